Context: an optimization exercise on an open-source flow, tuned for small area, a short achievable clock period and few clock cycles. The choices shown serve that exercise and are no tape-out recipe. At most, simulation tests tie the RTL to the original design; equivalence was not proved. The runs stand in the order in which they began. Some may have run side by side, so a run need not build on the results above it, and the first need not be the original design. Some runs may be left out. An edit can pass the tests and still lose a function that they never use. For runs 2 to 5, only the layout was checked, not whether the RTL still works.

### flow/constraint.sdc
create_clock -name core_clock -period 5.0 [get_ports {clk_sys}]
set_input_delay 1.0000 -clock core_clock [delete_from_list [all_inputs] [get_ports {clk_sys}]]
set_output_delay 1.0000 -clock core_clock [all_outputs]
set_load 0.01 [all_outputs]
### flow/config.mk
export PLATFORM = sky130hd
export DESIGN_NAME = pcie_tlp_bridge
export DESIGN_NICKNAME = pcie_tlp_bridge
export VERILOG_FILES = /design/flow/design.v
export SDC_FILE = /design/flow/constraint.sdc
export NUM_CORES = 4
export LEC_CHECK = 0
export CAP_MARGIN = 20
export CORE_MARGIN = 2
export CORE_UTILIZATION = 40
export SLEW_MARGIN = 20
### flow/design.v
`default_nettype none
module tlp_packer
(
    input  wire logic                                    clk_sys,
    input  wire logic                                    rst,
    input  wire logic [2*32-1:0]   rx_data,
    input  wire logic [2*4-1:0]              rx_keep,
    input  wire logic                                    rx_last,
    input  wire logic                                    rx_valid,
    output logic                                         rx_ready,
    output logic                                         pack_valid,
    output logic [(4*32 + 4 + 1)-1:0]               pack_beat,
    input  wire logic                                    pack_ready
);
    localparam int CNT_W = $clog2(4 + 1);
    logic [4*32-1:0]  stage_dw;
    logic [CNT_W-1:0]           dw_cnt;
    logic                       last_q;
    logic                       take;
    logic                       word_out;
    logic [CNT_W-1:0]           base;
    logic [CNT_W-1:0]           cnt_next;
    logic [4-1:0]   keepdw;
    assign rx_ready = pack_ready;
    assign take     = rx_valid && rx_ready;
    assign word_out = last_q || (dw_cnt > CNT_W'(2));
    assign base     = word_out ? '0 : dw_cnt;
    assign cnt_next = base + CNT_W'(1) + CNT_W'(rx_keep[32/8]);
    always_ff @(posedge clk_sys)
    begin
        if (rst)
        begin
            dw_cnt <= '0;
            last_q <= 1'b0;
        end
        else if (take)
        begin
            dw_cnt <= cnt_next;
            last_q <= rx_last;
        end
        else if (word_out)
        begin
            dw_cnt <= '0;
            last_q <= 1'b0;
        end
    end
    always_ff @(posedge clk_sys)
    begin
        if (take)
        begin
            stage_dw[base*32 +: 2*32] <= rx_data;
        end
    end
    assign keepdw = {dw_cnt > CNT_W'(3), dw_cnt > CNT_W'(2), dw_cnt > CNT_W'(1), 1'b1};
    assign pack_valid = word_out;
    assign pack_beat  = {stage_dw, keepdw, last_q};
endmodule
`default_nettype wire
`default_nettype none
module tlp_fifo
#(
    parameter int WIDTH = (4*32 + 4 + 1)
)
(
    input  wire logic               clk_sys,
    input  wire logic               rst,
    input  wire logic               wr_valid,
    input  wire logic [WIDTH-1:0]   wr_beat,
    output logic                    wr_ready,
    output logic                    rd_valid,
    output logic [WIDTH-1:0]        rd_beat,
    input  wire logic               rd_ready
);
    localparam int DEPTH = 8;
    localparam int PTR_W = $clog2(DEPTH);
    localparam int CNT_W = $clog2(DEPTH + 1);
    logic [WIDTH-1:0]   mem [DEPTH];
    logic [PTR_W-1:0]   wr_ptr;
    logic [PTR_W-1:0]   rd_ptr;
    logic [CNT_W-1:0]   fill;
    logic               do_wr;
    logic               do_rd;
    assign do_wr = wr_valid;
    assign do_rd = rd_valid && rd_ready;
    assign wr_ready = fill <= CNT_W'(DEPTH - 2);
    assign rd_valid = fill != '0;
    assign rd_beat  = mem[rd_ptr];
    always_ff @(posedge clk_sys)
    begin
        if (do_wr)
        begin
            mem[wr_ptr] <= wr_beat;
        end
    end
    always_ff @(posedge clk_sys)
    begin
        if (rst)
        begin
            wr_ptr <= '0;
            rd_ptr <= '0;
            fill   <= '0;
        end
        else
        begin
            if (do_wr)
                wr_ptr <= (wr_ptr == PTR_W'(DEPTH - 1)) ? '0 : wr_ptr + 1'b1;
            if (do_rd)
                rd_ptr <= (rd_ptr == PTR_W'(DEPTH - 1)) ? '0 : rd_ptr + 1'b1;
            case ({do_wr, do_rd})
                2'b10:   fill <= fill + 1'b1;
                2'b01:   fill <= fill - 1'b1;
                default: fill <= fill;
            endcase
        end
    end
endmodule
`default_nettype wire
`default_nettype none
module tlp_unpacker
(
    input  wire logic                                    clk_sys,
    input  wire logic                                    rst,
    input  wire logic                                    wide_valid,
    input  wire logic [(4*32 + 4 + 1)-1:0]          wide_beat,
    output logic                                         wide_ready,
    output logic [2*32-1:0]        tx_data,
    output logic [2*4-1:0]                   tx_keep,
    output logic                                         tx_last,
    output logic                                         tx_valid,
    input  wire logic                                    tx_ready
);
    localparam int BEAT_BITS = 2*32;
    logic [4*32-1:0] w_data;
    logic [4-1:0]   w_keepdw;
    logic                       w_last;
    logic [BEAT_BITS-1:0]       hi_data;
    logic                       hi_two;
    logic                       hi_last;
    logic                       hi_pend;
    logic                       two_dw;
    logic                       wide_take;
    assign {w_data, w_keepdw, w_last} = wide_beat;
    assign wide_ready = tx_ready && !hi_pend;
    assign wide_take  = wide_valid && wide_ready;
    assign two_dw   = hi_pend ? hi_two : w_keepdw[1];
    assign tx_valid = hi_pend || wide_valid;
    assign tx_data  = hi_pend ? hi_data : w_data[BEAT_BITS-1:0];
    assign tx_keep  = two_dw ? 8'hff : 8'h0f;
    assign tx_last  = hi_pend ? hi_last : (w_last && !w_keepdw[2]);
    always_ff @(posedge clk_sys)
    begin
        if (rst)
        begin
            hi_pend <= 1'b0;
        end
        else if (wide_take)
        begin
            hi_pend <= w_keepdw[2];
        end
        else if (hi_pend && tx_ready)
        begin
            hi_pend <= 1'b0;
        end
    end
    always_ff @(posedge clk_sys)
    begin
        if (wide_take)
        begin
            hi_data <= w_data[2*BEAT_BITS-1:BEAT_BITS];
            hi_two  <= w_keepdw[3];
            hi_last <= w_last;
        end
    end
endmodule
`default_nettype wire
`default_nettype none
module intx_pacer (
    input  wire logic   clk_sys,
    input  wire logic   rst,
    input  wire logic   int_rdy,
    output logic        int_assert
);
    localparam logic [31:0] LFSR_TAPS = 32'h0000_00ae;
    localparam int          HOLD_W    = $clog2(64 + 1);
    typedef enum logic [1:0] {
        ST_REQ,
        ST_DRAW,
        ST_HOLD
    } state_t;
    state_t             state;
    logic [31:0]        lfsr;
    logic [31:0]        lfsr_next;
    logic [HOLD_W-1:0]  hold_cnt;
    logic               int_q;
    assign lfsr_next  = {lfsr[30:0], lfsr[31]} ^ (lfsr[31] ? LFSR_TAPS : 32'h0);
    assign int_assert = int_q;
    always_ff @(posedge clk_sys)
    begin
        if (rst)
            lfsr <= 32'h097d_7840;
        else if (state == ST_DRAW)
            lfsr <= lfsr_next;
    end
    always_ff @(posedge clk_sys)
    begin
        if (rst)
        begin
            state    <= ST_REQ;
            int_q    <= 1'b0;
            hold_cnt <= '0;
        end
        else
        begin
            case (state)
                ST_REQ:
                begin
                    int_q <= 1'b1;
                    if (int_q && int_rdy)
                    begin
                        int_q <= 1'b0;
                        state <= ST_DRAW;
                    end
                end
                ST_DRAW:
                begin
                    if (lfsr > 32'h6000_0000)
                    begin
                        hold_cnt <= '0;
                        state    <= ST_HOLD;
                    end
                end
                ST_HOLD:
                begin
                    if (hold_cnt == HOLD_W'(64 - 1))
                    begin
                        int_q <= 1'b1;
                        state <= ST_REQ;
                    end
                    else
                    begin
                        hold_cnt <= hold_cnt + 1'b1;
                    end
                end
                default:
                begin
                    state <= ST_REQ;
                end
            endcase
        end
    end
endmodule
`default_nettype wire
`default_nettype none
module pcie_tlp_bridge
(
    input  wire logic                                    clk_sys,
    input  wire logic                                    rst,
    input  wire logic [2*32-1:0]   rx_data,
    input  wire logic [2*4-1:0]              rx_keep,
    input  wire logic                                    rx_last,
    input  wire logic                                    rx_valid,
    output logic                                         rx_ready,
    output logic [2*32-1:0]        tx_data,
    output logic [2*4-1:0]                   tx_keep,
    output logic                                         tx_last,
    output logic                                         tx_valid,
    input  wire logic                                    tx_ready,
    input  wire logic                                    int_rdy,
    output logic                                         int_assert
);
    logic                               pack_valid;
    logic [(4*32 + 4 + 1)-1:0]     pack_beat;
    logic                               pack_ready;
    logic                               wide_valid;
    logic [(4*32 + 4 + 1)-1:0]     wide_beat;
    logic                               wide_ready;
    tlp_packer i_tlp_packer (
        .clk_sys    ( clk_sys           ),
        .rst        ( rst               ),
        .rx_data    ( rx_data           ),
        .rx_keep    ( rx_keep           ),
        .rx_last    ( rx_last           ),
        .rx_valid   ( rx_valid          ),
        .rx_ready   ( rx_ready          ),
        .pack_valid ( pack_valid        ),
        .pack_beat  ( pack_beat         ),
        .pack_ready ( pack_ready        )
    );
    tlp_fifo i_tlp_fifo (
        .clk_sys    ( clk_sys           ),
        .rst        ( rst               ),
        .wr_valid   ( pack_valid        ),
        .wr_beat    ( pack_beat         ),
        .wr_ready   ( pack_ready        ),
        .rd_valid   ( wide_valid        ),
        .rd_beat    ( wide_beat         ),
        .rd_ready   ( wide_ready        )
    );
    tlp_unpacker i_tlp_unpacker (
        .clk_sys    ( clk_sys           ),
        .rst        ( rst               ),
        .wide_valid ( wide_valid        ),
        .wide_beat  ( wide_beat         ),
        .wide_ready ( wide_ready        ),
        .tx_data    ( tx_data           ),
        .tx_keep    ( tx_keep           ),
        .tx_last    ( tx_last           ),
        .tx_valid   ( tx_valid          ),
        .tx_ready   ( tx_ready          )
    );
    intx_pacer i_intx_pacer (
        .clk_sys    ( clk_sys           ),
        .rst        ( rst               ),
        .int_rdy    ( int_rdy           ),
        .int_assert ( int_assert        )
    );
endmodule
`default_nettype wire
### flow/run.sh
#!/bin/bash
# synth_recipe.tcl (not shown) runs the flow's synth.tcl, then flattens the netlist and writes it again
# the make line also repeats each setting of config.mk as NAME=value (left out here)
make -C /OpenROAD-flow-scripts/flow DESIGN_CONFIG=/design/flow/config.mk WORK_HOME=/design/flow/orfs CLKGATE_MAP_FILE= SYNTH_SCRIPT=/design/flow/synth_recipe.tcl finish
==> flow_summary.ini, run 1 <==
[outcome]
status = no timing/DRC/antenna violations

[final_layout]
drive_above_1_share_pct = 19.2
nFillCells = 10600
fin_nets = 2857
area.growth.synth_to_final_pct = 15.3
seq_area_um2 = 38800
multi_input_area_um2 = 11800

[sta]
grt_setup_unrepaired = false
fmax_mhz = 225
setup_viol = 0
period_needed_ns = 4.44
slew_headroom_pct = 27.5
hold_viol = 0
fin_crit_sh_pct = 88.8
tightest_slew_ns = 1.09
hold-worst-slack_ns = 0.460
slew_viol_final = 0
fin_skew_ns = 0.0260

[worst_setup_path]
r2r_end = i_tlp_packer.stage_dw[85]
start_kind = flip-flop
critPathKind = reg -> out
worstPathArrival_ns = 3.44
critPathBufInv = 3
slowest_delay_ns = 0.66
critical-path-top-delay-family = buffers and inverters
r2r_slack_ns = 1.63
required_ns = 4.00
crit_path_end_kind = primary output
timing.reg2reg.worst_path_depth = 11
cp_slowest_cell = clkdlybuf4s50_1
crit_fanout = 36
path_cells = buf_12 -> buf_4 -> mux4_2 -> mux2i_1 -> o21ai_0 -> clkdlybuf4s50_1
crit-reg2reg-launch = i_tlp_packer.last_q

[global_routing]
grt_max_degree = 105
grtUsageTotal_pct = 17.7
grt_pass1_wl_um = 171000
antenna_found_initial = 17
first_global_vias = 26200
grt-ovfl-total = 0

[synthesis]
ys_seq_area_share_pct = 75.5
syn_area_um2 = 51300
ys_async_sr_fraction_pct = 0
synth_area_per_cell_um2 = 20.1
synthFlopType = edfxtp_1
yosysMostFrequentCell = edfxtp_1
synth.distinct_cells = 54
synth_top_area_share_pct = 73.1
synth_edf_count = 1250
yosysWarningCount = 4
yosys.area.top_type = edfxtp_1
netlist_instances = 2553
synth_area_leaders = edfxtp_1 73%, mux4_2 8.3%, mux4_1 3.8%
synthTopCellsByCount = 1250 x edfxtp_1, 212 x nand2_1, 190 x mux4_2
ys_ff_latch = 1310

[floorplan]
die_x_um = 362
core_um2 = 128000
initial_utilization_pct = 40.2
die-area_um2 = 131000
ioPinCount = 154
rows = 131
die_y_um = 362

[worst_hold_path]
hold_depth = 2
hold_path.class = reg -> reg
min_from = i_intx_pacer.hold_cnt[6]
hold_path_end = i_intx_pacer.hold_cnt[6]

[cts]
cts_sinks = 1310
cts_root_buf = clkbuf_16
cts_hold_buffers = 0
tritoncts = done
clockBufferDepth = 3
insertion_delay_ns = 0.72
cts-buffers-inserted = 133
postCtsSetupBuffers = 0
cts.clk_slew.worst_paths_ns = 0.06
cts_resized = 0
h-tree-depth = 4

[route]
drt-total-wl_um = 116000
first_pass_iters = 5
wire_per_inst_um = 25.7
ant_nets = 0
drc = 0
via_count = 25200
drtIter0Drc = 2395
vias_per_cell = 5.56

[placed_design]
portBuffers = 142
hpwl_um = 66900
place.gp.congestion = 0.793

[job]
cap_viol_max_count = 0
[metrics by stage]
stage	TNS, ns	std cells	utilization [%]	area, um^2	setup WS, ns
final	0	4532	46.4	59200	0.559
after global routing	0	4525	46.4	59200	0.411
after CTS	0	4525	46.4	59200	0.511
after detailed placement	0	4287	43.1	55000	1.30
after global placement	0	4287	43.1	55000	1.33
after floorplan	-1450.97	2557	-	51400	-1.91
[final cells by class]
| class | instances | share of cell area [%] |
|---|---|---|
| flip-flops and latches | 1310 | 65.5 |
| repair buffers | 218 | 3.91 |
| clock buffers | 176 | 6.11 |
| inverters | 14 | 0.0972 |
| diodes | 7 | 0.0296 |
| clock inverters | 62 | 0.913 |
| multi-input cells | 1083 | 20.0 |
| well taps | 1662 | 3.51 |
[how the worst max path moves through the flow]
stage / endpoint / cells past startpoint / from
6_report: tx_data[63] / 6 / flip-flop
5_1_grt: tx_keep[7] / 5 / flip-flop
4_1_cts: tx_keep[7] / 5 / flip-flop
3_5_place_dp: tx_keep[7] / 5 / flip-flop
3_3_place_gp: flip-flop / 6 / tx_ready
2_1_floorplan: i_tlp_fifo.mem[7][0] / 2 / i_tlp_fifo.wr_ptr[0]
[logic make-up after synthesis]
kind of cell / share of synthesized area (%)
flops: 75.5
mux: 15.9
simple gates: 2.70
compound gates: 3.56
buf+inv: 1.76
fa+ha+maj: 0.478
xor+xnor: 0.137
other cells: 0.00731
[cell usage in the layout (no fill, tap or decap), drive strengths merged, types with 2 or more instances in the layout]
| cell type | Yosys | routed |
|---|---|---|
| mux2i | 116 | 116 |
| a21oi | 16 | 16 |
| inv | 14 | 19 |
| a21o | 2 | 2 |
| nand3 | 3 | 3 |
| or2 | 2 | 2 |
| mux2 | 68 | 68 |
| nand4 | 2 | 2 |
| conb | 1 | 5 |
| nor2 | 45 | 45 |
| nor2b | 18 | 18 |
| clkdlybuf4s50 | 0 | 141 |
| a31oi | 3 | 3 |
| nand2b | 7 | 7 |
| nand2 | 212 | 212 |
| a211oi | 7 | 7 |
| clkinvlp | 0 | 2 |
| clkbuf | 65 | 176 |
| ha | 18 | 18 |
| dfxtp | 60 | 60 |
| a22oi | 65 | 65 |
| nor3 | 9 | 9 |
| edfxtp | 1250 | 1250 |
| clkinv | 0 | 48 |
| and2 | 3 | 3 |
| a22o | 34 | 34 |
| xnor2 | 6 | 6 |
| a211o | 13 | 13 |
| nor4 | 10 | 10 |
| bufinv | 0 | 7 |
| mux4 | 264 | 264 |
| diode | 0 | 7 |
| nor3b | 5 | 5 |
| o21ai | 139 | 139 |
| buf | 85 | 77 |
| xor2 | 2 | 2 |
[flip-flops by register name (all words and copies together), names as in the netlist, 2 cells and up, named ones only]
name and cells:
i_intx_pacer.hold_cnt 7, i_intx_pacer.lfsr 32, i_intx_pacer.state 2, i_tlp_fifo.fill 4, i_tlp_fifo.mem 1056, i_tlp_fifo.rd_ptr 3, i_tlp_fifo.wr_ptr 3, i_tlp_packer.dw_cnt 3
i_tlp_packer.stage_dw 128, i_tlp_unpacker.hi_data 64
[worst register-to-register path: cells and delay by family, from the launching register on]
family                   cells  cell delay [ns]
AND/OR/NAND/NOR              4             1.26
adder cells (fa/ha/maj)      3             0.70
buffers and inverters        3             0.66
flip-flops                   1             0.39
AO/OA/AOI/OAI                1             0.20
[routing by layer]
metal	routed length, um	up-vias	global-route usage [%]
li1	-	10900	-
met1	48000	13400	23.3
met2	58100	772	29.8
met3	8410	169	4.26
met4	1790	22	3.91
met5	103	-	0
Testbench counts, summed over its fixed seeds: cycles 26,116.
Power of run 1 is not shown: the default activity estimate is doubtful for this run.
==> run 2: changes to the inputs <==
==> flow/design.v (replaced) <==
`default_nettype none
module intx_pacer (
    input  wire logic   clk_sys,
    input  wire logic   rst,
    input  wire logic   int_rdy,
    output logic        int_assert
);
    localparam logic [31:0] LFSR_TAPS = 32'h0000_00ae;
    localparam int          HOLD_W    = $clog2(64);
    typedef enum logic [1:0] {
        ST_REQ,
        ST_DRAW,
        ST_HOLD
    } state_t;
    state_t             state;
    logic [31:0]        lfsr;
    logic [HOLD_W-1:0]  hold_cnt;
    logic               int_q;
    assign int_assert = int_q;
    always_ff @(posedge clk_sys)
    begin
        if (rst)
            lfsr <= 32'h097d_7840;
        else if (state == ST_DRAW)
            lfsr <= {lfsr[30:0], lfsr[31]} ^ (lfsr[31] ? LFSR_TAPS : 32'h0);
    end
    always_ff @(posedge clk_sys)
    begin
        if (rst)
            hold_cnt <= '0;
        else if (state == ST_HOLD)
            hold_cnt <= hold_cnt + 1'b1;
    end
    always_ff @(posedge clk_sys)
    begin
        if (rst)
        begin
            state <= ST_REQ;
            int_q <= 1'b0;
        end
        else
        begin
            case (state)
                ST_REQ:
                begin
                    int_q <= !(int_q && int_rdy);
                    if (int_q && int_rdy)
                        state <= ST_DRAW;
                end
                ST_DRAW:
                begin
                    if (lfsr > 32'h6000_0000)
                        state <= ST_HOLD;
                end
                ST_HOLD:
                begin
                    if (&hold_cnt)
                    begin
                        int_q <= 1'b1;
                        state <= ST_REQ;
                    end
                end
                default:
                begin
                    state <= ST_REQ;
                end
            endcase
        end
    end
endmodule
`default_nettype wire
`default_nettype none
module pcie_tlp_bridge
(
    input  wire logic           clk_sys,
    input  wire logic           rst,
    input  wire logic [63:0]    rx_data,
    input  wire logic [7:0]     rx_keep,
    input  wire logic           rx_last,
    input  wire logic           rx_valid,
    output logic                rx_ready,
    output logic [63:0]         tx_data,
    output logic [7:0]          tx_keep,
    output logic                tx_last,
    output logic                tx_valid,
    input  wire logic           tx_ready,
    input  wire logic           int_rdy,
    output logic                int_assert
);
    localparam int K  = 3;
    localparam int NW = $clog2(K + 1);
    logic [31:0]    q_lo   [K];
    logic [31:0]    q_hi   [K];
    logic           q_two  [K];
    logic           q_last [K];
    logic [NW-1:0]  n;           
    logic [NW-1:0]  n_nx;
    logic [1:0]     c;           
    logic [1:0]     c_nx;
    logic [1:0]     nclose;
    logic           vld_q;
    logic           rdy_q;
    logic           two;
    logic           take;
    logic           pop;
    logic [31:0]    w_lo;
    logic [31:0]    w_hi;
    logic           w_two_cur;
    logic           w_last_cur;
    logic           w_two_nxt;
    assign two  = rx_keep[4];
    assign take = rx_valid && rdy_q;
    assign pop  = vld_q && tx_ready;
    assign rx_ready = rdy_q;
    assign tx_valid = vld_q;
    assign tx_data  = {q_hi[0], q_lo[0]};
    assign tx_keep  = q_two[0] ? 8'hff : 8'h0f;
    assign tx_last  = q_last[0];
    always_comb
    begin
        c_nx   = c;
        nclose = 2'd0;
        if (take)
        begin
            case (c)
                2'd0:
                begin
                    c_nx   = rx_last ? 2'd0 : (two ? 2'd2 : 2'd1);
                    nclose = rx_last ? 2'd1 : 2'd0;
                end
                2'd1:
                begin
                    c_nx   = (two || rx_last) ? 2'd0 : 2'd2;
                    nclose = two ? 2'd2 : (rx_last ? 2'd1 : 2'd0);
                end
                default:
                begin
                    c_nx   = 2'd0;
                    nclose = 2'd2;
                end
            endcase
        end
        n_nx = n + NW'(nclose) - NW'(pop);
    end
    always_ff @(posedge clk_sys)
    begin
        if (rst)
        begin
            n     <= '0;
            c     <= 2'd0;
            vld_q <= 1'b0;
            rdy_q <= 1'b1;
        end
        else
        begin
            n     <= n_nx;
            c     <= c_nx;
            vld_q <= n_nx != '0;
            rdy_q <= (c_nx == 2'd0) ? (n_nx < NW'(K)) : (n_nx < NW'(K - 1));
        end
    end
    assign w_lo       = (c == 2'd1) ? rx_data[63:32] : rx_data[31:0];
    assign w_hi       = (c == 2'd1) ? rx_data[31:0]  : rx_data[63:32];
    assign w_two_cur  = (c == 2'd0) ? two : 1'b1;
    assign w_last_cur = rx_last && !((c == 2'd1) && two);
    assign w_two_nxt  = c[1] && two;
    always_ff @(posedge clk_sys)
    begin
        for (int i = 0; i < K; i++)
        begin
            logic [NW:0] j;
            logic        cur;
            logic        nxt;
            j   = (NW+1)'(i) + (NW+1)'(pop);
            cur = rdy_q && (j == (NW+1)'(n));
            nxt = rdy_q && (j == (NW+1)'(n) + 1'b1);
            if (pop && (i + 1 < K))
            begin
                q_lo[i]   <= q_lo[(i + 1) % K];
                q_hi[i]   <= q_hi[(i + 1) % K];
                q_two[i]  <= q_two[(i + 1) % K];
                q_last[i] <= q_last[(i + 1) % K];
            end
            if ((cur && (c == 2'd0)) || nxt)
                q_lo[i] <= w_lo;
            if ((cur && (c != 2'd2)) || nxt)
                q_hi[i] <= w_hi;
            if (cur && (c != 2'd2))
            begin
                q_two[i]  <= w_two_cur;
                q_last[i] <= w_last_cur;
            end
            if (nxt)
            begin
                q_two[i]  <= w_two_nxt;
                q_last[i] <= rx_last;
            end
        end
    end
    intx_pacer i_intx_pacer (
        .clk_sys    ( clk_sys    ),
        .rst        ( rst        ),
        .int_rdy    ( int_rdy    ),
        .int_assert ( int_assert )
    );
endmodule
`default_nettype wire
==> run 2 against run 1 <==
Against the previous run: still clean; global-route usage down 2.6 points; die area down 78%; sequential cell count down 1065; cell count down 73%; hold slack better by 0.013 ns; wire length down 81%; cell area down 77%; critical path type is now in -> reg; critical endpoint is now q_hi[0][0]; largest cell class unchanged.
==> flow_summary.ini, run 2 <==
[floorplan]
initial_utilization_pct = 40.7
ioPinCount = 154
rows = 60
die-area_um2 = 28900
die_y_um = 170
die_x_um = 170
core_um2 = 27000

[cts]
h-tree-depth = 1
cts.clk_slew.worst_paths_ns = 0.06
cts_resized = 0
tritoncts = done
insertion_delay_ns = 0.52
cts_sinks = 245
cts_root_buf = clkbuf_16
clockBufferDepth = 3
cts_hold_buffers = 0
cts-buffers-inserted = 27
postCtsSetupBuffers = 0

[synthesis]
ys_seq_area_share_pct = 62.5
yosys.area.top_type = edfxtp_1
yosysWarningCount = 6
synth_top_area_share_pct = 54.0
synth_area_per_cell_um2 = 15.6
synth_area_leaders = edfxtp_1 54%, mux2_2 11%, mux2_4 11%
synth_edf_count = 198
syn_area_um2 = 11000
synthTopCellsByCount = 198 x edfxtp_1, 109 x mux2_2, 81 x mux2_4
yosysMostFrequentCell = edfxtp_1
synth.distinct_cells = 58
ys_async_sr_fraction_pct = 0
ys_ff_latch = 245
synthFlopType = edfxtp_1
netlist_instances = 705

[worst_hold_path]
hold_path.class = reg -> reg

[sta]
fmax_mhz = 299
hold_viol = 0
hold-worst-slack_ns = 0.472
tightest_slew_ns = 0.985
grt_setup_unrepaired = false
slew_headroom_pct = 34.2
finalSetupTns_ns = 0
slew_viol_final = 0
period_needed_ns = 3.34
setup_viol = 0
fin_crit_sh_pct = 66.9
fin_skew_ns = 0.0100

[worst_setup_path]
path_cells = clkdlybuf4s50_1 -> a21bo_2 -> nand4b_4 -> o21ai_4 -> or2b_2
required_ns = 5.14
slowest_delay_ns = 0.80
crit_fanout = 32
start_kind = primary input
critPathKind = in -> reg
worstPathArrival_ns = 3.48
critPathBufInv = 1
critical-path-top-delay-family = simple AND/OR/NAND/NOR gates
crit_path_end_kind = flip-flop
cp_slowest_cell = or2b_2

[route]
drt-total-wl_um = 22100
top_layer_used = met4
via_count = 6026
first_pass_iters = 4
drc = 0
wire_per_inst_um = 18.4
wl_met2_um = 10500
wl_met1_um = 10100
met3_length_um = 1210
drtIter0Drc = 373
ant_nets = 0
vias_per_cell = 5.01

[global_routing]
grtUsageTotal_pct = 15.1
first_global_vias = 5962
grt-ovfl-total = 0
grt_max_degree = 39
antenna_found_initial = 0
grt_pass1_wl_um = 34100

[final_layout]
seq_area_um2 = 6890
fin_nets = 924
nFillCells = 2328
layout_commonest_cell = edfxtp_1
final_cell_mix = 198 x edfxtp_1, 142 x clkdlybuf4s50_1, 109 x mux2_2
reg_top3 = q_hi: 96 flops, q_lo: 96 flops, i_intx_pacer.lfsr: 32 flops
layoutNonFillerInstCount = 1203
drive_above_1_share_pct = 30.5
area.growth.synth_to_final_pct = 22.7
multi_input_area_um2 = 3780
antenna_cells = 0

[placed_design]
dp.cells = 1153
place.gp.congestion = 0.732
portBuffers = 142
hpwl_um = 13700

[outcome]
status = no timing/DRC/antenna violations

[job]
cap_viol_max_count = 0
run 2: cell types whose count changed after synthesis, sizes merged, moves of 14 or more:
cell / delta
nand2: -150
o21ai: -136
mux2i: -115
a22oi: -65
mux4: -264
ha: -14
a22o: -34
buf: -51
nor2: -27
edfxtp: -1052
clkbuf: -53
mux2: +124
run 2: cells by family (layout without fill, tap and decap cells):
group / after synthesis / in the layout / share of synthesized area, %
flops: 245 / 245 / 62.5
mux: 193 / 193 / 22.5
simple gates: 142 / 142 / 6.32
compound gates: 56 / 56 / 3.67
buf+inv: 52 / 206 / 3.40
xor+xnor: 12 / 12 / 1.09
fa+ha+maj: 4 / 4 / 0.455
other cells: 1 / 4 / 0.0341
run 2: path summary, 6_finish.rpt:
path	from	to	slack (ns)	depth (start not counted)
worst min-delay path	i_intx_pacer.lfsr[22]	i_intx_pacer.lfsr[23]	0.47	2
worst min register to register	i_intx_pacer.lfsr[22]	i_intx_pacer.lfsr[23]	0.47	2
worst max-delay path	tx_ready	q_hi[0][0]	1.66	5
worst max register to register	c[0]	q_hi[1][31]	2.14	4
run 2: metrics by stage:
| step | utilization (%) | instance area, um^2 | worst slack (ns) |
|---|---|---|---|
| 2_1_floorplan | - | 11000 | 1.83 |
| 3_3_place_gp | 46.6 | 12600 | 1.09 |
| 3_5_place_dp | 46.6 | 12600 | 1.07 |
| 6_report | 50.0 | 13500 | 1.66 |
| 5_1_grt | 50.0 | 13500 | 1.44 |
| 4_1_cts | 49.9 | 13500 | 1.61 |
run 2: metal layers:
layer  global-route usage (%)  vias to the layer above
met5                        0                        -
li1                         -                     2912
met2                     25.1                      146
met1                     20.6                     2940
met4                     2.79                        0
met3                     3.23                       28
run 2: final cells by class:
class / instances / share of cell area, %
Clock inverter: 11 / 0.815
Inverter: 6 / 0.167
Timing Repair Buffer: 151 / 11.1
Multi-Input combinational cell: 411 / 28.0
Clock buffer: 38 / 5.78
Tap cell: 341 / 3.16
Sequential cell: 245 / 51.0
run 2: worst register-to-register path, stage by stage (launching register included):
cell and delay, ns:
dfxtp_1 0.59, nor2b_4 0.89, buf_4 0.43, mux2_2 0.43, mux2_2 0.27
Power of run 2 is not shown: the default activity estimate is doubtful for this run.
==> run 3: changes to the inputs <==
--- a/flow/config.mk
+++ b/flow/config.mk
@@ -7,5 +7,6 @@
 export LEC_CHECK = 0
 export CAP_MARGIN = 20
 export CORE_MARGIN = 2
-export CORE_UTILIZATION = 40
+export CORE_UTILIZATION = 60
+export SETUP_SLACK_MARGIN = 3.0
 export SLEW_MARGIN = 20
==> run 3 against run 2 <==
Against the previous run: global-route usage increased by 13 points; cell count is 1.2% lower; cell area up 9.6%; critical path depth is 5 higher; synthesized cell count is the same; register-to-register slack improved by 0.24 ns; die area fell by 33%; non-clock buffer count grew 88.
==> flow_summary.ini, run 3 <==
[outcome]
status = no timing/DRC/antenna violations

[sta]
setup_viol = 0
fmax_mhz = 366
hold_viol = 0
slew_viol_final = 0
grt_setup_unrepaired = true
slew_headroom_pct = 33.2
tightest_slew_ns = 1.00
finalSetupTns_ns = 0
fin_crit_sh_pct = 54.6
fin_skew_ns = 0.00945
period_needed_ns = 2.73

[synthesis]
ys_async_sr_fraction_pct = 0
synthTopCellsByCount = 198 x edfxtp_1, 109 x mux2_2, 81 x mux2_4
synth_area_leaders = edfxtp_1 54%, mux2_2 11%, mux2_4 11%
syn_area_um2 = 11000
yosysMostFrequentCell = edfxtp_1
synthFlopType = edfxtp_1
yosysWarningCount = 6
ys_ff_latch = 245
yosys.area.top_type = edfxtp_1
synth_top_area_share_pct = 54.0
ys_seq_area_share_pct = 62.5
synth_area_per_cell_um2 = 15.6
netlist_instances = 705
synth.distinct_cells = 58
synth_edf_count = 198

[final_layout]
drive_above_1_share_pct = 47.7
antenna_cells = 0
layout_commonest_cell = edfxtp_1
area.growth.synth_to_final_pct = 34.5
reg_top3 = q_hi: 96 flops, q_lo: 96 flops, i_intx_pacer.lfsr: 32 flops
final_cell_mix = 198 x edfxtp_1, 127 x mux2_4, 67 x buf_2
fin_nets = 1024
nFillCells = 870

[worst_setup_path]
slowest_delay_ns = 0.40
critical-path-top-delay-family = simple AND/OR/NAND/NOR gates
critPathKind = in -> reg
path_cells = buf_4 -> inv_1 -> or3_1 -> ha_1 -> inv_1 -> ha_2 -> xor3_1 -> or3_1 -> a21oi_2 -> o31ai_2
critPathBufInv = 3
crit_fanout = 5
start_kind = primary input
timing.reg2reg.worst_path_depth = 9
worstPathArrival_ns = 3.12
cp_slowest_cell = or3_1
required_ns = 5.39
cp.depth = 10
crit_path_end_kind = flip-flop

[floorplan]
die-area_um2 = 19500
initial_utilization_pct = 61.3
core_um2 = 18000
ioPinCount = 154
die_x_um = 139
die_y_um = 139
rows = 49

[route]
drt-total-wl_um = 31600
drtIter0Drc = 659
ant_nets = 0
wire_per_inst_um = 26.6
first_pass_iters = 7
vias_per_cell = 6.19
drc = 0
via_count = 7352

[global_routing]
grtUsageTotal_pct = 27.7
grt-ovfl-total = 0
use_met1_pct = 35.3
use_met3_pct = 5.95
grt_max_degree = 43
antenna_found_initial = 0
top_usage_layer = met2
grt_pass1_wl_um = 41700
use_met2_pct = 47.5
first_global_vias = 7273

[cts]
cts_hold_buffers = 0
cts_root_buf = clkbuf_16
clockBufferDepth = 3
cts.clk_slew.worst_paths_ns = 0.06
h-tree-depth = 1
insertion_delay_ns = 0.52
cts-buffers-inserted = 25
cts_sinks = 245
tritoncts = done

[job]
cap_viol_max_count = 0

[worst_hold_path]
hold_depth = 2
hold_path.class = reg -> reg

[placed_design]
portBuffers = 142
hpwl_um = 13800
place.gp.congestion = 0.887
[run 3: cell counts after synthesis]
Identical to the previous run, type by type.
[run 3: cell type report]
class,instances,area [um^2],area share [%]
sequential,245,6910,46.6
multi-input combinational,425,4310,29.1
timing repair buffer,239,2520,17.0
clock buffer,36,734,4.96
tap,229,287,1.93
clock inverter,8,37.5,0.253
inverter,6,22.5,0.152
[run 3: layer usage]
| layer | wire, um | up-vias |
|---|---|---|
| met5 | 0 | - |
| met4 | 1360 | 0 |
| met3 | 2720 | 113 |
| met2 | 15500 | 432 |
| met1 | 12000 | 3668 |
| li1 | - | 3139 |
[run 3: cells by family (layout without fill, tap and decap cells)]
| logic type | Yosys count | after routing | synth area share, % |
|---|---|---|---|
| buf+inv | 52 | 289 | 3.40 |
| flops | 245 | 245 | 62.5 |
| xor+xnor | 12 | 12 | 1.09 |
| fa+ha+maj | 4 | 4 | 0.455 |
| compound gates | 56 | 60 | 3.67 |
| mux | 193 | 193 | 22.5 |
| other cells | 1 | 4 | 0.0341 |
| simple gates | 142 | 152 | 6.32 |
[run 3: worst paths after layout]
kind / from / slack [ns] / endpoint
worst max-delay path: rx_last / 2.27 / rdy_q
worst min-delay path: i_intx_pacer.lfsr[14] / 0.48 / i_intx_pacer.lfsr[15]
worst max register to register: c[0] / 2.38 / rdy_q
worst min register to register: i_intx_pacer.lfsr[14] / 0.48 / i_intx_pacer.lfsr[15]
[run 3: per-stage QoR]
step	hold slack (ns)	cells	instance area [um^2]	utilization (%)	worst slack, ns
6_report	0.476	1188	14800	82.4	2.27
5_1_grt	0.500	1188	14800	82.4	2.29
4_1_cts	0.476	1153	14100	78.7	2.36
3_5_place_dp	0.467	1041	12600	70.0	1.16
3_3_place_gp	0.453	1041	12600	70.0	1.24
2_1_floorplan	0.445	708	11200	-	2.04
[run 3: timing repair]
| item | CTS | global route |
|---|---|---|
| setup endpoints to repair | 472 | 419 |
| cloned | 17 | 10 |
| pin swaps | 14 | 18 |
| setup buffers | 51 | 25 |
| gates resized for setup | 397 | 58 |
[run 3: worst register-to-register path, stage by stage, from the launching register on]
cell	delay, ns
dfxtp_2	0.42
a21o_1	0.24
or3_1	0.34
ha_1	0.29
inv_1	0.11
ha_2	0.20
xor3_1	0.23
or3_1	0.35
a21oi_2	0.22
o31ai_2	0.10
Power of run 3 is not shown: the default activity estimate is doubtful for this run.
==> run 4: changes to the inputs <==
--- a/flow/config.mk
+++ b/flow/config.mk
@@ -5,8 +5,10 @@
 export SDC_FILE = /design/flow/constraint.sdc
 export NUM_CORES = 4
 export LEC_CHECK = 0
+export ABC_CLOCK_PERIOD_IN_PS = 2000
 export CAP_MARGIN = 20
 export CORE_MARGIN = 2
 export CORE_UTILIZATION = 60
+export CTS_BUF_LIST = sky130_fd_sc_hd__clkbuf_4 sky130_fd_sc_hd__clkbuf_8
 export SETUP_SLACK_MARGIN = 3.0
 export SLEW_MARGIN = 20
==> run 4 against run 3 <==
Against the previous run: area after synthesis unchanged; highest routed layer unchanged; global-route usage down 0.50 points; die area unchanged; sequential share of layout area up 0.063 points; non-clock buffer count down 5; cell area down 0.14%; clock skew up 0.017 ns; fmax up 2.5%; cell count up 1.9%; critical path depth unchanged; still clean; via count up 1.9%.
==> flow_summary.ini, run 4 <==
[worst_hold_path]
min_from = i_intx_pacer.lfsr[8]
hold_path.class = reg -> reg

[synthesis]
ys_seq_area_share_pct = 62.5
ys_async_sr_fraction_pct = 0
synth_area_leaders = edfxtp_1 54%, mux2_2 11%, mux2_4 11%
synth_edf_count = 198
yosysWarningCount = 6
synth.distinct_cells = 58
synth_top_area_share_pct = 54.0
synthTopCellsByCount = 198 x edfxtp_1, 109 x mux2_2, 81 x mux2_4
syn_area_um2 = 11000
yosysMostFrequentCell = edfxtp_1
yosys.area.top_type = edfxtp_1
synthFlopType = edfxtp_1
synth_area_per_cell_um2 = 15.6
ys_ff_latch = 245
netlist_instances = 705

[global_routing]
grt_pass1_wl_um = 41000
grt_max_degree = 43
grt-ovfl-total = 0
grtUsageTotal_pct = 27.2
antenna_found_initial = 0
first_global_vias = 7264

[sta]
period_needed_ns = 2.66
grt_setup_unrepaired = true
setup_slack_ns = 2.34
slew_viol_final = 0
finalSetupTns_ns = 0
setup_viol = 0
fmax_mhz = 375
tightest_slew_ns = 0.999
fin_skew_ns = 0.0262
hold_viol = 0
fin_crit_sh_pct = 53.3
slew_headroom_pct = 33.4

[placed_design]
hpwl_um = 13800
place.gp.congestion = 0.887
portBuffers = 142
place_ws_ns = 1.16

[final_layout]
area.growth.synth_to_final_pct = 34.3
final_cell_mix = 198 x edfxtp_1, 128 x mux2_4, 68 x buf_2
nFillCells = 892
layout_commonest_cell = edfxtp_1
antenna_cells = 0
multi_input_area_um2 = 4370
seq_area_um2 = 6910
drive_above_1_share_pct = 48.5
fin_nets = 1035
reg_top3 = q_hi: 96 flops, q_lo: 96 flops, i_intx_pacer.lfsr: 32 flops

[worst_setup_path]
cp_slowest_cell = ha_1
worstPathArrival_ns = 3.08
crit_fanout = 3
path_cells = buf_12 -> a21o_1 -> or3_1 -> ha_1 -> inv_1 -> ha_4 -> xor3_1 -> o21ai_0 -> a21oi_4 -> or2_2
crit_path_end_kind = flip-flop
required_ns = 5.42
slowest_delay_ns = 0.32
critPathKind = in -> reg
crit-reg2reg-launch = c[1]
critPathLaunch = rx_keep[4]
start_kind = primary input

[cts]
cts_root_buf = clkbuf_8
tritoncts = done
h-tree-depth = 2
cts_sinks = 245
cts_hold_buffers = 0
cts-buffers-inserted = 39
clockBufferDepth = 3
cts.clk_slew.worst_paths_ns = 0.07
insertion_delay_ns = 0.54

[route]
via_count = 7491
wire_per_inst_um = 25.9
vias_per_cell = 6.19
drtIter0Drc = 610
ant_nets = 0
first_pass_iters = 7
drt-total-wl_um = 31300
drc = 0

[floorplan]
die_x_um = 139
ioPinCount = 154
core_um2 = 18000
rows = 49
die_y_um = 139
initial_utilization_pct = 61.3
die-area_um2 = 19500

[outcome]
status = no timing/DRC/antenna violations

[job]
cap_viol_max_count = 0
[run 4: per-stage QoR]
| stage | util, % | cells | instance area (um^2) | hold WS [ns] |
|---|---|---|---|---|
| after detailed placement | 70.0 | 1041 | 12600 | 0.467 |
| after global placement | 70.0 | 1041 | 12600 | 0.453 |
| final | 82.3 | 1210 | 14800 | 0.477 |
| after CTS | 78.2 | 1171 | 14100 | 0.475 |
| after floorplan | - | 708 | 11200 | 0.445 |
| after global routing | 82.3 | 1210 | 14800 | 0.500 |
[run 4: path summary, 6_finish.rpt]
check,slack (ns),cells past startpoint,endpoint
setup / recovery,2.34,10,vld_q
hold / removal,0.48,2,i_intx_pacer.lfsr[9]
setup reg to reg,2.43,9,vld_q
hold reg to reg,0.48,2,i_intx_pacer.lfsr[9]
[run 4: metal layers]
metal  part of all wire, %  GRT usage [%]  up-vias
met5                     0              0        -
met4                   3.7           9.52        0
met3                   8.4           5.85      104
met2                    50           46.8      473
met1                    38           34.4     3726
li1                      -              -     3188
[run 4: repair_timing]
item | CTS | global route
pin swaps | 13 | 22
setup endpoints to repair | 472 | 407
hold endpoints to repair | 0 | 0
gates cloned | 16 | 10
gates resized for setup | 392 | 71
setup buffers | 45 | 29
[run 4: cell families (layout without fill, tap and decap cells)]
| kind of cell | Yosys count | in the layout | synth area share, % |
|---|---|---|---|
| xor+xnor | 12 | 12 | 1.09 |
| compound gates | 56 | 60 | 3.67 |
| simple gates | 142 | 154 | 6.32 |
| flops | 245 | 245 | 62.5 |
| mux | 193 | 193 | 22.5 |
| buf+inv | 52 | 309 | 3.40 |
| fa+ha+maj | 4 | 4 | 0.455 |
| other cells | 1 | 4 | 0.0341 |
[run 4: worst max-delay path, delay by kind of cell]
kind | cells | cell delay [ns]
XOR/XNOR | 1 | 0.26
buffers and inverters | 2 | 0.21
AO/OA/AOI/OAI | 3 | 0.53
AND/OR/NAND/NOR | 2 | 0.62
adder cells (fa/ha/maj) | 2 | 0.45
[run 4: final cells by class]
type	instances	share of cell area, %
Clock buffer	52	4.37
Clock inverter	17	0.812
Inverter	6	0.152
Multi-Input combinational cell	427	29.6
Sequential cell	245	46.7
Tap cell	229	1.94
Timing Repair Buffer	234	16.5
Power of run 4 is not shown: the default activity estimate is doubtful for this run.
==> run 5: changes to the inputs <==
==> flow/design.v (replaced) <==
`default_nettype none
module intx_pacer (
    input  wire logic   clk_sys,
    input  wire logic   rst,
    input  wire logic   int_rdy,
    output logic        int_assert
);
    localparam logic [31:0] LFSR_TAPS = 32'h0000_00ae;
    localparam int          HOLD_W    = $clog2(64);
    typedef enum logic [1:0] {
        ST_REQ,
        ST_DRAW,
        ST_HOLD
    } state_t;
    state_t             state;
    logic [31:0]        lfsr;
    logic [HOLD_W-1:0]  hold_cnt;
    logic               int_q;
    assign int_assert = int_q;
    always_ff @(posedge clk_sys)
    begin
        if (rst)
            lfsr <= 32'h097d_7840;
        else if (state == ST_DRAW)
            lfsr <= {lfsr[30:0], lfsr[31]} ^ (lfsr[31] ? LFSR_TAPS : 32'h0);
    end
    always_ff @(posedge clk_sys)
    begin
        if (rst)
            hold_cnt <= '0;
        else if (state == ST_HOLD)
            hold_cnt <= hold_cnt + 1'b1;
    end
    always_ff @(posedge clk_sys)
    begin
        if (rst)
        begin
            state <= ST_REQ;
            int_q <= 1'b0;
        end
        else
        begin
            case (state)
                ST_REQ:
                begin
                    int_q <= !(int_q && int_rdy);
                    if (int_q && int_rdy)
                        state <= ST_DRAW;
                end
                ST_DRAW:
                begin
                    if (lfsr > 32'h6000_0000)
                        state <= ST_HOLD;
                end
                ST_HOLD:
                begin
                    if (&hold_cnt)
                    begin
                        int_q <= 1'b1;
                        state <= ST_REQ;
                    end
                end
                default:
                begin
                    state <= ST_REQ;
                end
            endcase
        end
    end
endmodule
`default_nettype wire
`default_nettype none
module pcie_tlp_bridge
(
    input  wire logic           clk_sys,
    input  wire logic           rst,
    input  wire logic [63:0]    rx_data,
    input  wire logic [7:0]     rx_keep,
    input  wire logic           rx_last,
    input  wire logic           rx_valid,
    output logic                rx_ready,
    output logic [63:0]         tx_data,
    output logic [7:0]          tx_keep,
    output logic                tx_last,
    output logic                tx_valid,
    input  wire logic           tx_ready,
    input  wire logic           int_rdy,
    output logic                int_assert
);
    logic [31:0]    q_lo   [3];
    logic [31:0]    q_hi   [3];
    logic           q_two  [3];
    logic           q_last [3];
    logic [2:0]     t;
    logic [2:0]     t_nx;
    logic           c1, c2;
    logic           c1_nx, c2_nx;
    logic           rdy_q;
    logic           two;
    logic           take;
    logic           pop;
    logic           cl1, cl2;        
    logic [3:0]     at;              
    assign two  = rx_keep[4];
    assign take = rx_valid && rdy_q;
    assign pop  = t[0] && tx_ready;
    assign rx_ready = rdy_q;
    assign tx_valid = t[0];
    assign tx_data  = {q_hi[0], q_lo[0]};
    assign tx_keep  = q_two[0] ? 8'hff : 8'h0f;
    assign tx_last  = q_last[0];
    assign at = {t[2], t[1] && !t[2], t[0] && !t[1], !t[0]};
    always_comb
    begin
        cl1   = 1'b0;
        cl2   = 1'b0;
        c1_nx = c1;
        c2_nx = c2;
        if (take)
        begin
            if (c2)
            begin
                cl2   = 1'b1;
                c2_nx = 1'b0;
            end
            else if (c1)
            begin
                cl2   = two;
                cl1   = !two && rx_last;
                c1_nx = 1'b0;
                c2_nx = !two && !rx_last;
            end
            else
            begin
                cl1   = rx_last;
                c1_nx = !rx_last && !two;
                c2_nx = !rx_last && two;
            end
        end
        case ({cl2, cl1, pop})
            3'b001:  t_nx = {1'b0, t[2:1]};
            3'b010:  t_nx = {t[1:0], 1'b1};
            3'b100:  t_nx = {t[0], 2'b11};
            3'b101:  t_nx = {t[1:0], 1'b1};
            default: t_nx = t;
        endcase
    end
    always_ff @(posedge clk_sys)
    begin
        if (rst)
        begin
            t     <= 3'b000;
            c1    <= 1'b0;
            c2    <= 1'b0;
            rdy_q <= 1'b1;
        end
        else
        begin
            t     <= t_nx;
            c1    <= c1_nx;
            c2    <= c2_nx;
            rdy_q <= (c1_nx || c2_nx) ? !t_nx[1] : !t_nx[2];
        end
    end
    logic [31:0]    w_lo;
    logic [31:0]    w_hi;
    logic           w_two_cur;
    logic           w_last_cur;
    logic           w_two_nxt;
    logic [2:0]     cur0, cur1, nxt0, nxt1;      
    logic [2:0]     lo_we, hi_we, cur_fl, nxt_fl;
    assign w_lo       = c1 ? rx_data[63:32] : rx_data[31:0];
    assign w_hi       = c1 ? rx_data[31:0]  : rx_data[63:32];
    assign w_two_cur  = c1 || two;
    assign w_last_cur = rx_last && !(c1 && two);
    assign w_two_nxt  = c2 && two;
    assign cur0 = {3{rdy_q}} & at[2:0];
    assign nxt0 = {3{rdy_q}} & {at[1:0], 1'b0};
    assign cur1 = {3{rdy_q}} & at[3:1];
    assign nxt1 = {3{rdy_q}} & at[2:0];
    always_comb
    begin
        for (int i = 0; i < 3; i++)
        begin
            logic cu, nx;
            cu        = pop ? cur1[i] : cur0[i];
            nx        = pop ? nxt1[i] : nxt0[i];
            lo_we[i]  = (cu && !c1 && !c2) || nx;
            hi_we[i]  = (cu && !c2) || nx;
            cur_fl[i] = cu && !c2;
            nxt_fl[i] = nx;
        end
    end
    always_ff @(posedge clk_sys)
    begin
        for (int i = 0; i < 3; i++)
        begin
            if (lo_we[i])
                q_lo[i] <= w_lo;
            else if (pop && (i < 2))
                q_lo[i] <= q_lo[(i + 1) % 3];
            if (hi_we[i])
                q_hi[i] <= w_hi;
            else if (pop && (i < 2))
                q_hi[i] <= q_hi[(i + 1) % 3];
            if (cur_fl[i])
            begin
                q_two[i]  <= w_two_cur;
                q_last[i] <= w_last_cur;
            end
            else if (nxt_fl[i])
            begin
                q_two[i]  <= w_two_nxt;
                q_last[i] <= rx_last;
            end
            else if (pop && (i < 2))
            begin
                q_two[i]  <= q_two[(i + 1) % 3];
                q_last[i] <= q_last[(i + 1) % 3];
            end
        end
    end
    intx_pacer i_intx_pacer (
        .clk_sys    ( clk_sys    ),
        .rst        ( rst        ),
        .int_rdy    ( int_rdy    ),
        .int_assert ( int_assert )
    );
endmodule
`default_nettype wire
==> run 5 against run 4 <==
Against the previous run: area after synthesis is 3.7% lower; critical path type unchanged; fmax grew 19%; critical path depth is 1 lower; clock skew down 0.0078 ns; cell count is 3.9% higher.
==> flow_summary.ini, run 5 <==
[global_routing]
top_usage_layer = met2
use_met1_pct = 34.1
grt_pass1_wl_um = 37000
antenna_found_initial = 0
grtUsageTotal_pct = 26.3
use_met3_pct = 5.26
first_global_vias = 6911
use_met2_pct = 43.8
grt_max_degree = 67
grt-ovfl-total = 0

[final_layout]
drive_above_1_share_pct = 32.9
fin_nets = 1085
final_cell_mix = 198 x edfxtp_1, 132 x nand2_1, 71 x buf_2
finish.utilization_pct = 79.3
reg_top3 = q_hi: 96 flops, q_lo: 96 flops, i_intx_pacer.lfsr: 32 flops
antenna_cells = 0
layout_commonest_cell = edfxtp_1
area.growth.synth_to_final_pct = 29.4

[worst_hold_path]
hold_depth = 2
hold_path.class = reg -> reg

[route]
drc = 0
ant_nets = 0
wire_per_inst_um = 21.3
first_pass_iters = 5
vias_per_cell = 5.78
via_count = 7269
drtIter0Drc = 547
drt-total-wl_um = 26800

[sta]
fin_crit_sh_pct = 44.8
slew_headroom_pct = 28.7
grt_setup_unrepaired = true
hold_viol = 0
fin_skew_ns = 0.0185
tightest_slew_ns = 1.07
slew_viol_final = 0
setup_viol = 0
setup_slack_ns = 2.76
fmax_mhz = 446
period_needed_ns = 2.24
finalSetupTns_ns = 0

[cts]
cts_sinks = 245
cts_root_buf = clkbuf_8
clockBufferDepth = 3
h-tree-depth = 2
cts-buffers-inserted = 38
cts_hold_buffers = 0
cts.clk_slew.worst_paths_ns = 0.06
insertion_delay_ns = 0.53
tritoncts = done

[synthesis]
synth_area_leaders = edfxtp_1 56%, dfxtp_1 8.9%, mux2_2 7.2%
ys_ff_latch = 245
synth.distinct_cells = 53
synthFlopType = edfxtp_1
ys_async_sr_fraction_pct = 0
synth_xor_area_share_pct = 0.826
synthAdderAreaFrac_pct = 0.118
yosysWarningCount = 6
netlist_instances = 807
yosys-mux-area-fraction_pct = 14.9
synth_compound_area_share_pct = 6.42
synth_top_area_share_pct = 56.1
synthTopCellsByCount = 198 x edfxtp_1, 137 x nand2_1, 73 x o21ai_0
ys_seq_area_share_pct = 65.0
synth_area_per_cell_um2 = 13.1
yosys.area.top_type = edfxtp_1
synth_edf_count = 198
synth-simple-area-share_pct = 8.58
synth_comb_area_leader = multiplexers
syn_area_um2 = 10600
yosysMostFrequentCell = edfxtp_1

[worst_setup_path]
critical-path-top-delay-family = buffers and inverters
required_ns = 5.27
path_cells = buf_12 -> inv_12 -> o21ai_4 -> buf_6 -> nand2_4 -> a21o_4 -> buf_12 -> clkbuf_16 -> mux2_4
crit_top_cell = buf_12
timing.reg2reg.worst_path_depth = 8
cp_slowest_cell = a21o_4
cp.depth = 9
crit_path_end_kind = flip-flop
start_kind = primary input
slowest_delay_ns = 0.30
critPathKind = in -> reg
worstPathArrival_ns = 2.51
crit_fanout = 7
critPathBufInv = 5

[placed_design]
hpwl_um = 13800
place_ws_ns = 1.07
portBuffers = 142
place.gp.congestion = 0.813

[floorplan]
die-area_um2 = 18700
die_x_um = 137
core_um2 = 17300
rows = 48
initial_utilization_pct = 61.3
ioPinCount = 154
die_y_um = 137

[outcome]
status = no timing/DRC/antenna violations

[job]
cap_viol_max_count = 0
## run 5: changes by cell type after synthesis, moves of 7 or more
cell,previous run,this run
mux2i_1,1,35
mux2_4,81,30
clkbuf_1,12,22
inv_1,6,35
mux2_2,109,68
or2b_1,7,0
nand2_1,62,137
o21ai_0,2,73
## run 5: routing by layer
layer  up-vias  share of wire, %
li1       3311                 -
met1      3562                39
met2       332                50
met3        64               7.9
met4         0               3.5
met5         -                 0
## run 5: cells by family (layout without fill, tap and decap cells)
kind of cell,after synthesis,count (layout)
adder cells (fa/ha/maj),1,1
buffers and inverters,91,308
flip-flops,245,245
XOR/XNOR,10,10
AND/OR/NAND/NOR,205,209
other,1,4
multiplexers,134,134
AO/OA/AOI/OAI,120,121
## run 5: worst paths after layout
kind	start	slack, ns	endpoint
min reg2reg	i_intx_pacer.lfsr[23]	0.47	i_intx_pacer.lfsr[23]
max reg2reg	t[0]	2.93	q_lo[1][1]
min	i_intx_pacer.lfsr[23]	0.47	i_intx_pacer.lfsr[23]
max	tx_ready	2.76	q_lo[1][28]
## run 5: repair_timing
item / in CTS / in global routing
pin swaps: 7 / 8
resized for setup: 348 / 49
gates cloned: 13 / 6
setup buffers: 20 / 20
setup endpoints to repair: 439 / 272
## run 5: layout make-up
type | count | area, um^2
timing repair buffer | 206 | 2030
clock buffer | 58 | 679
fill | 968 | 3580
clock inverter | 8 | 45.0
inverter | 36 | 151
multi-input combinational | 479 | 3630
sequential | 245 | 6900
tap | 225 | 282
## run 5: metrics by stage
| stage | area (um^2) | hold WS (ns) | std cells |
|---|---|---|---|
| 2_1_floorplan | 10800 | 0.445 | 810 |
| 3_3_place_gp | 12200 | 0.451 | 1132 |
| 3_5_place_dp | 12200 | 0.464 | 1132 |
| 4_1_cts | 13200 | 0.473 | 1231 |
| 5_1_grt | 13700 | 0.493 | 1257 |
| 6_report | 13700 | 0.474 | 1257 |
## run 5: tightest hold or removal path, stage by stage (launching register included)
cell	delay (ns)
dfxtp_1	0.32
nand2_1	0.05
a21oi_1	0.06
Power of run 5 is not shown: the default activity estimate is doubtful for this run.
==> run 6: changes to the inputs <==
--- a/flow/design.v
+++ b/flow/design.v
@@ -168,7 +168,8 @@
     logic           w_last_cur;
     logic           w_two_nxt;
     logic [2:0]     cur0, cur1, nxt0, nxt1;      
-    logic [2:0]     lo_we, hi_we, cur_fl, nxt_fl;
+    logic [2:0]     lo0, lo1, hi0, hi1, cf0, cf1;
+    logic [2:0]     lo_en, lo_w, hi_en, hi_w, fl_en, fl_cur, fl_nxt;
     assign w_lo       = c1 ? rx_data[63:32] : rx_data[31:0];
     assign w_hi       = c1 ? rx_data[31:0]  : rx_data[63:32];
     assign w_two_cur  = c1 || two;
@@ -178,45 +179,44 @@
     assign nxt0 = {3{rdy_q}} & {at[1:0], 1'b0};
     assign cur1 = {3{rdy_q}} & at[3:1];
     assign nxt1 = {3{rdy_q}} & at[2:0];
-    always_comb
+    assign lo0  = (cur0 & {3{!c1 && !c2}}) | nxt0;
+    assign lo1  = (cur1 & {3{!c1 && !c2}}) | nxt1;
+    assign hi0  = (cur0 & {3{!c2}}) | nxt0;
+    assign hi1  = (cur1 & {3{!c2}}) | nxt1;
+    assign cf0  = cur0 & {3{!c2}};
+    assign cf1  = cur1 & {3{!c2}};
+    assign lo_en = pop ? {lo1[2], 2'b11} : lo0;
+    assign lo_w  = pop ? lo1 : 3'b111;
+    assign hi_en = pop ? {hi1[2], 2'b11} : hi0;
+    assign hi_w  = pop ? hi1 : 3'b111;
+    assign fl_en = pop ? {cf1[2] | nxt1[2], 2'b11} : (cf0 | nxt0);
+    assign fl_cur = pop ? cf1 : cf0;
+    assign fl_nxt = pop ? nxt1 : nxt0;
+    always_ff @(posedge clk_sys)
     begin
         for (int i = 0; i < 3; i++)
         begin
-            logic cu, nx;
-            cu        = pop ? cur1[i] : cur0[i];
-            nx        = pop ? nxt1[i] : nxt0[i];
-            lo_we[i]  = (cu && !c1 && !c2) || nx;
-            hi_we[i]  = (cu && !c2) || nx;
-            cur_fl[i] = cu && !c2;
-            nxt_fl[i] = nx;
-        end
-    end
-    always_ff @(posedge clk_sys)
-    begin
-        for (int i = 0; i < 3; i++)
-        begin
-            if (lo_we[i])
-                q_lo[i] <= w_lo;
-            else if (pop && (i < 2))
-                q_lo[i] <= q_lo[(i + 1) % 3];
-            if (hi_we[i])
-                q_hi[i] <= w_hi;
-            else if (pop && (i < 2))
-                q_hi[i] <= q_hi[(i + 1) % 3];
-            if (cur_fl[i])
-            begin
-                q_two[i]  <= w_two_cur;
-                q_last[i] <= w_last_cur;
-            end
-            else if (nxt_fl[i])
-            begin
-                q_two[i]  <= w_two_nxt;
-                q_last[i] <= rx_last;
-            end
-            else if (pop && (i < 2))
-            begin
-                q_two[i]  <= q_two[(i + 1) % 3];
-                q_last[i] <= q_last[(i + 1) % 3];
+            if (lo_en[i])
+                q_lo[i] <= lo_w[i] ? w_lo : q_lo[(i + 1) % 3];
+            if (hi_en[i])
+                q_hi[i] <= hi_w[i] ? w_hi : q_hi[(i + 1) % 3];
+            if (fl_en[i])
+            begin
+                if (fl_cur[i])
+                begin
+                    q_two[i]  <= w_two_cur;
+                    q_last[i] <= w_last_cur;
+                end
+                else if (fl_nxt[i])
+                begin
+                    q_two[i]  <= w_two_nxt;
+                    q_last[i] <= rx_last;
+                end
+                else
+                begin
+                    q_two[i]  <= q_two[(i + 1) % 3];
+                    q_last[i] <= q_last[(i + 1) % 3];
+                end
             end
         end
     end
==> flow/flow/run.sh (new file) <==
#!/bin/bash
# The standard layout (standard.sh), with the port buffers inserted as
# buf_1 cells. Its full output goes to standard.log.
export BUFFER_PORTS_ARGS="-buffer_cell sky130_fd_sc_hd__buf_1"
bash standard.sh > standard.log 2>&1
==> flow/standard.sh (new file) <==
#!/bin/bash
# synth_recipe.tcl (not shown) runs the flow's synth.tcl, then flattens the netlist and writes it again
# the make line also repeats each setting of config.mk as NAME=value (left out here)
make -C /OpenROAD-flow-scripts/flow DESIGN_CONFIG=/design/flow/config.mk WORK_HOME=/design/flow/orfs CLKGATE_MAP_FILE= SYNTH_SCRIPT=/design/flow/synth_recipe.tcl "${@:-finish}"
removed: flow/run.sh
==> run 6 against run 5 <==
Against the previous run: register-to-register slack better by 0.10 ns; sequential cell count did not move; synthesized cell count grew 12%; sequential share of layout area is 0.13 points lower; clock-buffer cell count is 5 lower; cell area is 0.35% higher; wire length is 0.98% lower; clock skew is 0.0088 ns lower; cell count is 9.2% higher; area after synthesis rose by 6.8%; core utilization shrank 5.2 points; highest routed layer unchanged.
==> flow_summary.ini, run 6 <==
[outcome]
status = no timing/DRC/antenna violations

[cts]
cts.clk_slew.worst_paths_ns = 0.06
clockBufferDepth = 3
h-tree-depth = 2
insertion_delay_ns = 0.54
tritoncts = done
cts_root_buf = clkbuf_8
cts-buffers-inserted = 40
cts_sinks = 245

[route]
drt-total-wl_um = 26600
ant_nets = 0
wire_per_inst_um = 19.3
drc = 0
first_pass_iters = 7
via_count = 7882
drtIter0Drc = 460
vias_per_cell = 5.74

[global_routing]
first_global_vias = 7706
grt-ovfl-total = 0
grt_pass1_wl_um = 40300
grt_max_degree = 48
grtUsageTotal_pct = 25.9
antenna_found_initial = 1

[sta]
tightest_slew_ns = 0.974
setup_slack_ns = 2.84
fin_crit_sh_pct = 43.3
fin_skew_ns = 0.00965
setup_viol = 0
fmax_mhz = 462
period_needed_ns = 2.16
hold_viol = 0
slew_headroom_pct = 35.1
finalSetupTns_ns = 0
slew_viol_final = 0
grt_setup_unrepaired = true

[worst_setup_path]
crit_path_end_kind = primary output
crit-reg2reg-launch = c2
critPathKind = reg -> out
worstPathArrival_ns = 1.16
critPathBufInv = 1
cp_slowest_cell = edfxtp_1
timing.reg2reg.worst_path_depth = 6
required_ns = 4.00
start_kind = flip-flop
crit_fanout = 5
r2r_slack_ns = 3.03
critical-path-top-delay-family = flip-flops
slowest_delay_ns = 0.46
path_cells = buf_1
r2r_end = q_lo[1][29]

[worst_hold_path]
hold_path.class = reg -> reg
hold_path_end = i_intx_pacer.lfsr[15]
min_from = i_intx_pacer.lfsr[14]
hold_depth = 2

[final_layout]
fin_area_um2 = 13800
area.growth.synth_to_final_pct = 21.6
fin_nets = 1188
layout_commonest_cell = edfxtp_1
final_cell_mix = 198 x edfxtp_1, 96 x mux2_2, 88 x a21oi_1
drive_above_1_share_pct = 32.2
reg_top3 = q_hi: 96 flops, q_lo: 96 flops, i_intx_pacer.lfsr: 32 flops

[synthesis]
synthTopCellsByCount = 198 x edfxtp_1, 125 x mux2_2, 89 x a21oi_1
synth.distinct_cells = 51
synthFlopType = edfxtp_1
syn_area_um2 = 11300
ys_ff_latch = 245
ys_async_sr_fraction_pct = 0
synth_edf_count = 198
netlist_instances = 901
yosysWarningCount = 6
synth_area_per_cell_um2 = 12.6
ys_seq_area_share_pct = 60.8
synth_area_leaders = edfxtp_1 53%, mux2_2 12%, dfxtp_1 8.3%
yosys.area.top_type = edfxtp_1
yosysMostFrequentCell = edfxtp_1
synth_top_area_share_pct = 52.5

[floorplan]
initial_utilization_pct = 60.9
die-area_um2 = 20000
rows = 50
die_x_um = 141
core_um2 = 18600
ioPinCount = 154
die_y_um = 141

[placed_design]
hpwl_um = 15800
place.gp.congestion = 0.879
place_area_um2 = 12200
place_ws_ns = 1.66
portBuffers = 142

[job]
cap_viol_max_count = 0
## run 6: changes by cell type in the layout (fill, tap and decap cells not counted), sizes merged, moves of 29 or more
cell           delta
a21oi            +68
o21ai            -60
mux2             +30
clkbuf           +29
clkdlybuf4s50    -66
mux2i            +31
nor2             +65
buf              +51
nand2            -62
## run 6: final cells by class
type	instances	area (um^2)
Sequential cell	245	6910
Clock inverter	18	133
Fill cell	1272	4820
Multi-Input combinational cell	561	4240
Antenna cell	1	2.50
Inverter	38	150
Tap cell	234	293
Timing Repair inverter	1	7.51
Timing Repair Buffer	222	1370
Clock buffer	53	661
## run 6: per-layer routing
metal / global-route usage [%] / vias up / wire length (um)
met5: 0 / - / 0
met4: 8.47 / 0 / 482
met3: 4.96 / 45 / 1830
met2: 43.9 / 320 / 13000
met1: 34.1 / 3835 / 11300
li1: - / 3682 / -
## run 6: worst max-delay path by stage
stage          startpoint           to  slack (ns)  depth (start not counted)
6_report         q_two[0]   tx_keep[5]        2.84                          1
4_1_cts          q_two[0]   tx_keep[5]        2.81                          1
3_3_place_gp     tx_ready  q_hi[2][11]        1.70                          6
2_1_floorplan    tx_ready   q_hi[2][0]        2.53                          6
3_5_place_dp     tx_ready  q_hi[2][11]        1.66                          6
5_1_grt          q_two[0]   tx_keep[7]        2.81                          1
## run 6: timing repair
item / 4_1_cts / 5_1_grt
pin swaps: 8 / 2
setup buffers: 44 / 24
resized for setup: 57 / 56
gates cloned: 2 / 0
hold buffers: 0 / 0
setup endpoints to repair: 420 / 205
## run 6: through the flow
stage,instances,utilization [%],hold WS [ns]
6_report,1373,74.1,0.471
5_1_grt,1373,74.1,0.498
4_1_cts,1348,72.5,0.474
3_5_place_dp,1231,65.5,0.463
3_3_place_gp,1231,65.5,0.452
2_1_floorplan,904,-,0.445
## run 6: cells by family (layout without fill, tap and decap cells)
kind of cell / after synthesis / count (layout) / synth area share [%]
DFF: 245 / 245 / 60.8
adders and majority gates: 1 / 1 / 0.111
muxes: 195 / 195 / 18.7
other: 1 / 5 / 0.0331
buffers and inverters: 99 / 332 / 4.19
xor gates and xnor gates: 10 / 10 / 0.774
and+or+nand+nor: 216 / 216 / 8.47
AOI/OAI and AO/OA: 134 / 135 / 6.93
Testbench counts for the RTL of run 6, summed over its fixed seeds: cycles 28,534.
Power of run 6 is not shown: the default activity estimate is doubtful for this run.
==> run 7: changes to the inputs <==
==> flow/flow/run.sh (replaced) <==
#!/bin/bash
# The standard layout (standard.sh), with the port buffers inserted as
# buf_1 cells and a clock tree built without dummy load cells. Its full
# output goes to standard.log.
export BUFFER_PORTS_ARGS="-buffer_cell sky130_fd_sc_hd__buf_1"
export CTS_ARGS="-sink_clustering_enable -repair_clock_nets -buf_list {sky130_fd_sc_hd__clkbuf_4 sky130_fd_sc_hd__clkbuf_8} -dont_use_dummy_load"
bash standard.sh > standard.log 2>&1
==> run 7 against run 6 <==
Against the previous run: global-route usage is 0.21 points lower; critical path depth stayed put; cell area is 1.3% lower; setup slack better by 0.025 ns; clock-buffer cell count is 13 lower; synthesized cell count stayed put; via count is 1.3% lower; hold slack worse by 0.0045 ns; sequential share of layout area is 0.66 points higher; die area stayed put; fmax is 1.2% higher; critical path type unchanged; critical endpoint is now tx_data[20].
==> flow_summary.ini, run 7 <==
[outcome]
status = no timing/DRC/antenna violations

[floorplan]
initial_utilization_pct = 60.9
core_um2 = 18600
die-area_um2 = 20000
ioPinCount = 154
die_y_um = 141
die_x_um = 141
rows = 50

[route]
ant_nets = 0
drc = 0
first_pass_iters = 5
drt-total-wl_um = 26600
via_count = 7782
wire_per_inst_um = 19.8
vias_per_cell = 5.78
drtIter0Drc = 489

[sta]
fin_skew_ns = 0.0379
grt_setup_unrepaired = true
finalSetupTns_ns = 0
period_needed_ns = 2.14
slew_headroom_pct = 34.2
tightest_slew_ns = 0.987
hold_viol = 0
setup_viol = 0
fin_crit_sh_pct = 42.7
slew_viol_final = 0
fmax_mhz = 468

[worst_setup_path]
path_cells = buf_6
r2r_end = q_lo[2][31]
timing.reg2reg.worst_path_depth = 6
critPathLaunch = q_lo[0][20]
required_ns = 4.00
start_kind = flip-flop
crit_fanout = 2
crit-reg2reg-launch = c2
worstPathArrival_ns = 1.14
critical-path-top-delay-family = flip-flops
r2r_slack_ns = 3.00
crit_path_end_kind = primary output
slowest_delay_ns = 0.44
critPathBufInv = 1
cp.depth = 1
cp_slowest_cell = edfxtp_1
critPathKind = reg -> out
crit_end = tx_data[20]

[global_routing]
grt_max_degree = 48
grt_pass1_wl_um = 40000
antenna_found_initial = 0
grt-ovfl-total = 0
grtUsageTotal_pct = 25.7
first_global_vias = 7611

[cts]
cts_hold_buffers = 0
h-tree-depth = 2
cts-buffers-inserted = 40
clockBufferDepth = 3
cts_sinks = 245
cts.clk_slew.worst_paths_ns = 0.06
insertion_delay_ns = 0.54
cts_root_buf = clkbuf_8
tritoncts = done

[synthesis]
yosys.area.top_type = edfxtp_1
synth_area_leaders = edfxtp_1 53%, mux2_2 12%, dfxtp_1 8.3%
yosysMostFrequentCell = edfxtp_1
yosysWarningCount = 6
ys_seq_area_share_pct = 60.8
synth_edf_count = 198
yosys-mux-area-fraction_pct = 18.7
synthFlopType = edfxtp_1
synth.distinct_cells = 51
syn_area_um2 = 11300
synth_comb_area_leader = multiplexers
synth_area_per_cell_um2 = 12.6
synth_xor_area_share_pct = 0.774
synthTopCellsByCount = 198 x edfxtp_1, 125 x mux2_2, 89 x a21oi_1
synth_compound_area_share_pct = 6.93
ys_ff_latch = 245
synth_top_area_share_pct = 52.5
synth-simple-area-share_pct = 8.47
netlist_instances = 901
ys_async_sr_fraction_pct = 0
synthAdderAreaFrac_pct = 0.111

[final_layout]
final_cell_mix = 198 x edfxtp_1, 96 x mux2_2, 88 x a21oi_1
layout_commonest_cell = edfxtp_1
nFillCells = 1262
reg_top3 = q_hi: 96 flops, q_lo: 96 flops, i_intx_pacer.lfsr: 32 flops
antenna_cells = 0
fin_area_um2 = 13600
finish.utilization_pct = 73.1
drive_above_1_share_pct = 31.5
fin_nets = 1193
area.growth.synth_to_final_pct = 20.0

[placed_design]
hpwl_um = 15800
portBuffers = 142
place_area_um2 = 12200
place.gp.congestion = 0.879

[worst_hold_path]
hold_depth = 2
hold_path.class = reg -> reg

[job]
cap_viol_max_count = 0
run 7: cell counts after synthesis:
No cell type changed its count.
run 7: timing repair:
item | CTS | global route
gates cloned | 2 | 1
endpoints found under the setup margin | 421 | 173
resized for setup | 59 | 58
setup buffers | 46 | 26
pin swaps | 8 | 2
run 7: cells by family after synthesis:
kind of cell	Yosys count
xor+xnor	10
buf+inv	99
fa+ha+maj	1
mux	195
other cells	1
simple gates	216
flops	245
compound gates	134
run 7: worst min path at each step:
stage	startpoint	end	slack, ns
4_1_cts	i_intx_pacer.lfsr[7]	i_intx_pacer.lfsr[8]	0.47
3_3_place_gp	i_intx_pacer.lfsr[29]	i_intx_pacer.lfsr[30]	0.45
5_1_grt	i_intx_pacer.lfsr[7]	i_intx_pacer.lfsr[8]	0.50
2_1_floorplan	i_intx_pacer.lfsr[14]	i_intx_pacer.lfsr[15]	0.44
6_report	i_intx_pacer.lfsr[28]	i_intx_pacer.lfsr[29]	0.47
3_5_place_dp	i_intx_pacer.lfsr[26]	i_intx_pacer.lfsr[26]	0.46
run 7: worst register-to-register path: stages (launching register included):
cell,delay (ns)
dfxtp_4,0.37
buf_4,0.16
nor2_1,0.19
nand2_1,0.09
a221o_1,0.41
a21oi_4,0.22
buf_4,0.27
run 7: stage by stage:
stage	setup slack [ns]	hold WS, ns	instances
global route	2.83	0.497	1346
global placement	1.70	0.452	1231
CTS	2.85	0.467	1319
floorplan	2.53	0.445	904
detailed placement	1.66	0.463	1231
finish	2.86	0.467	1346
run 7: per-layer routing:
layer | track usage [%] | up-vias | wire (um)
met3 | 5.53 | 50 | 1730
met1 | 34.0 | 3803 | 11500
li1 | - | 3651 | -
met5 | 0 | - | 0
met4 | 8.16 | 0 | 612
met2 | 42.9 | 278 | 12800
run 7: area by class of cell:
type                       count  area (um^2)  area share (%)
sequential                   245         6910            50.8
timing repair buffer         227         1440            10.6
clock buffer                  40          551            4.05
multi-input combinational    561         4240            31.2
inverter                      38          150            1.11
tap                          234          293            2.16
timing repair inverter         1         7.51          0.0553
Power of run 7 is not shown: the default activity estimate is doubtful for this run.
==> run 8: changes to the inputs <==
--- a/flow/config.mk
+++ b/flow/config.mk
@@ -10,5 +10,5 @@
 export CORE_MARGIN = 2
 export CORE_UTILIZATION = 60
 export CTS_BUF_LIST = sky130_fd_sc_hd__clkbuf_4 sky130_fd_sc_hd__clkbuf_8
-export SETUP_SLACK_MARGIN = 3.0
+export SETUP_SLACK_MARGIN = 2.85
 export SLEW_MARGIN = 20
==> run 8 against run 7 <==
Against the previous run: wire length decreased by 3.0%; critical endpoint is now tx_keep[6]; sequential share of layout area increased by 3.0 points; non-clock buffer count decreased by 57; clock skew increased by 0.0027 ns; highest routed layer unchanged; clock-buffer cell count increased by 1; still clean; critical path depth unchanged; cell area decreased by 5.6%; hold slack improved by 0.0049 ns; register-to-register slack got worse by 0.10 ns.
==> flow_summary.ini, run 8 <==
[outcome]
status = no timing/DRC/antenna violations

[final_layout]
area.growth.synth_to_final_pct = 13.3
layout_commonest_cell = edfxtp_1
reg_top3 = q_hi: 96 flops, q_lo: 96 flops, i_intx_pacer.lfsr: 32 flops
seq_area_um2 = 6900
finish.utilization_pct = 69.0
final_cell_mix = 198 x edfxtp_1, 136 x buf_1, 125 x mux2_2
nFillCells = 1377
fin_area_um2 = 12800
drive_above_1_share_pct = 22.0
fin_nets = 1136
antenna_cells = 0
multi_input_area_um2 = 4090

[route]
first_pass_iters = 7
drt-total-wl_um = 25800
drc = 0
vias_per_cell = 5.91
ant_nets = 0
drtIter0Drc = 449
wire_per_inst_um = 20.0
via_count = 7618

[worst_setup_path]
start_kind = flip-flop
slowest_delay_ns = 0.43
cp_slowest_cell = edfxtp_1
worstPathArrival_ns = 1.13
critPathBufInv = 1
required_ns = 4.00
crit_path_end_kind = primary output
crit_fanout = 5
critPathKind = reg -> out
path_cells = buf_1
critical-path-top-delay-family = flip-flops

[sta]
period_needed_ns = 2.13
hold-worst-slack_ns = 0.472
slew_viol_final = 0
fmax_mhz = 470
setup_viol = 0
fin_crit_sh_pct = 42.5
hold_viol = 0
finalSetupTns_ns = 0
tightest_slew_ns = 1.05
fin_skew_ns = 0.0406
grt_setup_unrepaired = true
slew_headroom_pct = 29.9

[cts]
clockBufferDepth = 3
h-tree-depth = 2
cts_sinks = 245
insertion_delay_ns = 0.54
cts.clk_slew.worst_paths_ns = 0.06
cts_root_buf = clkbuf_8
cts-buffers-inserted = 41
tritoncts = done

[synthesis]
synth_comb_area_leader = multiplexers
ys_async_sr_fraction_pct = 0
synth_xor_area_share_pct = 0.774
yosysWarningCount = 6
netlist_instances = 901
ys_seq_area_share_pct = 60.8
synth_area_per_cell_um2 = 12.6
synth.distinct_cells = 51
synth-simple-area-share_pct = 8.47
synthTopCellsByCount = 198 x edfxtp_1, 125 x mux2_2, 89 x a21oi_1
yosysMostFrequentCell = edfxtp_1
synth_compound_area_share_pct = 6.93
synthAdderAreaFrac_pct = 0.111
yosys.area.top_type = edfxtp_1
ys_ff_latch = 245
synth_edf_count = 198
synth_top_area_share_pct = 52.5
synthFlopType = edfxtp_1
synth_area_leaders = edfxtp_1 53%, mux2_2 12%, dfxtp_1 8.3%
syn_area_um2 = 11300
yosys-mux-area-fraction_pct = 18.7

[placed_design]
portBuffers = 142
place_area_um2 = 12000
hpwl_um = 15800
place.gp.congestion = 0.879

[global_routing]
first_global_vias = 7750
grt_max_degree = 53
grt_pass1_wl_um = 40400
antenna_found_initial = 0
grtUsageTotal_pct = 25.8
grt-ovfl-total = 0

[floorplan]
core_um2 = 18600
die_y_um = 141
rows = 50
initial_utilization_pct = 60.9
die_x_um = 141
ioPinCount = 154
die-area_um2 = 20000

[job]
cap_viol_max_count = 0

[worst_hold_path]
hold_path.class = reg -> reg
==> run 8: what timing repair did <==
item | 4_1_cts | 5_1_grt
gates resized for setup | 15 | 15
hold buffers | 0 | 0
endpoints found under the setup margin | 342 | 216
pin swaps | 3 | 0
setup buffers | 16 | 0
cloned | 1 | 0
==> run 8: area by class of cell <==
| cell class | count | area share (%) |
|---|---|---|
| repair inverters | 1 | 0.0585 |
| flip-flops and latches | 245 | 53.8 |
| multi-input cells | 560 | 31.9 |
| clock buffers | 41 | 4.40 |
| well taps | 234 | 2.28 |
| inverters | 38 | 1.14 |
| repair buffers | 170 | 6.38 |
==> run 8: final timing paths <==
check | endpoint | slack [ns] | cells after the start | from
setup reg to reg | q_lo[1][8] | 2.90 | 6 | c2
setup / recovery | tx_keep[6] | 2.87 | 1 | q_two[0]
hold / removal | i_intx_pacer.lfsr[28] | 0.47 | 2 | i_intx_pacer.lfsr[27]
hold reg to reg | i_intx_pacer.lfsr[28] | 0.47 | 2 | i_intx_pacer.lfsr[27]
==> run 8: metrics by stage <==
| stage | std cells | worst slack [ns] |
|---|---|---|
| global placement | 1231 | 1.70 |
| finish | 1289 | 2.87 |
| detailed placement | 1231 | 1.62 |
| CTS | 1289 | 2.77 |
| global route | 1289 | 2.84 |
| floorplan | 904 | 2.53 |
==> run 8: cell families (layout without fill, tap and decap cells) <==
kind of cell               after synthesis  after routing
xor gates and xnor gates                10             10
other                                    1              4
and+or+nand+nor                        216            216
buffers and inverters                   99            250
adders and majority gates                1              1
muxes                                  195            195
AOI/OAI and AO/OA                      134            134
DFF                                    245            245
==> run 8: routing by layer <==
metal	global-route usage, %	wire length (um)
met5	0	0
met3	4.32	1540
met2	43.2	12500
met4	8.89	578
met1	34.3	11200
Power of run 8 is not shown: the default activity estimate is doubtful for this run.
==> run 9: changes to the inputs <==
==> flow/flow/run.sh (replaced) <==
#!/bin/bash
# The standard layout (standard.sh), with the port buffers inserted as
# buf_1 cells and a clock tree built without dummy load cells. Its full
# output goes to standard.log.
export BUFFER_PORTS_ARGS="-buffer_cell sky130_fd_sc_hd__buf_1"
export CTS_ARGS="-sink_clustering_enable -repair_clock_nets -sink_clustering_size 20 -sink_clustering_max_diameter 60 -buf_list {sky130_fd_sc_hd__clkbuf_16} -dont_use_dummy_load"
bash standard.sh > standard.log 2>&1
==> run 9 against run 8 <==
Against the previous run: via count shrank 2.3%; global-route usage shrank 0.42 points; critical path type unchanged; cell count shrank 2.1%; sequential share of layout area grew 0.61 points; wire length shrank 1.6%; non-clock buffer count shrank 5; fmax grew 0.45%; area after synthesis is the same; synthesized cell count is the same; setup slack gained 0.0095 ns; die area is the same; highest routed layer unchanged.
==> flow_summary.ini, run 9 <==
[outcome]
status = no timing/DRC/antenna violations

[cts]
tritoncts = done
cts_hold_buffers = 0
cts-buffers-inserted = 19
h-tree-depth = 1
cts.clk_slew.worst_paths_ns = 0.07
insertion_delay_ns = 0.49
cts_sinks = 245
clockBufferDepth = 3
cts_root_buf = clkbuf_16

[synthesis]
ys_async_sr_fraction_pct = 0
ys_ff_latch = 245
synth_area_leaders = edfxtp_1 53%, mux2_2 12%, dfxtp_1 8.3%
synthTopCellsByCount = 198 x edfxtp_1, 125 x mux2_2, 89 x a21oi_1
synth_top_area_share_pct = 52.5
netlist_instances = 901
yosys.area.top_type = edfxtp_1
yosysMostFrequentCell = edfxtp_1
ys_seq_area_share_pct = 60.8
yosysWarningCount = 6
syn_area_um2 = 11300
synthFlopType = edfxtp_1
synth_area_per_cell_um2 = 12.6
synth.distinct_cells = 51
synth_edf_count = 198

[sta]
hold_viol = 0
slew_headroom_pct = 33.5
setup_slack_ns = 2.88
fin_skew_ns = 0.0306
fmax_mhz = 473
period_needed_ns = 2.12
grt_setup_unrepaired = false
fin_crit_sh_pct = 42.3
setup_viol = 0
tightest_slew_ns = 0.998
finalSetupTns_ns = 0
slew_viol_final = 0

[placed_design]
place_ws_ns = 1.62
portBuffers = 142
place.gp.congestion = 0.879
place_area_um2 = 12000
hpwl_um = 15800

[worst_hold_path]
min_from = i_intx_pacer.lfsr[24]
hold_path.class = reg -> reg
hold_path_end = i_intx_pacer.lfsr[25]
hold_depth = 2

[worst_setup_path]
path_cells = buf_2
start_kind = flip-flop
critPathKind = reg -> out
critical-path-top-delay-family = flip-flops
crit_fanout = 12
required_ns = 4.00
cp_slowest_cell = dfxtp_4
crit_path_end_kind = primary output
r2r_end = q_lo[2][26]
timing.reg2reg.worst_path_depth = 5
critPathBufInv = 1
slowest_delay_ns = 0.45
worstPathArrival_ns = 1.12
r2r_slack_ns = 2.97

[global_routing]
grt_pass1_wl_um = 39900
first_global_vias = 7548
grt_max_degree = 53
grt-ovfl-total = 0
grtUsageTotal_pct = 25.3
antenna_found_initial = 0

[final_layout]
area.growth.synth_to_final_pct = 12.0
drive_above_1_share_pct = 19.7
layout_commonest_cell = edfxtp_1
reg_top3 = q_hi: 96 flops, q_lo: 96 flops, i_intx_pacer.lfsr: 32 flops
multi_input_area_um2 = 4090
fin_nets = 1109
final_cell_mix = 198 x edfxtp_1, 138 x buf_1, 125 x mux2_2
fin_area_um2 = 12700
seq_area_um2 = 6900
nFillCells = 1386
antenna_cells = 0

[floorplan]
die_x_um = 141
rows = 50
die-area_um2 = 20000
die_y_um = 141
core_um2 = 18600
initial_utilization_pct = 60.9
ioPinCount = 154

[route]
vias_per_cell = 5.90
first_pass_iters = 6
wire_per_inst_um = 20.1
drt-total-wl_um = 25400
drc = 0
drtIter0Drc = 450
ant_nets = 0
via_count = 7441

[job]
cap_viol_max_count = 0
run 9: changes by cell type in the layout (fill, tap and decap cells not counted):
cell       previous run  this run
buf_8                 2         1
clkbuf_16             0        19
dfxtp_4               3         4
buf_12                3         2
dfxtp_2               2         1
buf_2                 3         1
buf_4                19        14
buf_1               136       138
clkbuf_8             41         0
buf_6                 4         6
run 9: kinds of logic (layout without fill, tap and decap cells):
kind of cell,count (synthesis),count (layout),share of synthesized area [%]
and+or+nand+nor,216,216,8.47
xor gates and xnor gates,10,10,0.774
buffers and inverters,99,223,4.19
muxes,195,195,18.7
DFF,245,245,60.8
adders and majority gates,1,1,0.111
AOI/OAI and AO/OA,134,134,6.93
other,1,4,0.0331
run 9: timing repair:
action,CTS,global route
pin swaps,3,0
cloned,1,0
endpoints found under the setup margin,331,136
setup buffers,11,0
resized for setup,17,7
run 9: stage by stage:
step / utilization [%] / instances / hold slack (ns)
floorplan: - / 904 / 0.445
global placement: 64.7 / 1231 / 0.453
detailed placement: 64.7 / 1231 / 0.462
CTS: 68.2 / 1262 / 0.474
global route: 68.3 / 1262 / 0.491
finish: 68.3 / 1262 / 0.473
run 9: worst max path at each step:
stage                     startpoint          end  depth (start not counted)
after global placement      tx_ready  q_hi[2][13]                          6
after global routing        q_two[0]   tx_keep[4]                          1
final                           t[0]     tx_valid                          1
after floorplan             tx_ready   q_hi[2][0]                          6
after detailed placement    tx_ready  q_hi[2][13]                          6
after CTS                   tx_ready  q_hi[1][31]                          6
run 9: metal layers:
layer | vias up | GRT usage (%) | wire (um)
li1 | 3495 | - | -
met1 | 3679 | 34.0 | 10900
met2 | 227 | 43.3 | 12400
met3 | 40 | 4.45 | 1540
met4 | 0 | 6.32 | 514
met5 | - | 0 | 0
run 9: area by class of cell:
class / instances / share of cell area, %
Clock buffer: 19 / 3.75
Multi-Input combinational cell: 560 / 32.3
Timing Repair Buffer: 165 / 6.04
Inverter: 38 / 1.15
Tap cell: 234 / 2.31
Sequential cell: 245 / 54.4
Timing Repair inverter: 1 / 0.0592
Power of run 9 is not shown: the default activity estimate is doubtful for this run.
==> run 10: changes to the inputs <==
==> flow/flow/run.sh (replaced) <==
#!/bin/bash
# The standard layout (standard.sh), with the port buffers inserted as
# buf_1 cells and a clock tree built without dummy load cells. Its full
# output goes to standard.log.
export BUFFER_PORTS_ARGS="-buffer_cell sky130_fd_sc_hd__buf_1"
export CTS_ARGS="-sink_clustering_enable -repair_clock_nets -sink_clustering_size 30 -sink_clustering_max_diameter 100 -buf_list {sky130_fd_sc_hd__clkbuf_16} -dont_use_dummy_load"
bash standard.sh > standard.log 2>&1
==> run 10 against run 9 <==
Against the previous run: still clean; critical endpoint is now tx_keep[7]; non-clock buffer count is 7 higher; hold slack got worse by 0.069 ns; clock-buffer cell count fell by 7; setup slack improved by 0.013 ns; die area is the same; via count about the same; wire length decreased by 0.38%; first-iteration DRC count up 1.6%; global-route usage barely moved; core utilization down 0.67 points; cell area is 0.98% lower; fmax up 0.64%.
==> flow_summary.ini, run 10 <==
[worst_setup_path]
slowest_delay_ns = 0.45
path_cells = buf_1
worstPathArrival_ns = 1.10
crit_fanout = 5
cp_slowest_cell = edfxtp_1
start_kind = flip-flop
critical-path-top-delay-family = flip-flops
crit_path_end_kind = primary output
critPathBufInv = 1
required_ns = 4.00
critPathKind = reg -> out

[floorplan]
initial_utilization_pct = 60.9
die-area_um2 = 20000
die_y_um = 141
rows = 50
die_x_um = 141
core_um2 = 18600
ioPinCount = 154

[outcome]
status = no timing/DRC/antenna violations

[route]
drc = 0
first_pass_iters = 8
vias_per_cell = 5.90
via_count = 7448
wire_per_inst_um = 20.1
drtIter0Drc = 457
ant_nets = 0
drt-total-wl_um = 25300

[synthesis]
yosys.area.top_type = edfxtp_1
ys_seq_area_share_pct = 60.8
synth_comb_area_leader = multiplexers
synth_compound_area_share_pct = 6.93
synthTopCellsByCount = 198 x edfxtp_1, 125 x mux2_2, 89 x a21oi_1
yosysMostFrequentCell = edfxtp_1
synth_top_area_share_pct = 52.5
synthFlopType = edfxtp_1
synthAdderAreaFrac_pct = 0.111
ys_async_sr_fraction_pct = 0
ys_ff_latch = 245
synth-simple-area-share_pct = 8.47
synth_area_per_cell_um2 = 12.6
synth_xor_area_share_pct = 0.774
yosysWarningCount = 6
synth.distinct_cells = 51
synth_edf_count = 198
yosys-mux-area-fraction_pct = 18.7
synth_area_leaders = edfxtp_1 53%, mux2_2 12%, dfxtp_1 8.3%
netlist_instances = 901
syn_area_um2 = 11300

[worst_hold_path]
hold_path.class = reg -> reg

[final_layout]
area.growth.synth_to_final_pct = 10.9
layout_commonest_cell = edfxtp_1
reg_top3 = q_hi: 96 flops, q_lo: 96 flops, i_intx_pacer.lfsr: 32 flops
final_cell_mix = 198 x edfxtp_1, 138 x buf_1, 125 x mux2_2
layoutNonFillerInstCount = 1262
nFillCells = 1418
antenna_cells = 0
fin_nets = 1109
drive_above_1_share_pct = 19.8

[sta]
slew_viol_final = 0
hold_viol = 0
period_needed_ns = 2.10
fmax_mhz = 476
slew_headroom_pct = 33.0
grt_setup_unrepaired = true
fin_crit_sh_pct = 42.1
fin_skew_ns = 0.0855
tightest_slew_ns = 1.00
setup_viol = 0
hold-worst-slack_ns = 0.404
finalSetupTns_ns = 0

[global_routing]
antenna_found_initial = 0
first_global_vias = 7553
grt_pass1_wl_um = 40000
grtUsageTotal_pct = 25.4
grt-ovfl-total = 0
grt_max_degree = 53

[job]
cap_viol_max_count = 0

[cts]
cts_root_buf = clkbuf_16
tritoncts = done
clockBufferDepth = 3
cts_hold_buffers = 0
insertion_delay_ns = 0.50
cts-buffers-inserted = 12
cts.clk_slew.worst_paths_ns = 0.12
cts_sinks = 245
h-tree-depth = 1

[placed_design]
hpwl_um = 15800
portBuffers = 142
dp.cells = 1231
place.gp.congestion = 0.879
[run 10: worst paths after layout]
check / startpoint / to / slack (ns) / cells after the start
setup reg to reg: c1 / q_lo[2][25] / 2.97 / 6
hold / removal: i_intx_pacer.lfsr[14] / i_intx_pacer.lfsr[15] / 0.40 / 2
setup / recovery: q_two[0] / tx_keep[7] / 2.90 / 1
hold reg to reg: i_intx_pacer.lfsr[14] / i_intx_pacer.lfsr[15] / 0.40 / 2
[run 10: layout make-up]
cell class | instances | area [um^2] | area share, %
clock buffer | 12 | 300 | 2.39
timing repair buffer | 172 | 815 | 6.49
timing repair inverter | 1 | 7.51 | 0.0598
sequential | 245 | 6900 | 55.0
multi-input combinational | 560 | 4100 | 32.6
tap | 234 | 293 | 2.33
inverter | 38 | 146 | 1.17
[run 10: kinds of logic after synthesis]
kind of cell	after synthesis
AOI/OAI and AO/OA	134
xor gates and xnor gates	10
adders and majority gates	1
buffers and inverters	99
DFF	245
muxes	195
other	1
and+or+nand+nor	216
[run 10: routing by layer]
layer | vias to the layer above | share of wire (%) | track usage, %
met5 | - | 0 | 0
met4 | 0 | 2.0 | 6.16
met3 | 29 | 5.6 | 3.88
met2 | 220 | 49 | 43.4
met1 | 3705 | 43 | 34.4
li1 | 3494 | - | -
[run 10: stage by stage]
step           setup WS, ns  area, um^2  utilization [%]
3_3_place_gp           1.70       12000             64.7
2_1_floorplan          2.53       11400                -
4_1_cts                2.85       12500             67.5
5_1_grt                2.84       12600             67.6
6_report               2.90       12600             67.6
3_5_place_dp           1.62       12000             64.7
[run 10: repair_timing]
action,CTS,global route
gates resized for setup,17,7
setup buffers,17,1
pin swaps,3,0
gates cloned,1,0
endpoints found under the setup margin,341,129
[run 10: tightest hold or removal path: cells and delay by family, from the launching register on]
family           cells  cell delay, ns
AND/OR/NAND/NOR      1            0.06
AO/OA/AOI/OAI        1            0.05
flip-flops           1            0.32
Power of run 10 is not shown: the default activity estimate is doubtful for this run.
==> run 11: changes to the inputs <==
--- a/flow/design.v
+++ b/flow/design.v
@@ -194,12 +194,12 @@
     assign fl_nxt = pop ? nxt1 : nxt0;
     always_ff @(posedge clk_sys)
     begin
-        for (int i = 0; i < 3; i++)
+        for (int i = 0; i < 2; i++)
         begin
             if (lo_en[i])
-                q_lo[i] <= lo_w[i] ? w_lo : q_lo[(i + 1) % 3];
+                q_lo[i] <= lo_w[i] ? w_lo : q_lo[i + 1];
             if (hi_en[i])
-                q_hi[i] <= hi_w[i] ? w_hi : q_hi[(i + 1) % 3];
+                q_hi[i] <= hi_w[i] ? w_hi : q_hi[i + 1];
             if (fl_en[i])
             begin
                 if (fl_cur[i])
@@ -214,10 +214,19 @@
                 end
                 else
                 begin
-                    q_two[i]  <= q_two[(i + 1) % 3];
-                    q_last[i] <= q_last[(i + 1) % 3];
-                end
-            end
+                    q_two[i]  <= q_two[i + 1];
+                    q_last[i] <= q_last[i + 1];
+                end
+            end
+        end
+        if (lo_en[2])
+            q_lo[2] <= w_lo;
+        if (hi_en[2])
+            q_hi[2] <= w_hi;
+        if (fl_en[2])
+        begin
+            q_two[2]  <= fl_cur[2] ? w_two_cur : w_two_nxt;
+            q_last[2] <= fl_cur[2] ? w_last_cur : rx_last;
         end
     end
     intx_pacer i_intx_pacer (
==> flow/flow/run.sh (replaced) <==
#!/bin/bash
# The standard layout (standard.sh), with the port buffers inserted as
# buf_1 cells and a clock tree built without dummy load cells. Its full
# output goes to standard.log.
export BUFFER_PORTS_ARGS="-buffer_cell sky130_fd_sc_hd__buf_1"
export CTS_ARGS="-sink_clustering_enable -repair_clock_nets -sink_clustering_size 20 -sink_clustering_max_diameter 60 -buf_list {sky130_fd_sc_hd__clkbuf_16} -dont_use_dummy_load"
bash standard.sh > standard.log 2>&1
==> run 11 against run 10 <==
Against the previous run: still clean on timing, DRC and antenna; cell count fell by 6.1%; first-iteration DRC count decreased by 5.3%; clock skew decreased by 0.060 ns; critical path type is now in -> reg; highest routed layer unchanged.
==> flow_summary.ini, run 11 <==
[worst_setup_path]
worstPathArrival_ns = 2.33
required_ns = 5.22
slowest_delay_ns = 0.33
critPathKind = in -> reg
critPathLaunch = tx_ready
crit_fanout = 9
path_cells = clkbuf_2 -> and3b_2 -> a311o_1 -> a22oi_2 -> nor2_4 -> buf_4
critPathBufInv = 2
cp_slowest_cell = a22oi_2
start_kind = primary input
critical-path-top-delay-family = compound AO/OA/AOI/OAI gates
crit_path_end_kind = flip-flop

[floorplan]
core_um2 = 17300
initial_utilization_pct = 61.3
die_x_um = 137
die-area_um2 = 18800
die_y_um = 137
ioPinCount = 154
rows = 48

[synthesis]
synthTopCellsByCount = 198 x edfxtp_1, 93 x mux2_2, 90 x a21oi_1
yosys.area.top_type = edfxtp_1
synth_area_leaders = edfxtp_1 56%, mux2_2 9.9%, dfxtp_1 8.9%
synth_top_area_share_pct = 56.1
yosysMostFrequentCell = edfxtp_1
synth.distinct_cells = 55
yosysWarningCount = 6
synth_area_per_cell_um2 = 13.0
netlist_instances = 819
synth_edf_count = 198
ys_seq_area_share_pct = 64.9
syn_area_um2 = 10600
ys_async_sr_fraction_pct = 0
ys_ff_latch = 245
synthFlopType = edfxtp_1

[global_routing]
grt_max_degree = 65
grtUsageTotal_pct = 22.4
grt_pass1_wl_um = 32600
antenna_found_initial = 2
grt-ovfl-total = 0
first_global_vias = 6323

[route]
drc = 0
ant_nets = 0
wire_per_inst_um = 18.0
vias_per_cell = 5.61
drtIter0Drc = 433
first_pass_iters = 5
via_count = 6652
drt-total-wl_um = 21300

[cts]
tritoncts = done
cts-buffers-inserted = 17
cts_sinks = 245
cts_root_buf = clkbuf_16
insertion_delay_ns = 0.49
clockBufferDepth = 3
cts.clk_slew.worst_paths_ns = 0.06
cts_hold_buffers = 0
h-tree-depth = 1

[final_layout]
final_cell_mix = 198 x edfxtp_1, 141 x buf_1, 93 x mux2_2
reg_top3 = q_hi: 96 flops, q_lo: 96 flops, i_intx_pacer.lfsr: 32 flops
layout_commonest_cell = edfxtp_1
fin_nets = 1039
drive_above_1_share_pct = 17.7
nFillCells = 1283
area.growth.synth_to_final_pct = 12.6

[sta]
period_needed_ns = 2.11
finalSetupTns_ns = 0
hold-worst-slack_ns = 0.464
slew_viol_final = 0
fin_crit_sh_pct = 42.1
tightest_slew_ns = 1.05
fin_skew_ns = 0.0260
fmax_mhz = 475
setup_viol = 0
grt_setup_unrepaired = false
hold_viol = 0
slew_headroom_pct = 29.8

[placed_design]
place.gp.congestion = 0.800
portBuffers = 142
hpwl_um = 13000

[job]
cap_viol_max_count = 0

[worst_hold_path]
min_from = i_intx_pacer.lfsr[7]
hold_path.class = reg -> reg

[outcome]
status = no timing/DRC/antenna violations
run 11: path summary, 6_finish.rpt:
path,slack [ns],cells after the start,endpoint
worst min-delay path,0.46,2,i_intx_pacer.lfsr[8]
worst max-delay path,2.89,6,q_lo[2][6]
worst max register to register,2.96,5,q_lo[2][6]
worst min register to register,0.46,2,i_intx_pacer.lfsr[8]
run 11: metal layers:
layer	routed length [um]	vias to the layer above	global-route usage, %
met1	9250	3224	30.1
met3	1140	25	3.78
li1	-	3228	-
met4	345	0	5.38
met5	0	-	0
met2	10600	175	38.3
run 11: area by class of cell:
type,count,area (um^2),share of cell area (%)
inverters,38,146,1.23
diodes,2,5.00,0.0419
flip-flops and latches,245,6900,57.8
multi-input cells,487,3390,28.3
repair buffers,171,800,6.69
well taps,225,282,2.36
clock buffers,17,425,3.56
run 11: stage by stage:
stage | instance area, um^2 | setup WS [ns] | utilization (%) | cells
after global routing | 11900 | 2.86 | 69.0 | 1183
final | 11900 | 2.89 | 69.0 | 1185
after global placement | 11300 | 1.73 | 65.1 | 1145
after CTS | 11900 | 2.67 | 68.7 | 1180
after detailed placement | 11300 | 1.66 | 65.1 | 1145
after floorplan | 10700 | 2.57 | - | 822
run 11: worst reg2reg max path, stage by stage (launching register included):
cell     delay, ns
dfxtp_1       0.70
nor2_2        0.15
a311o_1       0.35
a22oi_2       0.33
nor2_4        0.08
buf_4         0.19
run 11: cell families after synthesis:
logic type | Yosys count | synth area share [%]
XOR/XNOR | 11 | 0.908
adder cells (fa/ha/maj) | 1 | 0.118
multiplexers | 132 | 13.6
buffers and inverters | 92 | 4.61
other | 1 | 0.0354
AO/OA/AOI/OAI | 131 | 7.29
AND/OR/NAND/NOR | 206 | 8.48
flip-flops | 245 | 64.9
run 11: repair_timing:
action / in CTS / in global routing
pin swaps: 3 / 0
gates resized for setup: 10 / 8
setup buffers: 16 / 3
endpoints found under the setup margin: 213 / 280
gates cloned: 2 / 0
Testbench counts for the RTL of run 11, summed over its fixed seeds: cycles 28,534.
Power of run 11 is not shown: the default activity estimate is doubtful for this run.
==> run 12: changes to the inputs <==
==> flow/flow/run.sh (replaced) <==
#!/bin/bash
# The standard layout (standard.sh), with the port buffers inserted as
# buf_1 cells and a clock tree built without dummy load cells. Its full
# output goes to standard.log.
export BUFFER_PORTS_ARGS="-buffer_cell sky130_fd_sc_hd__buf_1"
export CTS_ARGS="-sink_clustering_enable -repair_clock_nets -sink_clustering_size 24 -sink_clustering_max_diameter 80 -buf_list {sky130_fd_sc_hd__clkbuf_16} -dont_use_dummy_load -distance_between_buffers 1000 -branching_point_buffers_distance 1000"
bash standard.sh > standard.log 2>&1
==> run 12 against run 11 <==
Against the previous run: still clean on timing, DRC and antenna; area after synthesis unchanged; via count up 0.23%; synthesized cell count unchanged; critical endpoint is now tx_valid; highest routed layer unchanged.
==> flow_summary.ini, run 12 <==
[outcome]
status = no timing/DRC/antenna violations

[global_routing]
first_global_vias = 6279
grt-ovfl-total = 0
grtUsageTotal_pct = 22.2
antenna_found_initial = 2
grt_max_degree = 65
grt_pass1_wl_um = 32500

[final_layout]
final_cell_mix = 198 x edfxtp_1, 141 x buf_1, 93 x mux2_2
fin_nets = 1033
drive_above_1_share_pct = 17.3
reg_top3 = q_hi: 96 flops, q_lo: 96 flops, i_intx_pacer.lfsr: 32 flops
layout_commonest_cell = edfxtp_1
area.growth.synth_to_final_pct = 12.0

[worst_setup_path]
timing.reg2reg.worst_path_depth = 5
critPathKind = reg -> out
r2r_slack_ns = 2.99
crit_path_end_kind = primary output
critical-path-top-delay-family = flip-flops
worstPathArrival_ns = 1.12
start_kind = flip-flop
critPathBufInv = 1
cp_slowest_cell = dfxtp_4
r2r_end = q_lo[1][17]
slowest_delay_ns = 0.48
path_cells = buf_1
crit-reg2reg-launch = c1
crit_fanout = 14
cp.depth = 1
required_ns = 4.00

[sta]
hold-worst-slack_ns = 0.479
fin_crit_sh_pct = 42.4
fin_skew_ns = 0.0362
period_needed_ns = 2.12
finalSetupTns_ns = 0
slew_viol_final = 0
grt_setup_unrepaired = false
setup_viol = 0
tightest_slew_ns = 1.06
fmax_mhz = 472
hold_viol = 0
setup_slack_ns = 2.88
slew_headroom_pct = 29.1

[floorplan]
die_x_um = 137
die_y_um = 137
rows = 48
die-area_um2 = 18800
ioPinCount = 154
core_um2 = 17300
initial_utilization_pct = 61.3

[synthesis]
yosys.area.top_type = edfxtp_1
synthTopCellsByCount = 198 x edfxtp_1, 93 x mux2_2, 90 x a21oi_1
ys_seq_area_share_pct = 64.9
synth.distinct_cells = 55
syn_area_um2 = 10600
synth_area_per_cell_um2 = 13.0
synth_area_leaders = edfxtp_1 56%, mux2_2 9.9%, dfxtp_1 8.9%
synthFlopType = edfxtp_1
synth_edf_count = 198
yosysWarningCount = 6
ys_ff_latch = 245
synth_top_area_share_pct = 56.1
netlist_instances = 819
ys_async_sr_fraction_pct = 0
yosysMostFrequentCell = edfxtp_1

[worst_hold_path]
hold_path_end = i_intx_pacer.lfsr[25]
hold_depth = 2
hold_path.class = reg -> reg
min_from = i_intx_pacer.lfsr[25]

[cts]
cts_root_buf = clkbuf_16
tritoncts = done
cts.clk_slew.worst_paths_ns = 0.08
insertion_delay_ns = 0.48
cts-buffers-inserted = 14
h-tree-depth = 1
clockBufferDepth = 3
cts_hold_buffers = 0
cts_sinks = 245

[placed_design]
portBuffers = 142
place_ws_ns = 1.66
hpwl_um = 13000
place.gp.congestion = 0.800

[job]
cap_viol_max_count = 0

[route]
drtIter0Drc = 408
first_pass_iters = 4
vias_per_cell = 5.65
drc = 0
drt-total-wl_um = 21100
via_count = 6667
ant_nets = 0
wire_per_inst_um = 17.9
==> run 12: worst max path at each step <==
stage | end | slack [ns] | startpoint
3_3_place_gp | q_lo[1][16] | 1.73 | tx_ready
5_1_grt | tx_valid | 2.85 | t[0]
6_report | tx_valid | 2.88 | t[0]
3_5_place_dp | q_lo[1][17] | 1.66 | tx_ready
4_1_cts | q_lo[1][15] | 2.66 | tx_ready
2_1_floorplan | q_hi[2][0] | 2.57 | tx_ready
==> run 12: cell families (layout without fill, tap and decap cells) <==
family,Yosys count,in the layout,share of synthesized area (%)
DFF,245,245,64.9
and+or+nand+nor,206,207,8.48
muxes,132,132,13.6
AOI/OAI and AO/OA,131,132,7.29
buffers and inverters,92,220,4.61
xor gates and xnor gates,11,11,0.908
adders and majority gates,1,1,0.118
other,1,6,0.0354
==> run 12: repair_timing <==
action / 4_1_cts / 5_1_grt
resized for setup: 13 / 6
endpoints found under the hold margin: 0 / 0
setup buffers: 14 / 2
pin swaps: 3 / 0
endpoints found under the setup margin: 238 / 232
gates cloned: 2 / 0
==> run 12: area by class of cell <==
type,instances,area (um^2)
Fill cell,1284,5420
Antenna cell,2,5.00
Multi-Input combinational cell,487,3390
Tap cell,225,282
Timing Repair Buffer,168,806
Sequential cell,245,6900
Inverter,38,146
Clock buffer,14,350
==> run 12: metrics by stage <==
stage / std cells / utilization [%] / instance area (um^2)
global placement: 1145 / 65.1 / 11300
floorplan: 822 / - / 10700
CTS: 1175 / 68.4 / 11800
detailed placement: 1145 / 65.1 / 11300
global route: 1177 / 68.6 / 11900
finish: 1179 / 68.7 / 11900
==> run 12: metal layers <==
metal	vias up	track usage, %	routed length [um]
met1	3248	30.4	9240
met2	181	37.5	10400
li1	3217	-	-
met5	-	0	0
met3	21	3.48	1090
met4	0	5.27	406
==> run 12: worst reg2reg max path, cell delays in order (launching register included) <==
cell and delay [ns]:
dfxtp_4 0.53, or2_4 0.26, o21ai_2 0.12, a21oi_4 0.25
buf_4 0.24, mux2_2 0.36
Power of run 12 is not shown: the default activity estimate is doubtful for this run.
==> run 13: changes to the inputs <==
==> flow/flow/run.sh (replaced) <==
#!/bin/bash
# The standard layout (standard.sh), with the port buffers inserted as
# buf_1 cells and a clock tree built without dummy load cells. Its full
# output goes to standard.log.
export BUFFER_PORTS_ARGS="-buffer_cell sky130_fd_sc_hd__buf_1"
export CTS_ARGS="-sink_clustering_enable -repair_clock_nets -sink_clustering_size 20 -sink_clustering_max_diameter 60 -buf_list {sky130_fd_sc_hd__clkbuf_16} -dont_use_dummy_load"
bash standard.sh > standard.log 2>&1
--- a/flow/config.mk
+++ b/flow/config.mk
@@ -10,5 +10,5 @@
 export CORE_MARGIN = 2
 export CORE_UTILIZATION = 60
 export CTS_BUF_LIST = sky130_fd_sc_hd__clkbuf_4 sky130_fd_sc_hd__clkbuf_8
-export SETUP_SLACK_MARGIN = 2.85
+export SETUP_SLACK_MARGIN = 2.95
 export SLEW_MARGIN = 20
==> run 13 against run 12 <==
Against the previous run: still clean; wire length increased by 6.5%; register-to-register slack improved by 0.05 ns; cell area increased by 2.7%; area after synthesis unchanged; die area unchanged; fmax increased by 3.8%; critical path depth unchanged; clock-buffer cell count increased by 3; hold slack got worse by 0.0051 ns; synthesized cell count unchanged; critical path type unchanged; critical endpoint is now tx_data[31].
==> flow_summary.ini, run 13 <==
[synthesis]
yosysWarningCount = 6
synthFlopType = edfxtp_1
synth_edf_count = 198
ys_seq_area_share_pct = 64.9
syn_area_um2 = 10600
ys_async_sr_fraction_pct = 0
synthTopCellsByCount = 198 x edfxtp_1, 93 x mux2_2, 90 x a21oi_1
synth_top_area_share_pct = 56.1
synth_area_leaders = edfxtp_1 56%, mux2_2 9.9%, dfxtp_1 8.9%
ys_ff_latch = 245
netlist_instances = 819
synth.distinct_cells = 55
synth_area_per_cell_um2 = 13.0
yosys.area.top_type = edfxtp_1
yosysMostFrequentCell = edfxtp_1

[placed_design]
place.gp.congestion = 0.793
hpwl_um = 13300
portBuffers = 142
place_area_um2 = 11300

[job]
cap_viol_max_count = 0

[cts]
tritoncts = done
clockBufferDepth = 3
cts-buffers-inserted = 17
cts.clk_slew.worst_paths_ns = 0.08
insertion_delay_ns = 0.47
cts_root_buf = clkbuf_16
cts_sinks = 245
cts_hold_buffers = 0
h-tree-depth = 1

[route]
first_pass_iters = 6
drtIter0Drc = 503
drc = 0
ant_nets = 0
drt-total-wl_um = 22500
wire_per_inst_um = 18.8
vias_per_cell = 5.70
via_count = 6828

[final_layout]
drive_above_1_share_pct = 20.6
nFillCells = 1226
area.growth.synth_to_final_pct = 15.0
seq_area_um2 = 6900
final_cell_mix = 198 x edfxtp_1, 130 x buf_1, 91 x mux2_2
multi_input_area_um2 = 3430
fin_area_um2 = 12200
fin_nets = 1052
reg_top3 = q_hi: 96 flops, q_lo: 96 flops, i_intx_pacer.lfsr: 32 flops
layout_commonest_cell = edfxtp_1

[sta]
hold-worst-slack_ns = 0.473
finalSetupTns_ns = 0
fmax_mhz = 490
period_needed_ns = 2.04
hold_viol = 0
slew_viol_final = 0
setup_viol = 0
tightest_slew_ns = 0.593
fin_crit_sh_pct = 40.8
grt_setup_unrepaired = true
fin_skew_ns = 0.0234
slew_headroom_pct = 60.5

[worst_setup_path]
crit_path_end_kind = primary output
r2r_end = q_lo[1][8]
cp_slowest_cell = edfxtp_1
required_ns = 4.00
timing.reg2reg.worst_path_depth = 5
r2r_slack_ns = 3.04
worstPathArrival_ns = 1.04
critPathBufInv = 1
crit_fanout = 1
path_cells = clkbuf_2
crit-reg2reg-launch = c2
critical-path-top-delay-family = flip-flops
slowest_delay_ns = 0.42
start_kind = flip-flop
critPathKind = reg -> out

[global_routing]
grt_max_degree = 65
first_global_vias = 6631
grtUsageTotal_pct = 23.9
antenna_found_initial = 1
grt_pass1_wl_um = 34700
grt-ovfl-total = 0

[floorplan]
rows = 48
die-area_um2 = 18800
initial_utilization_pct = 61.3
core_um2 = 17300
die_x_um = 137
die_y_um = 137
ioPinCount = 154

[worst_hold_path]
hold_path.class = reg -> reg
hold_depth = 2
min_from = i_intx_pacer.lfsr[10]
hold_path_end = i_intx_pacer.lfsr[10]

[outcome]
status = no timing/DRC/antenna violations
run 13: worst max path at each step:
stage	start	to	slack, ns	depth (start not counted)
after floorplan	tx_ready	q_hi[2][0]	2.57	4
after global placement	tx_ready	q_lo[1][7]	1.62	5
after detailed placement	tx_ready	q_lo[1][9]	1.56	5
after CTS	q_lo[0][23]	tx_data[23]	2.94	1
after global routing	q_lo[0][31]	tx_data[31]	2.93	1
final	q_lo[0][31]	tx_data[31]	2.96	1
run 13: final cells by class:
cell class	instances	share of cell area, %
multi-input cells	488	28.2
well taps	225	2.31
clock buffers	17	3.49
inverters	38	1.20
flip-flops and latches	245	56.6
diodes	1	0.0205
repair buffers	183	8.24
run 13: cell families after synthesis:
kind of cell,count (synthesis),share of synthesized area (%)
multiplexers,132,13.6
other,1,0.0354
AND/OR/NAND/NOR,206,8.48
adder cells (fa/ha/maj),1,0.118
AO/OA/AOI/OAI,131,7.29
flip-flops,245,64.9
buffers and inverters,92,4.61
XOR/XNOR,11,0.908
run 13: timing repair:
action                     CTS  global route
gates resized for setup     23            19
setup endpoints to repair  336            85
pin swaps                    7             6
gates cloned                 4             0
setup buffers               22             8
run 13: stage by stage:
| stage | worst slack, ns | instances | utilization [%] |
|---|---|---|---|
| 2_1_floorplan | 2.57 | 822 | - |
| 3_3_place_gp | 1.62 | 1145 | 65.3 |
| 3_5_place_dp | 1.56 | 1145 | 65.3 |
| 4_1_cts | 2.94 | 1188 | 69.7 |
| 5_1_grt | 2.93 | 1196 | 70.5 |
| 6_report | 2.96 | 1197 | 70.5 |
run 13: per-layer routing:
layer  GRT usage [%]  routed length (um)  vias up
li1                -                   -     3248
met1            32.3                9710     3368
met2            41.7               11400      189
met3            3.00                1090       23
met4            5.15                 296        0
met5               0                   0        -
Power of run 13 is not shown: the default activity estimate is doubtful for this run.
==> run 14: changes to the inputs <==
==> flow/flow/run.sh (replaced) <==
#!/bin/bash
# The standard layout (standard.sh), with the port buffers inserted as
# buf_1 cells and a clock tree built without dummy load cells. Its full
# output goes to standard.log.
export BUFFER_PORTS_ARGS="-buffer_cell sky130_fd_sc_hd__buf_1"
export CTS_ARGS="-sink_clustering_enable -repair_clock_nets -sink_clustering_size 20 -sink_clustering_max_diameter 60 -buf_list {sky130_fd_sc_hd__clkbuf_8} -dont_use_dummy_load"
bash standard.sh > standard.log 2>&1
--- a/flow/config.mk
+++ b/flow/config.mk
@@ -10,5 +10,5 @@
 export CORE_MARGIN = 2
 export CORE_UTILIZATION = 60
 export CTS_BUF_LIST = sky130_fd_sc_hd__clkbuf_4 sky130_fd_sc_hd__clkbuf_8
-export SETUP_SLACK_MARGIN = 2.95
+export SETUP_SLACK_MARGIN = 2.85
 export SLEW_MARGIN = 20
==> run 14 against run 13 <==
Against the previous run: still clean on timing, DRC and antenna; sequential cell count stayed put; cell count is 1.6% lower; critical endpoint is now tx_data[33]; wire length decreased by 7.3%; core utilization down 2.9 points; first-iteration DRC count down 14%.
==> flow_summary.ini, run 14 <==
[global_routing]
antenna_found_initial = 2
grtUsageTotal_pct = 22.0
first_global_vias = 6268
grt-ovfl-total = 0
grt_pass1_wl_um = 32100
grt_max_degree = 65

[sta]
slew_viol_final = 0
finalSetupTns_ns = 0
tightest_slew_ns = 1.07
slew_headroom_pct = 28.8
fin_crit_sh_pct = 42.2
hold_viol = 0
fin_skew_ns = 0.0294
grt_setup_unrepaired = true
setup_viol = 0
fmax_mhz = 474
period_needed_ns = 2.11

[worst_setup_path]
path_cells = buf_1
r2r_end = q_lo[1][3]
slowest_delay_ns = 0.44
cp.depth = 1
required_ns = 4.00
worstPathArrival_ns = 1.11
crit-reg2reg-launch = c1
critPathKind = reg -> out
critical-path-top-delay-family = flip-flops
crit_path_end_kind = primary output
cp_slowest_cell = edfxtp_1
r2r_slack_ns = 2.96
start_kind = flip-flop
timing.reg2reg.worst_path_depth = 5
crit_fanout = 1
critPathBufInv = 1

[synthesis]
syn_area_um2 = 10600
synthFlopType = edfxtp_1
synthTopCellsByCount = 198 x edfxtp_1, 93 x mux2_2, 90 x a21oi_1
yosysWarningCount = 6
ys_seq_area_share_pct = 64.9
synth.distinct_cells = 55
yosysMostFrequentCell = edfxtp_1
synth_top_area_share_pct = 56.1
synth_edf_count = 198
netlist_instances = 819
synth_area_leaders = edfxtp_1 56%, mux2_2 9.9%, dfxtp_1 8.9%
yosys.area.top_type = edfxtp_1
synth_area_per_cell_um2 = 13.0
ys_async_sr_fraction_pct = 0
ys_ff_latch = 245

[floorplan]
ioPinCount = 154
die_x_um = 137
die_y_um = 137
rows = 48
initial_utilization_pct = 61.3
die-area_um2 = 18800
core_um2 = 17300

[cts]
cts_sinks = 245
cts.clk_slew.worst_paths_ns = 0.12
clockBufferDepth = 3
cts_root_buf = clkbuf_8
tritoncts = done
cts-buffers-inserted = 17
cts_hold_buffers = 0
h-tree-depth = 1
insertion_delay_ns = 0.51

[route]
first_pass_iters = 5
drtIter0Drc = 434
wire_per_inst_um = 17.7
vias_per_cell = 5.62
drc = 0
ant_nets = 0
drt-total-wl_um = 20800
via_count = 6622

[final_layout]
layout_commonest_cell = edfxtp_1
reg_top3 = q_hi: 96 flops, q_lo: 96 flops, i_intx_pacer.lfsr: 32 flops
fin_nets = 1033
finish.utilization_pct = 67.6
area.growth.synth_to_final_pct = 10.2
drive_above_1_share_pct = 17.3
final_cell_mix = 198 x edfxtp_1, 139 x buf_1, 93 x mux2_2

[worst_hold_path]
hold_path_end = i_intx_pacer.lfsr[8]
hold_depth = 2
min_from = i_intx_pacer.lfsr[7]
hold_path.class = reg -> reg

[placed_design]
place.gp.congestion = 0.800
hpwl_um = 13000
portBuffers = 142

[outcome]
status = no timing/DRC/antenna violations

[job]
cap_viol_max_count = 0
run 14: layout make-up:
class	instances	area, um^2
multi-input combinational	487	3390
clock buffer	17	234
fill	1308	5610
timing repair buffer	165	746
antenna	1	2.50
sequential	245	6900
tap	225	282
inverter	38	143
run 14: through the flow:
step | instance area (um^2) | hold WS, ns | cells | setup WS, ns
finish | 11700 | 0.458 | 1178 | 2.89
global route | 11700 | 0.469 | 1177 | 2.82
CTS | 11700 | 0.453 | 1177 | 2.84
detailed placement | 11300 | 0.465 | 1145 | 1.66
global placement | 11300 | 0.453 | 1145 | 1.73
floorplan | 10700 | 0.445 | 822 | 2.57
run 14: routing by layer:
layer | up-vias | GRT usage [%] | part of all wire (%)
met5 | - | 0 | 0
met4 | 0 | 5.84 | 2.0
met3 | 31 | 3.52 | 5.5
met2 | 190 | 37.4 | 49
met1 | 3201 | 29.7 | 44
li1 | 3200 | - | -
run 14: worst max-delay path by stage:
stage,start,to,slack (ns)
global placement,tx_ready,q_lo[1][16],1.73
finish,q_hi[0][1],tx_data[33],2.89
detailed placement,tx_ready,q_lo[1][17],1.66
global route,q_two[0],tx_keep[5],2.82
floorplan,tx_ready,q_hi[2][0],2.57
CTS,q_two[0],tx_keep[6],2.84
run 14: timing repair:
item                       CTS  global route
cloned                       2             0
pin swaps                    5             0
setup endpoints to repair  222           186
gates resized for setup     11             6
setup buffers               13             0
run 14: cell families after synthesis:
family	share of synthesized area (%)
adders and majority gates	0.118
xor gates and xnor gates	0.908
AOI/OAI and AO/OA	7.29
buffers and inverters	4.61
DFF	64.9
muxes	13.6
other	0.0354
and+or+nand+nor	8.48
Power of run 14 is not shown: the default activity estimate is doubtful for this run.
==> run 15: changes to the inputs <==
==> flow/flow/run.sh (replaced) <==
#!/bin/bash
# The standard layout (standard.sh), with the port buffers inserted as
# buf_1 cells and a clock tree built without dummy load cells. Its full
# output goes to standard.log.
export BUFFER_PORTS_ARGS="-buffer_cell sky130_fd_sc_hd__buf_1"
export CTS_ARGS="-sink_clustering_enable -repair_clock_nets -sink_clustering_size 16 -sink_clustering_max_diameter 50 -buf_list {sky130_fd_sc_hd__clkbuf_8} -dont_use_dummy_load"
bash standard.sh > standard.log 2>&1
--- a/flow/config.mk
+++ b/flow/config.mk
@@ -10,5 +10,5 @@
 export CORE_MARGIN = 2
 export CORE_UTILIZATION = 60
 export CTS_BUF_LIST = sky130_fd_sc_hd__clkbuf_4 sky130_fd_sc_hd__clkbuf_8
-export SETUP_SLACK_MARGIN = 2.85
+export SETUP_SLACK_MARGIN = 2.95
 export SLEW_MARGIN = 20
==> run 15 against run 14 <==
Against the previous run: core utilization increased by 2.4 points; non-clock buffer count increased by 7; clock-buffer cell count is 7 higher; synthesized cell count is the same.
==> flow_summary.ini, run 15 <==
[placed_design]
hpwl_um = 13300
place_area_um2 = 11300
place.gp.congestion = 0.793
portBuffers = 142
dp.cells = 1145
place_ws_ns = 1.56

[synthesis]
synth.distinct_cells = 55
yosysMostFrequentCell = edfxtp_1
ys_seq_area_share_pct = 64.9
ys_ff_latch = 245
synth_top_area_share_pct = 56.1
yosys.area.top_type = edfxtp_1
ys_async_sr_fraction_pct = 0
synthTopCellsByCount = 198 x edfxtp_1, 93 x mux2_2, 90 x a21oi_1
synth_edf_count = 198
synthFlopType = edfxtp_1
netlist_instances = 819
synth_area_per_cell_um2 = 13.0
yosysWarningCount = 6
synth_area_leaders = edfxtp_1 56%, mux2_2 9.9%, dfxtp_1 8.9%
syn_area_um2 = 10600

[final_layout]
layoutNonFillerInstCount = 1192
antenna_cells = 0
area.growth.synth_to_final_pct = 14.1
layout_commonest_cell = edfxtp_1
nFillCells = 1229
fin_nets = 1048
fin_area_um2 = 12100
final_cell_mix = 198 x edfxtp_1, 91 x mux2_2, 88 x a21oi_1
drive_above_1_share_pct = 25.9
reg_top3 = q_hi: 96 flops, q_lo: 96 flops, i_intx_pacer.lfsr: 32 flops

[route]
ant_nets = 0
drt-total-wl_um = 23100
vias_per_cell = 5.81
drtIter0Drc = 425
drc = 0
via_count = 6929
wire_per_inst_um = 19.3
first_pass_iters = 5

[sta]
setup_slack_ns = 2.88
tightest_slew_ns = 0.606
fin_crit_sh_pct = 42.5
finalSetupTns_ns = 0
period_needed_ns = 2.12
grt_setup_unrepaired = true
fin_skew_ns = 0.0436
hold_viol = 0
slew_viol_final = 0
setup_viol = 0
fmax_mhz = 471
slew_headroom_pct = 59.5

[worst_setup_path]
worstPathArrival_ns = 1.12
start_kind = flip-flop
crit_path_end_kind = primary output
path_cells = clkbuf_2
critPathBufInv = 1
crit_fanout = 1
required_ns = 4.00
critical-path-top-delay-family = flip-flops
cp_slowest_cell = edfxtp_1
critPathKind = reg -> out
slowest_delay_ns = 0.43

[cts]
clockBufferDepth = 3
tritoncts = done
h-tree-depth = 1
cts_hold_buffers = 0
insertion_delay_ns = 0.53
cts-buffers-inserted = 24
cts.clk_slew.worst_paths_ns = 0.10
cts_root_buf = clkbuf_8
cts_sinks = 245

[floorplan]
die-area_um2 = 18800
ioPinCount = 154
initial_utilization_pct = 61.3
rows = 48
core_um2 = 17300
die_y_um = 137
die_x_um = 137

[global_routing]
antenna_found_initial = 1
grt_pass1_wl_um = 35200
grt_max_degree = 65
first_global_vias = 6681
grt-ovfl-total = 0
grtUsageTotal_pct = 24.4

[job]
cap_viol_max_count = 0

[outcome]
status = no timing/DRC/antenna violations

[worst_hold_path]
hold_path.class = reg -> reg
## run 15: changes by cell type in the layout (fill, tap and decap cells not counted), moves of 2 or more
cell	previous run	this run
clkbuf_8	17	24
buf_12	2	4
buf_16	0	2
buf_1	139	76
buf_2	0	11
mux2_4	0	2
mux2_2	93	91
buf_6	3	8
bufbuf_16	0	2
dfxtp_2	1	4
dfxtp_1	43	40
clkbuf_2	3	52
## run 15: final cells by class
class,instances,area [um^2],area share (%)
Clock buffer,24,330,2.73
Inverter,38,146,1.21
Multi-Input combinational cell,488,3430,28.3
Sequential cell,245,6900,57.0
Tap cell,225,282,2.33
Timing Repair Buffer,172,1020,8.41
## run 15: kinds of logic after synthesis
| kind of cell | count (synthesis) | synth area share, % |
|---|---|---|
| flip-flops | 245 | 64.9 |
| AND/OR/NAND/NOR | 206 | 8.48 |
| multiplexers | 132 | 13.6 |
| AO/OA/AOI/OAI | 131 | 7.29 |
| buffers and inverters | 92 | 4.61 |
| XOR/XNOR | 11 | 0.908 |
| adder cells (fa/ha/maj) | 1 | 0.118 |
| other | 1 | 0.0354 |
## run 15: per-stage QoR
stage,hold WS [ns],utilization (%)
floorplan,0.445,-
global placement,0.453,65.3
detailed placement,0.465,65.3
CTS,0.438,69.2
global route,0.493,70.0
finish,0.472,70.0
## run 15: what timing repair did
item,CTS,global route
gates resized for setup,34,61
cloned,6,0
endpoints found under the setup margin,381,109
setup buffers,11,6
endpoints found under the hold margin,0,0
pin swaps,5,5
## run 15: path summary, 6_finish.rpt
check                           slack (ns)                    end  cells past startpoint             startpoint
worst min-delay path                  0.47  i_intx_pacer.lfsr[15]                      2  i_intx_pacer.lfsr[14]
worst min register to register        0.47  i_intx_pacer.lfsr[15]                      2  i_intx_pacer.lfsr[14]
worst max register to register        3.01            q_hi[2][31]                      3              flip-flop
worst max-delay path                  2.88            tx_data[31]                      1            q_lo[0][31]
## run 15: per-layer routing
layer	share of wire, %	vias to the layer above	global-route usage, %
met5	0.056	-	0
met4	2.1	2	7.39
met3	6.5	37	3.48
met2	50	235	41.6
met1	42	3415	32.7
li1	-	3240	-
Power of run 15 is not shown: the default activity estimate is doubtful for this run.
==> run 16: changes to the inputs <==
--- a/flow/config.mk
+++ b/flow/config.mk
@@ -10,5 +10,5 @@
 export CORE_MARGIN = 2
 export CORE_UTILIZATION = 60
 export CTS_BUF_LIST = sky130_fd_sc_hd__clkbuf_4 sky130_fd_sc_hd__clkbuf_8
-export SETUP_SLACK_MARGIN = 2.95
+export SETUP_SLACK_MARGIN = 2.85
 export SLEW_MARGIN = 20
==> run 16 against run 15 <==
Against the previous run: die area unchanged; largest cell class unchanged; sequential share of layout area up 1.5 points; first-iteration DRC count up 2.4%; critical path type unchanged; hold slack worse by 0.022 ns; clock-buffer cell count down 2; synthesized cell count unchanged; critical path depth unchanged; area after synthesis unchanged.
==> flow_summary.ini, run 16 <==
[route]
drtIter0Drc = 435
first_pass_iters = 5
drc = 0
ant_nets = 0
vias_per_cell = 5.64
drt-total-wl_um = 21000
via_count = 6677
wire_per_inst_um = 17.7

[sta]
fmax_mhz = 474
slew_headroom_pct = 29.3
grt_setup_unrepaired = true
setup_viol = 0
slew_viol_final = 0
fin_crit_sh_pct = 42.2
setup_slack_ns = 2.89
finalSetupTns_ns = 0
tightest_slew_ns = 1.06
period_needed_ns = 2.11
fin_skew_ns = 0.0502
hold_viol = 0

[synthesis]
syn_area_um2 = 10600
synthFlopType = edfxtp_1
synth_area_leaders = edfxtp_1 56%, mux2_2 9.9%, dfxtp_1 8.9%
synth_compound_area_share_pct = 7.29
synthTopCellsByCount = 198 x edfxtp_1, 93 x mux2_2, 90 x a21oi_1
synth_comb_area_leader = multiplexers
synth-simple-area-share_pct = 8.48
synth_top_area_share_pct = 56.1
yosys.area.top_type = edfxtp_1
ys_async_sr_fraction_pct = 0
yosysMostFrequentCell = edfxtp_1
synth.distinct_cells = 55
synth_area_per_cell_um2 = 13.0
yosysWarningCount = 6
yosys-mux-area-fraction_pct = 13.6
synth_xor_area_share_pct = 0.908
ys_ff_latch = 245
synth_edf_count = 198
ys_seq_area_share_pct = 64.9
synthAdderAreaFrac_pct = 0.118
netlist_instances = 819

[global_routing]
antenna_found_initial = 2
grt_max_degree = 65
first_global_vias = 6348
grt-ovfl-total = 0
grt_pass1_wl_um = 32500
grtUsageTotal_pct = 22.3

[worst_hold_path]
hold_depth = 2
min_from = i_intx_pacer.lfsr[29]
hold_path_end = i_intx_pacer.lfsr[30]
hold_path.class = reg -> reg

[placed_design]
portBuffers = 142
hpwl_um = 13000
place.gp.congestion = 0.800
place_ws_ns = 1.66

[worst_setup_path]
start_kind = flip-flop
crit-reg2reg-launch = c1
worstPathArrival_ns = 1.11
r2r_slack_ns = 2.95
critPathBufInv = 1
required_ns = 4.00
cp_slowest_cell = edfxtp_1
crit_fanout = 1
path_cells = clkbuf_2
slowest_delay_ns = 0.44
crit_path_end_kind = primary output
critPathKind = reg -> out
timing.reg2reg.worst_path_depth = 5
r2r_end = q_lo[1][12]
critical-path-top-delay-family = flip-flops

[floorplan]
initial_utilization_pct = 61.3
rows = 48
die_y_um = 137
ioPinCount = 154
die-area_um2 = 18800
die_x_um = 137
core_um2 = 17300

[cts]
cts_root_buf = clkbuf_8
h-tree-depth = 1
cts-buffers-inserted = 22
tritoncts = done
insertion_delay_ns = 0.54
cts_hold_buffers = 0
cts_sinks = 245
clockBufferDepth = 3
cts.clk_slew.worst_paths_ns = 0.10

[job]
cap_viol_max_count = 0

[outcome]
status = no timing/DRC/antenna violations

[final_layout]
reg_top3 = q_hi: 96 flops, q_lo: 96 flops, i_intx_pacer.lfsr: 32 flops
area.growth.synth_to_final_pct = 11.2
fin_nets = 1039
final_cell_mix = 198 x edfxtp_1, 138 x buf_1, 93 x mux2_2
layout_commonest_cell = edfxtp_1
drive_above_1_share_pct = 18.1
-- run 16: cell counts after synthesis --
Identical to the previous run, type by type.
-- run 16: cell type report --
| cell class | instances | area, um^2 |
|---|---|---|
| flip-flops and latches | 245 | 6900 |
| fillers | 1297 | 5500 |
| multi-input cells | 487 | 3390 |
| repair buffers | 166 | 779 |
| clock buffers | 22 | 303 |
| well taps | 225 | 282 |
| inverters | 38 | 143 |
| diodes | 1 | 2.50 |
-- run 16: metrics by stage --
step	hold slack [ns]	cells	util [%]	cell area [um^2]
finish	0.450	1184	68.2	11800
global route	0.464	1183	68.2	11800
CTS	0.449	1183	68.1	11800
detailed placement	0.465	1145	65.1	11300
global placement	0.453	1145	65.1	11300
floorplan	0.445	822	-	10700
-- run 16: how the worst max path moves through the flow --
| stage | from | end | slack, ns | cells after the start |
|---|---|---|---|---|
| after floorplan | tx_ready | q_hi[2][0] | 2.57 | 4 |
| after global placement | tx_ready | q_lo[1][16] | 1.73 | 5 |
| after detailed placement | tx_ready | q_lo[1][17] | 1.66 | 5 |
| after CTS | c1 | q_lo[0][27] | 2.85 | 3 |
| after global routing | q_two[0] | tx_keep[5] | 2.82 | 1 |
| final | q_hi[0][1] | tx_data[33] | 2.89 | 1 |
-- run 16: worst min-delay path: cells and delay by family (launching register included) --
family          cells  cell delay [ns]
flops               1             0.32
simple gates        1             0.06
compound gates      1             0.06
-- run 16: logic make-up (layout without fill, tap and decap cells) --
family / Yosys count / after routing
buf+inv: 92 / 226
mux: 132 / 132
compound gates: 131 / 132
xor+xnor: 11 / 11
other cells: 1 / 5
flops: 245 / 245
simple gates: 206 / 207
fa+ha+maj: 1 / 1
-- run 16: metal layers --
| metal | track usage (%) | share of wire, % |
|---|---|---|
| met4 | 6.47 | 2.0 |
| met3 | 3.81 | 6.1 |
| met5 | 0 | 0 |
| met2 | 37.0 | 49 |
| met1 | 30.5 | 43 |
-- run 16: repair_timing --
action                     in CTS  in global routing
setup buffers                  14                  0
setup endpoints to repair     234                172
resized for setup              11                  8
gates cloned                    2                  0
pin swaps                       5                  0
Power of run 16 is not shown: the default activity estimate is doubtful for this run.

[port drivers added, routing unchanged]
How much do the figures lean on ideal ports? The routed layouts below were timed once more, with nothing changed but the port constraints. Step 1 sets driving cells, clkbuf_16 on the clock port and buf_2 on the other inputs (assumed; they add their load-dependent delay and slew). Step 2 also shifts input and output timing later by t, the mid clock arrival at the registers, as if the neighbouring blocks saw the same clock. a / b / c = no drivers / after step 1 / after step 2; a / b = the first two.
| run | shift t [ns] | slack for setup (ns) | clock arrival spread, ns | worst data-port slew with drivers (ns) | cell pins on the clock port's net |
|---|---|---|---|---|---|
| run 1 | 0.778 | 0.559 / 0.488 / 1.267 | 0.033 / 0.033 | 0.21 | 1 |
| run 2 | 0.554 | 1.656 / 1.677 / 1.123 | 0.011 / 0.010 | 0.07 | 1 |
| run 3 | 0.556 | 2.271 / 2.254 / 1.697 | 0.012 / 0.013 | 0.09 | 1 |
| run 4 | 0.564 | 2.337 / 2.318 / 1.755 | 0.028 / 0.029 | 0.09 | 1 |
| run 5 | 0.564 | 2.760 / 2.741 / 2.177 | 0.018 / 0.018 | 0.06 | 1 |
| run 6 | 0.571 | 2.837 / 2.797 / 2.427 | 0.011 / 0.011 | 0.06 | 1 |
| run 7 | 0.561 | 2.863 / 2.821 / 2.451 | 0.037 / 0.038 | 0.06 | 1 |
| run 8 | 0.559 | 2.874 / 2.835 / 2.353 | 0.041 / 0.041 | 0.06 | 1 |
| run 9 | 0.530 | 2.884 / 2.836 / 2.458 | 0.036 / 0.036 | 0.06 | 1 |
| run 10 | 0.501 | 2.897 / 2.850 / 2.447 | 0.087 / 0.087 | 0.06 | 1 |
| run 11 | 0.513 | 2.893 / 2.887 / 2.394 | 0.033 / 0.034 | 0.08 | 1 |
| run 12 | 0.506 | 2.880 / 2.836 / 2.403 | 0.037 / 0.037 | 0.08 | 1 |
| run 13 | 0.510 | 2.958 / 2.911 / 2.441 | 0.023 / 0.023 | 0.08 | 1 |
| run 14 | 0.531 | 2.892 / 2.853 / 2.402 | 0.045 / 0.044 | 0.08 | 1 |
| run 15 | 0.553 | 2.876 / 2.837 / 2.453 | 0.053 / 0.052 | 0.07 | 1 |
| run 16 | 0.549 | 2.889 / 2.850 / 2.399 | 0.051 / 0.051 | 0.08 | 1 |
After both steps setup and hold are still met in every run listed. For run 5, which loses most, drivers alone change the setup slack by -0.019 ns; drivers and shift together by -0.583 ns.
